This design comes from an exercise in tuning for small area, a short achievable clock period and few clock cycles per item on the open sky130 flow, not from production work. In this exercise RTL edits were held to simulation tests only and were not proved equivalent to the original. Runs are listed by start time; runs that overlapped did not see each other's results, and the first one shown may already differ from the original design. Not every run is shown, and edits may drop behaviour that the tests do not exercise. Power figures rest on the tool's default switching activity, not on a simulated workload.

### design/flow/design.v
package dctfi_pkg;
   localparam int SAMPLE_W     = 8;
   localparam int COEF_W       = 12;
   localparam int RECON_W      = 10;
   localparam int POS_W        = 6;
   localparam int TABLE_BITS   = 30;
   localparam int COEF_MIN     = -1024;
   localparam int COEF_MAX     = 1024;
   localparam int RECON_MIN    = -16;
   localparam int RECON_MAX    = 271;
   localparam int RECON_OFFSET = 128;
   localparam logic [POS_W-1:0] LAST_POS = 6'd63;
   function automatic logic [63:0] cos_q30(input int m);
      case (m)
         0:       cos_q30 = 64'd1073741824;
         1:       cos_q30 = 64'd1053110176;
         2:       cos_q30 = 64'd992008094;
         3:       cos_q30 = 64'd892783698;
         4:       cos_q30 = 64'd759250125;
         5:       cos_q30 = 64'd596538995;
         6:       cos_q30 = 64'd410903207;
         7:       cos_q30 = 64'd209476638;
         default: cos_q30 = 64'd0;
      endcase
   endfunction
   localparam logic [63:0] INV_SQRT2_Q30 = 64'd759250125;
   typedef enum logic [1:0] {
      PASS_FROW = 2'd0,
      PASS_FCOL = 2'd1,
      PASS_IROW = 2'd2,
      PASS_ICOL = 2'd3
   } pass_type;
   typedef struct packed {
      logic                 vld;
      logic                 first;
      logic                 last;
      pass_type             pass;
      logic [POS_W-1:0]     idx;
   } mac_tag_type;
   function automatic logic [31:0] basis_val(input int k, input int n, input int frac);
      logic [63:0] mag;
      logic [63:0] r;
      int          m;
      int          sh;
      logic        neg;
      neg = 1'b0;
      sh  = TABLE_BITS - frac;
      m   = 0;
      if (k == 0) begin
         mag = INV_SQRT2_Q30;
      end else begin
         m = ((2 * n + 1) * k) & 31;
         if (m > 16) m = 32 - m;
         if (m > 8) begin
            m   = 16 - m;
            neg = 1'b1;
         end
         mag = cos_q30(m);
      end
      r = (mag + (64'd1 << (sh - 1))) >> sh;
      basis_val = neg ? (32'd0 - r[31:0]) : r[31:0];
   endfunction
endpackage
module dctfi_mac #(
   parameter int AW = 28,
   parameter int BW = 16,
   parameter int ACCW = 46
) (
   input  logic                   clock,
   input  logic                   reset,
   input  dctfi_pkg::mac_tag_type tag_in,
   input  logic signed [AW-1:0]   a_in,
   input  logic signed [BW-1:0]   b_in,
   output dctfi_pkg::mac_tag_type tag_out,
   output logic signed [ACCW-1:0] acc_out,
   output logic                   busy
);
   dctfi_pkg::mac_tag_type                  tag2_ff;
   dctfi_pkg::mac_tag_type                  tag3_ff;
   logic signed [AW+BW-1:0]      prod_ff;
   logic signed [ACCW-1:0]       acc_ff;
   logic signed [ACCW-1:0]       prod_ext;
   always_ff @(posedge clock) begin
      prod_ff <= a_in * b_in;
      if (reset) begin
         tag2_ff.vld <= 1'b0;
      end else begin
         tag2_ff <= tag_in;
      end
   end
   assign prod_ext = ACCW'(prod_ff);
   always_ff @(posedge clock) begin
      if (tag2_ff.vld) begin
         acc_ff <= tag2_ff.first ? prod_ext : acc_ff + prod_ext;
      end
      if (reset) begin
         tag3_ff.vld <= 1'b0;
      end else begin
         tag3_ff <= {tag2_ff.vld & tag2_ff.last, tag2_ff.first, tag2_ff.last,
                     tag2_ff.pass, tag2_ff.idx};
      end
   end
   assign tag_out = tag3_ff;
   assign acc_out = acc_ff;
   assign busy    = tag2_ff.vld | tag3_ff.vld;
endmodule
module dct8x8_forward_inverse #(
   parameter int COSINE_FRACTION_BITS = 14
) (
   input  logic              clock,
   input  logic              reset,
   input  logic              req_valid,
   output logic              req_ready,
   input  logic signed [7:0] req_sample,
   output logic              rsp_valid,
   input  logic              rsp_ready,
   output logic [5:0]        rsp_position,
   output logic signed [11:0] rsp_coefficient,
   output logic signed [9:0] rsp_reconstructed,
   output logic              rsp_last
);
   localparam int F    = COSINE_FRACTION_BITS;
   localparam int BW   = F + 2;
   localparam int AW   = F + 14;
   localparam int TW   = AW;
   localparam int ACCW = 2 * F + 18;
   localparam int SH   = 2 * F + 2;
   localparam int QW   = ACCW - SH;
   typedef enum logic [3:0] {
      ST_LOAD  = 4'b0001,
      ST_RUN   = 4'b0010,
      ST_DRAIN = 4'b0100,
      ST_EMIT  = 4'b1000
   } state_type;
   state_type               state_ff, state_in;
   dctfi_pkg::pass_type                pass_ff, pass_in;
   logic [dctfi_pkg::POS_W-1:0]        load_cnt_ff;
   logic [dctfi_pkg::POS_W-1:0]        idx_ff;
   logic [2:0]              tap_ff;
   logic [dctfi_pkg::POS_W:0]          emit_cnt_ff;
   logic signed [BW-1:0]    basis_tbl [64];
   logic [dctfi_pkg::POS_W-1:0]        aaddr;
   logic [dctfi_pkg::POS_W-1:0]        bidx;
   logic                    issue;
   logic                    req_xfer;
   logic                    advance;
   logic                    emit_rd;
   logic                    pipe_empty;
   logic signed [dctfi_pkg::SAMPLE_W-1:0] sample_mem [64];
   logic signed [TW-1:0]       tmp_mem    [64];
   logic signed [dctfi_pkg::COEF_W-1:0]   coef_mem   [64];
   logic signed [dctfi_pkg::RECON_W-1:0]  recon_mem  [64];
   logic signed [dctfi_pkg::SAMPLE_W-1:0] sample_rd_ff;
   logic signed [TW-1:0]       tmp_rd_ff;
   logic signed [dctfi_pkg::COEF_W-1:0]   coef_rd_ff;
   logic signed [dctfi_pkg::RECON_W-1:0]  recon_rd_ff;
   logic [dctfi_pkg::POS_W-1:0]           coef_raddr;
   dctfi_pkg::mac_tag_type             s1_tag_ff, s1_tag_in;
   logic signed [BW-1:0]    s1_b_ff;
   logic signed [AW-1:0]    op_a;
   dctfi_pkg::mac_tag_type             mac_tag;
   logic signed [ACCW-1:0]  mac_acc;
   logic                    mac_busy;
   logic                    rnd_neg;
   logic [ACCW-1:0]         rnd_mag;
   logic [ACCW-1:0]         rnd_sum;
   logic [QW-1:0]           rnd_q;
   logic signed [QW:0]      rnd_val;
   logic signed [QW+1:0]    rec_val;
   logic signed [dctfi_pkg::COEF_W-1:0] wr_data_in;
   logic                    wr_vld_ff;
   dctfi_pkg::pass_type                wr_pass_ff;
   logic [dctfi_pkg::POS_W-1:0]        wr_idx_ff;
   logic signed [dctfi_pkg::COEF_W-1:0] wr_data_ff;
   logic                    rsp_vld_ff;
   logic [dctfi_pkg::POS_W-1:0]        rsp_pos_ff;
   always_comb begin
      for (int i = 0; i < 64; i++) begin
         basis_tbl[i] = BW'(dctfi_pkg::basis_val(i / 8, i % 8, F));
      end
   end
   assign req_xfer   = req_valid & req_ready;
   assign issue      = (state_ff == ST_RUN);
   assign advance    = ~rsp_vld_ff | rsp_ready;
   assign emit_rd    = (state_ff == ST_EMIT) & advance & ~emit_cnt_ff[dctfi_pkg::POS_W];
   assign pipe_empty = ~s1_tag_ff.vld & ~mac_busy & ~wr_vld_ff;
   always_comb begin
      unique case (pass_ff)
         dctfi_pkg::PASS_FROW: begin
            aaddr = {idx_ff[5:3], tap_ff};
            bidx  = {idx_ff[2:0], tap_ff};
         end
         dctfi_pkg::PASS_FCOL: begin
            aaddr = {tap_ff, idx_ff[2:0]};
            bidx  = {idx_ff[5:3], tap_ff};
         end
         dctfi_pkg::PASS_IROW: begin
            aaddr = {idx_ff[5:3], tap_ff};
            bidx  = {tap_ff, idx_ff[2:0]};
         end
         dctfi_pkg::PASS_ICOL: begin
            aaddr = {tap_ff, idx_ff[2:0]};
            bidx  = {tap_ff, idx_ff[5:3]};
         end
         default: begin
            aaddr = '0;
            bidx  = '0;
         end
      endcase
   end
   always_comb begin
      state_in = state_ff;
      pass_in  = pass_ff;
      unique case (state_ff)
         ST_LOAD: begin
            if (req_xfer && load_cnt_ff == dctfi_pkg::LAST_POS) state_in = ST_RUN;
         end
         ST_RUN: begin
            if (idx_ff == dctfi_pkg::LAST_POS && tap_ff == 3'd7) state_in = ST_DRAIN;
         end
         ST_DRAIN: begin
            if (pipe_empty) begin
               if (pass_ff == dctfi_pkg::PASS_ICOL) begin
                  state_in = ST_EMIT;
                  pass_in  = dctfi_pkg::PASS_FROW;
               end else begin
                  state_in = ST_RUN;
                  unique case (pass_ff)
                     dctfi_pkg::PASS_FROW: pass_in = dctfi_pkg::PASS_FCOL;
                     dctfi_pkg::PASS_FCOL: pass_in = dctfi_pkg::PASS_IROW;
                     default:   pass_in = dctfi_pkg::PASS_ICOL;
                  endcase
               end
            end
         end
         ST_EMIT: begin
            if (advance && emit_cnt_ff[dctfi_pkg::POS_W]) state_in = ST_LOAD;
         end
         default: state_in = ST_LOAD;
      endcase
   end
   always_ff @(posedge clock) begin
      if (reset) begin
         state_ff    <= ST_LOAD;
         pass_ff     <= dctfi_pkg::PASS_FROW;
         load_cnt_ff <= '0;
         idx_ff      <= '0;
         tap_ff      <= '0;
         emit_cnt_ff <= '0;
      end else begin
         state_ff <= state_in;
         pass_ff  <= pass_in;
         if (req_xfer) load_cnt_ff <= load_cnt_ff + 1'b1;
         if (issue) begin
            tap_ff <= tap_ff + 1'b1;
            if (tap_ff == 3'd7) idx_ff <= idx_ff + 1'b1;
         end
         if (state_ff != ST_EMIT) begin
            emit_cnt_ff <= '0;
         end else if (emit_rd) begin
            emit_cnt_ff <= emit_cnt_ff + 1'b1;
         end
      end
   end
   assign coef_raddr = (state_ff == ST_EMIT) ? emit_cnt_ff[dctfi_pkg::POS_W-1:0] : aaddr;
   always_ff @(posedge clock) begin
      if (req_xfer) sample_mem[load_cnt_ff] <= req_sample;
      sample_rd_ff <= sample_mem[aaddr];
   end
   always_ff @(posedge clock) begin
      if (mac_tag.vld && (mac_tag.pass == dctfi_pkg::PASS_FROW || mac_tag.pass == dctfi_pkg::PASS_IROW)) begin
         tmp_mem[mac_tag.idx] <= mac_acc[TW-1:0];
      end
      tmp_rd_ff <= tmp_mem[aaddr];
   end
   always_ff @(posedge clock) begin
      if (wr_vld_ff && wr_pass_ff == dctfi_pkg::PASS_FCOL) coef_mem[wr_idx_ff] <= wr_data_ff;
      if (issue || emit_rd) coef_rd_ff <= coef_mem[coef_raddr];
   end
   always_ff @(posedge clock) begin
      if (wr_vld_ff && wr_pass_ff == dctfi_pkg::PASS_ICOL) recon_mem[wr_idx_ff] <= wr_data_ff[dctfi_pkg::RECON_W-1:0];
      if (emit_rd) recon_rd_ff <= recon_mem[emit_cnt_ff[dctfi_pkg::POS_W-1:0]];
   end
   always_comb begin
      s1_tag_in.vld   = issue;
      s1_tag_in.first = (tap_ff == 3'd0);
      s1_tag_in.last  = (tap_ff == 3'd7);
      s1_tag_in.pass  = pass_ff;
      s1_tag_in.idx   = idx_ff;
   end
   always_ff @(posedge clock) begin
      s1_b_ff <= basis_tbl[bidx];
      if (reset) begin
         s1_tag_ff.vld <= 1'b0;
      end else begin
         s1_tag_ff <= s1_tag_in;
      end
   end
   always_comb begin
      case (s1_tag_ff.pass)
         dctfi_pkg::PASS_FROW: op_a = {{(AW-dctfi_pkg::SAMPLE_W){sample_rd_ff[dctfi_pkg::SAMPLE_W-1]}}, sample_rd_ff};
         dctfi_pkg::PASS_IROW: op_a = {{(AW-dctfi_pkg::COEF_W){coef_rd_ff[dctfi_pkg::COEF_W-1]}}, coef_rd_ff};
         default:   op_a = tmp_rd_ff;
      endcase
   end
   dctfi_mac #(
      .AW   (AW),
      .BW   (BW),
      .ACCW (ACCW)
   ) u_mac (
      .clock   (clock),
      .reset   (reset),
      .tag_in  (s1_tag_ff),
      .a_in    (op_a),
      .b_in    (s1_b_ff),
      .tag_out (mac_tag),
      .acc_out (mac_acc),
      .busy    (mac_busy)
   );
   always_comb begin
      rnd_neg = mac_acc[ACCW-1];
      rnd_mag = rnd_neg ? (~mac_acc + 1'b1) : mac_acc;
      rnd_sum = rnd_mag + (ACCW'(1) << (SH - 1));
      rnd_q   = rnd_sum[ACCW-1:SH];
      rnd_val = rnd_neg ? -$signed({1'b0, rnd_q}) : $signed({1'b0, rnd_q});
      rec_val = (QW+2)'(rnd_val) + (QW+2)'(dctfi_pkg::RECON_OFFSET);
      if (mac_tag.pass == dctfi_pkg::PASS_FCOL) begin
         if (rnd_val < $signed((QW+1)'(dctfi_pkg::COEF_MIN))) begin
            wr_data_in = dctfi_pkg::COEF_W'(dctfi_pkg::COEF_MIN);
         end else if (rnd_val > $signed((QW+1)'(dctfi_pkg::COEF_MAX))) begin
            wr_data_in = dctfi_pkg::COEF_W'(dctfi_pkg::COEF_MAX);
         end else begin
            wr_data_in = rnd_val[dctfi_pkg::COEF_W-1:0];
         end
      end else begin
         if (rec_val < $signed((QW+2)'(dctfi_pkg::RECON_MIN))) begin
            wr_data_in = dctfi_pkg::COEF_W'(dctfi_pkg::RECON_MIN);
         end else if (rec_val > $signed((QW+2)'(dctfi_pkg::RECON_MAX))) begin
            wr_data_in = dctfi_pkg::COEF_W'(dctfi_pkg::RECON_MAX);
         end else begin
            wr_data_in = rec_val[dctfi_pkg::COEF_W-1:0];
         end
      end
   end
   always_ff @(posedge clock) begin
      wr_pass_ff <= mac_tag.pass;
      wr_idx_ff  <= mac_tag.idx;
      wr_data_ff <= wr_data_in;
      if (reset) begin
         wr_vld_ff <= 1'b0;
      end else begin
         wr_vld_ff <= mac_tag.vld &
                      (mac_tag.pass == dctfi_pkg::PASS_FCOL || mac_tag.pass == dctfi_pkg::PASS_ICOL);
      end
   end
   always_ff @(posedge clock) begin
      if (emit_rd) rsp_pos_ff <= emit_cnt_ff[dctfi_pkg::POS_W-1:0];
      if (reset) begin
         rsp_vld_ff <= 1'b0;
      end else if (advance) begin
         rsp_vld_ff <= emit_rd;
      end
   end
   assign req_ready         = (state_ff == ST_LOAD);
   assign rsp_valid         = rsp_vld_ff;
   assign rsp_position      = rsp_pos_ff;
   assign rsp_coefficient   = coef_rd_ff;
   assign rsp_reconstructed = recon_rd_ff;
   assign rsp_last          = (rsp_pos_ff == dctfi_pkg::LAST_POS);
endmodule
### design/flow/run.sh
#!/bin/bash
# synth_recipe.tcl (not shown) runs the flow's synth.tcl, then flattens the netlist and writes it again
# the make line also repeats each setting of config.mk as NAME=value (left out here)
make -C /OpenROAD-flow-scripts/flow DESIGN_CONFIG=/design/flow/config.mk WORK_HOME=/design/flow/orfs CLKGATE_MAP_FILE= SYNTH_SCRIPT=/design/flow/synth_recipe.tcl finish
### design/flow/config.mk
export PLATFORM = sky130hd
export DESIGN_NAME = dct8x8_forward_inverse
export DESIGN_NICKNAME = dct8x8_forward_inverse
export VERILOG_FILES = /design/flow/design.v
export SDC_FILE = /design/flow/constraint.sdc
export NUM_CORES = 4
export LEC_CHECK = 0
export CAP_MARGIN = 20
export CORE_MARGIN = 2
export CORE_UTILIZATION = 40
export SLEW_MARGIN = 20
### design/flow/constraint.sdc
create_clock -name core_clock -period 10.0 [get_ports {clock}]
set_input_delay 2.0000 -clock core_clock [delete_from_list [all_inputs] [get_ports {clock}]]
set_output_delay 2.0000 -clock core_clock [all_outputs]
set_load 0.01 [all_outputs]
==> results of run 1 <==
## flip-flops by register name, indices dropped and copies added (netlist names), 7 cells and up
name and cells:
coef_rd_ff 12, s1_b_ff 15, tmp_rd_ff 28, wr_data_ff 12, u_mac.acc_ff 46, sample_mem 512
u_mac.tag2_ff 11, emit_cnt_ff 7, u_mac.prod_ff 44, recon_rd_ff 10, s1_tag_ff 11, sample_rd_ff 8
u_mac.tag3_ff 9, coef_mem 768, tmp_mem 1792, recon_mem 640
## worst max-delay path: cells and delay by family (launching register included)
kind            cells  cell delay (ns)
fa+ha+maj           7             3.34
compound gates     12             3.19
simple gates        4             1.06
buf+inv             5             0.67
flops               1             0.35
xor+xnor            1             0.14
## logic make-up after synthesis
group                      Yosys count  share of synthesized area, %
AOI/OAI and AO/OA                 1049                          4.13
adders and majority gates          597                          6.22
xor gates and xnor gates           149                         0.768
buffers and inverters             1074                          2.35
DFF                               3962                          68.2
muxes                             1056                          13.2
and+or+nand+nor                   1852                          5.10
## metal layers
| metal | vias up | part of all wire, % | wire length (um) |
|---|---|---|---|
| li1 | 38300 | - | - |
| met1 | 47800 | 42 | 182000 |
| met2 | 3083 | 48 | 207000 |
| met3 | 637 | 6.3 | 27100 |
| met4 | 6 | 3.5 | 15100 |
| met5 | - | 0.0095 | 41 |
## power groups by stage
stage               Combinational (uW)  Sequential (uW)  Clock (uW)
detailed placement               14700            19000           0
CTS                              14800            18700       14400
global placement                 14600            19000           0
finish                           14600            18700       14200
global route                     16100            18700       15100
floorplan                         9930            19000           0
## through the flow
step                      setup slack [ns]  power [uW]
after global routing                 0.611       49900
after floorplan                       2.11       28900
final                                 1.11       47400
after global placement                1.09       33600
after CTS                             1.22       47900
after detailed placement              1.25       33700
## final cells by class
cell class	instances	area (sq um)
timing repair buffer	318	3190
fill	36900	236000
inverter	536	2010
sequential	3962	118000
tap	5710	7140
multi-input combinational	4703	51600
clock inverter	233	1940
antenna	8	20.0
clock buffer	486	10300
## cell usage in the layout, fill, tap and decap left out, drive strengths merged, types with 94 or more instances in the layout
cell / Yosys / routed
nor2: 427 / 427
a211oi: 278 / 278
o21ai: 142 / 142
buf: 148 / 284
fa: 432 / 432
nand2: 717 / 717
dfxtp: 148 / 148
inv: 534 / 551
edfxtp: 3814 / 3814
and2: 348 / 348
ha: 165 / 165
a21oi: 256 / 256
clkinv: 2 / 188
mux4: 978 / 978
clkbuf: 390 / 486
xnor2: 94 / 94
## worst paths after layout
path / start / endpoint / slack (ns) / depth (start not counted)
worst max-delay path: s1_tag_ff[7] / u_mac.prod_ff[42] / 1.11 / 29
worst min-delay path: u_mac.tag2_ff[0] / u_mac.tag3_ff[0] / 0.42 / 0
worst max register to register: s1_tag_ff[7] / u_mac.prod_ff[42] / 1.11 / 29
worst min register to register: u_mac.tag2_ff[0] / u_mac.tag3_ff[0] / 0.42 / 0
==> impl_metrics.json, run 1 <==
{
  "final-setup-viol-count": 0,
  "yosysMostFrequentCell": "edfxtp_1",
  "async_reset_ff_share_pct": 0,
  "crit_type": "reg -> reg",
  "p_sw_share_pct": 32.1,
  "grt_max_degree": 133,
  "synth_common_cells": "3814 x edfxtp_1, 978 x mux4_2, 717 x nand2_1",
  "grt_pass1_wl_um": 636000,
  "htree_num_levels": 5,
  "start_util_pct": 40.1,
  "final_cells": 16000,
  "synthFlopType": "edfxtp_1",
  "ys_seq_area_share_pct": 68.2,
  "tightestPinTransition_ns": 1.30,
  "hold-worst-slack_ns": 0.417,
  "grtUsageTotal_pct": 19.6,
  "fp-row-count": 241,
  "finalSetupTns_ns": 0,
  "hold_violations": 0,
  "cp_max_fo": 14,
  "dp.cells": 15200,
  "die_x_um": 660,
  "syn_to_final_growth_pct": 12.5,
  "syn_inst": 9739,
  "grt_util_met1_pct": 27.2,
  "grt_use_met3_pct": 2.96,
  "die_h_um": 660,
  "fin_crit_ns": 8.89,
  "nets": 10500,
  "start_kind": "flop",
  "pwr-share-comb_pct": 30.7,
  "cts_tree": "built",
  "die_area_sq_um": 436000,
  "fin_area_sq_um": 194000,
  "pwr-share-seq_pct": 39.4,
  "vias": 89800,
  "cellPowerDensity_nw_per_um2": 245,
  "postRouteWirelength_um": 432000,
  "fin_crit_sh_pct": 88.9,
  "syn-num-nets": 10300,
  "cts-hold-fix-buffers": 0,
  "peakVddDrop_uv": 546,
  "ys_warn_count": 3,
  "grtUsageMet2_pct": 31.8,
  "fin_util_pct": 45.1,
  "status": "finished clean",
  "cts.sinks": 3962,
  "drive_above_1_share_pct": 19.8,
  "synth.avg_cell_area_sq_um": 17.7,
  "fmax_mhz": 113,
  "antenna_found_initial": 16,
  "skew_ns": 0.105,
  "crit_arrival_ns": 9.73,
  "netlist_area_sq_um": 172000,
  "hold_class": "reg -> reg",
  "p_leak_uw": 0.0636,
  "grt_pass1_vias": 92700,
  "grt_overflow_total": 0,
  "cp_slowest_stage_delay_ns": 0.61,
  "yosysUniqueCellTypes": 100,
  "place_area_sq_um": 181000,
  "post-synth-top-area-fraction_pct": 66.5,
  "routedWlPerCell_um": 27.0,
  "clock-root-buffer": "clkbuf_16",
  "report.final.slew_viol_count": 0,
  "required_ns": 10.84,
  "pin_count": 43,
  "routabilityCongestion": 0.877,
  "cts-buffers-inserted": 392,
  "internal-power_uw": 32200,
  "critPathCaptureType": "flop",
  "crit_top_cell": "fa_1",
  "yosys.area.top_type": "edfxtp_1",
  "cp_slowest_cell": "o21ai_1",
  "rsz0062_at_grt": "no",
  "grt.busiest_layer": "met2",
  "cts.repair.resized": 0,
  "insertion_delay_ns": 1.02,
  "cts.repair_timing.setup_buffer_count": 0,
  "drtIter0Drc": 8965,
  "ys_ff_latch": 3962,
  "ant_nets": 0,
  "via_per_inst": 5.63,
  "drc": 0,
  "io_buffers": 42,
  "drt_first_pass_iters": 6,
  "path_clk_slew_ns": 0.06,
  "core_sq_um": 430000,
  "p_sw_uw": 15200,
  "cap_violations": 0,
  "relSlewSlack_pct": 13.1,
  "synth_area_leaders": "edfxtp_1 66%, mux4_2 13%, fa_1 5.0%, dfxtp_1 1.7%, nand2_1 1.6%",
  "clkPwrFrac_pct": 29.9,
  "hpwl_um": 258000,
  "synth_edf_count": 3814,
  "clk_path_buf_depth": 4
}
Testbench counts, summed over its fixed seeds: cycles 105,360, blocks 48.
==> inputs of run 2 (changes only) <==
==> design/flow/design.v (replaced) <==
package dctfi_pkg;
   function automatic logic signed [15:0] basis(input int k, input int n);
      case (k * 8 + n)
         6'd0: basis = 16'sd11585;
         6'd1: basis = 16'sd11585;
         6'd2: basis = 16'sd11585;
         6'd3: basis = 16'sd11585;
         6'd4: basis = 16'sd11585;
         6'd5: basis = 16'sd11585;
         6'd6: basis = 16'sd11585;
         6'd7: basis = 16'sd11585;
         6'd8: basis = 16'sd16069;
         6'd9: basis = 16'sd13623;
         6'd10: basis = 16'sd9102;
         6'd11: basis = 16'sd3196;
         6'd12: basis = -16'sd3196;
         6'd13: basis = -16'sd9102;
         6'd14: basis = -16'sd13623;
         6'd15: basis = -16'sd16069;
         6'd16: basis = 16'sd15137;
         6'd17: basis = 16'sd6270;
         6'd18: basis = -16'sd6270;
         6'd19: basis = -16'sd15137;
         6'd20: basis = -16'sd15137;
         6'd21: basis = -16'sd6270;
         6'd22: basis = 16'sd6270;
         6'd23: basis = 16'sd15137;
         6'd24: basis = 16'sd13623;
         6'd25: basis = -16'sd3196;
         6'd26: basis = -16'sd16069;
         6'd27: basis = -16'sd9102;
         6'd28: basis = 16'sd9102;
         6'd29: basis = 16'sd16069;
         6'd30: basis = 16'sd3196;
         6'd31: basis = -16'sd13623;
         6'd32: basis = 16'sd11585;
         6'd33: basis = -16'sd11585;
         6'd34: basis = -16'sd11585;
         6'd35: basis = 16'sd11585;
         6'd36: basis = 16'sd11585;
         6'd37: basis = -16'sd11585;
         6'd38: basis = -16'sd11585;
         6'd39: basis = 16'sd11585;
         6'd40: basis = 16'sd9102;
         6'd41: basis = -16'sd16069;
         6'd42: basis = 16'sd3196;
         6'd43: basis = 16'sd13623;
         6'd44: basis = -16'sd13623;
         6'd45: basis = -16'sd3196;
         6'd46: basis = 16'sd16069;
         6'd47: basis = -16'sd9102;
         6'd48: basis = 16'sd6270;
         6'd49: basis = -16'sd15137;
         6'd50: basis = 16'sd15137;
         6'd51: basis = -16'sd6270;
         6'd52: basis = -16'sd6270;
         6'd53: basis = 16'sd15137;
         6'd54: basis = -16'sd15137;
         6'd55: basis = 16'sd6270;
         6'd56: basis = 16'sd3196;
         6'd57: basis = -16'sd9102;
         6'd58: basis = 16'sd13623;
         6'd59: basis = -16'sd16069;
         6'd60: basis = 16'sd16069;
         6'd61: basis = -16'sd13623;
         6'd62: basis = 16'sd9102;
         6'd63: basis = -16'sd3196;
         default: basis = 16'sd0;
      endcase
   endfunction
   function automatic logic [3:0] bsel(input int k, input int n);
      case (k * 8 + n)
         6'd0: bsel = {1'b0, 3'd0};
         6'd1: bsel = {1'b0, 3'd0};
         6'd2: bsel = {1'b0, 3'd0};
         6'd3: bsel = {1'b0, 3'd0};
         6'd4: bsel = {1'b0, 3'd0};
         6'd5: bsel = {1'b0, 3'd0};
         6'd6: bsel = {1'b0, 3'd0};
         6'd7: bsel = {1'b0, 3'd0};
         6'd8: bsel = {1'b0, 3'd3};
         6'd9: bsel = {1'b0, 3'd4};
         6'd10: bsel = {1'b0, 3'd5};
         6'd11: bsel = {1'b0, 3'd6};
         6'd12: bsel = {1'b1, 3'd6};
         6'd13: bsel = {1'b1, 3'd5};
         6'd14: bsel = {1'b1, 3'd4};
         6'd15: bsel = {1'b1, 3'd3};
         6'd16: bsel = {1'b0, 3'd1};
         6'd17: bsel = {1'b0, 3'd2};
         6'd18: bsel = {1'b1, 3'd2};
         6'd19: bsel = {1'b1, 3'd1};
         6'd20: bsel = {1'b1, 3'd1};
         6'd21: bsel = {1'b1, 3'd2};
         6'd22: bsel = {1'b0, 3'd2};
         6'd23: bsel = {1'b0, 3'd1};
         6'd24: bsel = {1'b0, 3'd4};
         6'd25: bsel = {1'b1, 3'd6};
         6'd26: bsel = {1'b1, 3'd3};
         6'd27: bsel = {1'b1, 3'd5};
         6'd28: bsel = {1'b0, 3'd5};
         6'd29: bsel = {1'b0, 3'd3};
         6'd30: bsel = {1'b0, 3'd6};
         6'd31: bsel = {1'b1, 3'd4};
         6'd32: bsel = {1'b0, 3'd0};
         6'd33: bsel = {1'b1, 3'd0};
         6'd34: bsel = {1'b1, 3'd0};
         6'd35: bsel = {1'b0, 3'd0};
         6'd36: bsel = {1'b0, 3'd0};
         6'd37: bsel = {1'b1, 3'd0};
         6'd38: bsel = {1'b1, 3'd0};
         6'd39: bsel = {1'b0, 3'd0};
         6'd40: bsel = {1'b0, 3'd5};
         6'd41: bsel = {1'b1, 3'd3};
         6'd42: bsel = {1'b0, 3'd6};
         6'd43: bsel = {1'b0, 3'd4};
         6'd44: bsel = {1'b1, 3'd4};
         6'd45: bsel = {1'b1, 3'd6};
         6'd46: bsel = {1'b0, 3'd3};
         6'd47: bsel = {1'b1, 3'd5};
         6'd48: bsel = {1'b0, 3'd2};
         6'd49: bsel = {1'b1, 3'd1};
         6'd50: bsel = {1'b0, 3'd1};
         6'd51: bsel = {1'b1, 3'd2};
         6'd52: bsel = {1'b1, 3'd2};
         6'd53: bsel = {1'b0, 3'd1};
         6'd54: bsel = {1'b1, 3'd1};
         6'd55: bsel = {1'b0, 3'd2};
         6'd56: bsel = {1'b0, 3'd6};
         6'd57: bsel = {1'b1, 3'd5};
         6'd58: bsel = {1'b0, 3'd4};
         6'd59: bsel = {1'b1, 3'd3};
         6'd60: bsel = {1'b0, 3'd3};
         6'd61: bsel = {1'b1, 3'd4};
         6'd62: bsel = {1'b0, 3'd5};
         6'd63: bsel = {1'b1, 3'd6};
         default: bsel = 4'd0;
      endcase
   endfunction
   function automatic logic [3:0] booth_digit(input logic [15:0] c, input int g);
      logic [16:0] ce;
      logic b2, b1, b0;
      ce = {c, 1'b0};
      b2 = ce[2*g+2];
      b1 = ce[2*g+1];
      b0 = ce[2*g];
      booth_digit = {1'b0, b2 & ~(b1 & b0), b1 ^ b0, (b2 & ~b1 & ~b0) | (~b2 & b1 & b0)};
   endfunction
   function automatic logic [24:0] booth_row25(input logic signed [8:0] x, input logic [3:0] d);
      logic signed [24:0] m;
      m = d[0] ? ($signed({x, 1'b0})) : (d[1] ? x : 25'sd0);
      booth_row25 = d[2] ? ~m : m;
   endfunction
   function automatic logic [27:0] booth_row28(input logic signed [12:0] x, input logic [3:0] d);
      logic signed [27:0] m;
      m = d[0] ? ($signed({x, 1'b0})) : (d[1] ? x : 28'sd0);
      booth_row28 = d[2] ? ~m : m;
   endfunction
endpackage
module dctfi_mcm #(
   parameter int W    = 41,
   parameter int IW   = 25,
   parameter int PIPE = 1
) (
   input  logic                  clock,
   input  logic signed [W-1:0]   x,
   output logic signed [W-1:0]   p0,
   output logic signed [W-1:0]   p1,
   output logic signed [W-1:0]   p2,
   output logic signed [W-1:0]   p3,
   output logic signed [W-1:0]   p4,
   output logic signed [W-1:0]   p5,
   output logic signed [W-1:0]   p6
);
   logic signed [IW-1:0]    xi, rx;
   logic signed [IW+6:0]    x65, r65;
   logic signed [IW+10:0]   x1025, r1025;
   logic signed [IW+11:0]   x3135, r3135;
   logic signed [IW+11:0]   x4031, r4031;
   logic signed [IW+5:0]    x61, r61;
   assign xi = x[IW-1:0];
   assign x65   = xi + (xi <<< 6);
   assign x1025 = xi + (xi <<< 10);
   assign x3135 = (xi <<< 12) + (xi <<< 6) - (xi <<< 10) - xi;
   assign x4031 = (xi <<< 12) - (xi <<< 6) - xi;
   assign x61   = (xi <<< 6) - (xi <<< 2) + xi;
   generate
      if (PIPE != 0) begin : g_pipe
         always_ff @(posedge clock) begin
            r65   <= x65;
            r1025 <= x1025;
            r3135 <= x3135;
            r4031 <= x4031;
            r61   <= x61;
            rx    <= xi;
         end
      end else begin : g_comb
         assign r65   = x65;
         assign r1025 = x1025;
         assign r3135 = x3135;
         assign r4031 = x4031;
         assign r61   = x61;
         assign rx    = xi;
      end
   endgenerate
   assign p0 = (r61 <<< 8) - r4031;                                           
   assign p1 = (r65 <<< 9) - (r65 <<< 5) - (r4031 <<< 2) + r61;              
   assign p2 = r3135 <<< 1;                                                   
   assign p3 = (r4031 <<< 2) - r61 + (rx <<< 2) + (rx <<< 1);                  
   assign p4 = (r1025 <<< 1) + (r4031 <<< 1) + r4031 - (r65 <<< 3);           
   assign p5 = (r65 <<< 4) + (r4031 <<< 1);                                   
   assign p6 = r61 + r3135;                                                   
endmodule
module dctfi_csa_36_25_4 (
   input  logic [899:0] ops,
   output logic [99:0] r
);
   logic [24:0] w0, w1, m0;
   assign w0   = ops[0 +: 25] ^ ops[25 +: 25] ^ ops[50 +: 25];
   assign m0   = (ops[0 +: 25] & ops[25 +: 25]) | (ops[0 +: 25] & ops[50 +: 25]) | (ops[25 +: 25] & ops[50 +: 25]);
   assign w1 = {m0[23:0], 1'b0};
   logic [24:0] w2, w3, m2;
   assign w2   = ops[75 +: 25] ^ ops[100 +: 25] ^ ops[125 +: 25];
   assign m2   = (ops[75 +: 25] & ops[100 +: 25]) | (ops[75 +: 25] & ops[125 +: 25]) | (ops[100 +: 25] & ops[125 +: 25]);
   assign w3 = {m2[23:0], 1'b0};
   logic [24:0] w4, w5, m4;
   assign w4   = ops[150 +: 25] ^ ops[175 +: 25] ^ ops[200 +: 25];
   assign m4   = (ops[150 +: 25] & ops[175 +: 25]) | (ops[150 +: 25] & ops[200 +: 25]) | (ops[175 +: 25] & ops[200 +: 25]);
   assign w5 = {m4[23:0], 1'b0};
   logic [24:0] w6, w7, m6;
   assign w6   = ops[225 +: 25] ^ ops[250 +: 25] ^ ops[275 +: 25];
   assign m6   = (ops[225 +: 25] & ops[250 +: 25]) | (ops[225 +: 25] & ops[275 +: 25]) | (ops[250 +: 25] & ops[275 +: 25]);
   assign w7 = {m6[23:0], 1'b0};
   logic [24:0] w8, w9, m8;
   assign w8   = ops[300 +: 25] ^ ops[325 +: 25] ^ ops[350 +: 25];
   assign m8   = (ops[300 +: 25] & ops[325 +: 25]) | (ops[300 +: 25] & ops[350 +: 25]) | (ops[325 +: 25] & ops[350 +: 25]);
   assign w9 = {m8[23:0], 1'b0};
   logic [24:0] w10, w11, m10;
   assign w10   = ops[375 +: 25] ^ ops[400 +: 25] ^ ops[425 +: 25];
   assign m10   = (ops[375 +: 25] & ops[400 +: 25]) | (ops[375 +: 25] & ops[425 +: 25]) | (ops[400 +: 25] & ops[425 +: 25]);
   assign w11 = {m10[23:0], 1'b0};
   logic [24:0] w12, w13, m12;
   assign w12   = ops[450 +: 25] ^ ops[475 +: 25] ^ ops[500 +: 25];
   assign m12   = (ops[450 +: 25] & ops[475 +: 25]) | (ops[450 +: 25] & ops[500 +: 25]) | (ops[475 +: 25] & ops[500 +: 25]);
   assign w13 = {m12[23:0], 1'b0};
   logic [24:0] w14, w15, m14;
   assign w14   = ops[525 +: 25] ^ ops[550 +: 25] ^ ops[575 +: 25];
   assign m14   = (ops[525 +: 25] & ops[550 +: 25]) | (ops[525 +: 25] & ops[575 +: 25]) | (ops[550 +: 25] & ops[575 +: 25]);
   assign w15 = {m14[23:0], 1'b0};
   logic [24:0] w16, w17, m16;
   assign w16   = ops[600 +: 25] ^ ops[625 +: 25] ^ ops[650 +: 25];
   assign m16   = (ops[600 +: 25] & ops[625 +: 25]) | (ops[600 +: 25] & ops[650 +: 25]) | (ops[625 +: 25] & ops[650 +: 25]);
   assign w17 = {m16[23:0], 1'b0};
   logic [24:0] w18, w19, m18;
   assign w18   = ops[675 +: 25] ^ ops[700 +: 25] ^ ops[725 +: 25];
   assign m18   = (ops[675 +: 25] & ops[700 +: 25]) | (ops[675 +: 25] & ops[725 +: 25]) | (ops[700 +: 25] & ops[725 +: 25]);
   assign w19 = {m18[23:0], 1'b0};
   logic [24:0] w20, w21, m20;
   assign w20   = ops[750 +: 25] ^ ops[775 +: 25] ^ ops[800 +: 25];
   assign m20   = (ops[750 +: 25] & ops[775 +: 25]) | (ops[750 +: 25] & ops[800 +: 25]) | (ops[775 +: 25] & ops[800 +: 25]);
   assign w21 = {m20[23:0], 1'b0};
   logic [24:0] w22, w23, m22;
   assign w22   = ops[825 +: 25] ^ ops[850 +: 25] ^ ops[875 +: 25];
   assign m22   = (ops[825 +: 25] & ops[850 +: 25]) | (ops[825 +: 25] & ops[875 +: 25]) | (ops[850 +: 25] & ops[875 +: 25]);
   assign w23 = {m22[23:0], 1'b0};
   logic [24:0] w24, w25, m24;
   assign w24   = w0 ^ w1 ^ w2;
   assign m24   = (w0 & w1) | (w0 & w2) | (w1 & w2);
   assign w25 = {m24[23:0], 1'b0};
   logic [24:0] w26, w27, m26;
   assign w26   = w3 ^ w4 ^ w5;
   assign m26   = (w3 & w4) | (w3 & w5) | (w4 & w5);
   assign w27 = {m26[23:0], 1'b0};
   logic [24:0] w28, w29, m28;
   assign w28   = w6 ^ w7 ^ w8;
   assign m28   = (w6 & w7) | (w6 & w8) | (w7 & w8);
   assign w29 = {m28[23:0], 1'b0};
   logic [24:0] w30, w31, m30;
   assign w30   = w9 ^ w10 ^ w11;
   assign m30   = (w9 & w10) | (w9 & w11) | (w10 & w11);
   assign w31 = {m30[23:0], 1'b0};
   logic [24:0] w32, w33, m32;
   assign w32   = w12 ^ w13 ^ w14;
   assign m32   = (w12 & w13) | (w12 & w14) | (w13 & w14);
   assign w33 = {m32[23:0], 1'b0};
   logic [24:0] w34, w35, m34;
   assign w34   = w15 ^ w16 ^ w17;
   assign m34   = (w15 & w16) | (w15 & w17) | (w16 & w17);
   assign w35 = {m34[23:0], 1'b0};
   logic [24:0] w36, w37, m36;
   assign w36   = w18 ^ w19 ^ w20;
   assign m36   = (w18 & w19) | (w18 & w20) | (w19 & w20);
   assign w37 = {m36[23:0], 1'b0};
   logic [24:0] w38, w39, m38;
   assign w38   = w21 ^ w22 ^ w23;
   assign m38   = (w21 & w22) | (w21 & w23) | (w22 & w23);
   assign w39 = {m38[23:0], 1'b0};
   logic [24:0] w40, w41, m40;
   assign w40   = w24 ^ w25 ^ w26;
   assign m40   = (w24 & w25) | (w24 & w26) | (w25 & w26);
   assign w41 = {m40[23:0], 1'b0};
   logic [24:0] w42, w43, m42;
   assign w42   = w27 ^ w28 ^ w29;
   assign m42   = (w27 & w28) | (w27 & w29) | (w28 & w29);
   assign w43 = {m42[23:0], 1'b0};
   logic [24:0] w44, w45, m44;
   assign w44   = w30 ^ w31 ^ w32;
   assign m44   = (w30 & w31) | (w30 & w32) | (w31 & w32);
   assign w45 = {m44[23:0], 1'b0};
   logic [24:0] w46, w47, m46;
   assign w46   = w33 ^ w34 ^ w35;
   assign m46   = (w33 & w34) | (w33 & w35) | (w34 & w35);
   assign w47 = {m46[23:0], 1'b0};
   logic [24:0] w48, w49, m48;
   assign w48   = w36 ^ w37 ^ w38;
   assign m48   = (w36 & w37) | (w36 & w38) | (w37 & w38);
   assign w49 = {m48[23:0], 1'b0};
   logic [24:0] w50, w51, m50;
   assign w50   = w40 ^ w41 ^ w42;
   assign m50   = (w40 & w41) | (w40 & w42) | (w41 & w42);
   assign w51 = {m50[23:0], 1'b0};
   logic [24:0] w52, w53, m52;
   assign w52   = w43 ^ w44 ^ w45;
   assign m52   = (w43 & w44) | (w43 & w45) | (w44 & w45);
   assign w53 = {m52[23:0], 1'b0};
   logic [24:0] w54, w55, m54;
   assign w54   = w46 ^ w47 ^ w48;
   assign m54   = (w46 & w47) | (w46 & w48) | (w47 & w48);
   assign w55 = {m54[23:0], 1'b0};
   logic [24:0] w56, w57, m56;
   assign w56   = w50 ^ w51 ^ w52;
   assign m56   = (w50 & w51) | (w50 & w52) | (w51 & w52);
   assign w57 = {m56[23:0], 1'b0};
   logic [24:0] w58, w59, m58;
   assign w58   = w53 ^ w54 ^ w55;
   assign m58   = (w53 & w54) | (w53 & w55) | (w54 & w55);
   assign w59 = {m58[23:0], 1'b0};
   logic [24:0] w60, w61, m60;
   assign w60   = w56 ^ w57 ^ w58;
   assign m60   = (w56 & w57) | (w56 & w58) | (w57 & w58);
   assign w61 = {m60[23:0], 1'b0};
   logic [24:0] w62, w63, m62;
   assign w62   = w59 ^ w49 ^ w39;
   assign m62   = (w59 & w49) | (w59 & w39) | (w49 & w39);
   assign w63 = {m62[23:0], 1'b0};
   assign r = {w63, w62, w61, w60};
endmodule
module dctfi_csa_36_28_4 (
   input  logic [1007:0] ops,
   output logic [111:0] r
);
   logic [27:0] w0, w1, m0;
   assign w0   = ops[0 +: 28] ^ ops[28 +: 28] ^ ops[56 +: 28];
   assign m0   = (ops[0 +: 28] & ops[28 +: 28]) | (ops[0 +: 28] & ops[56 +: 28]) | (ops[28 +: 28] & ops[56 +: 28]);
   assign w1 = {m0[26:0], 1'b0};
   logic [27:0] w2, w3, m2;
   assign w2   = ops[84 +: 28] ^ ops[112 +: 28] ^ ops[140 +: 28];
   assign m2   = (ops[84 +: 28] & ops[112 +: 28]) | (ops[84 +: 28] & ops[140 +: 28]) | (ops[112 +: 28] & ops[140 +: 28]);
   assign w3 = {m2[26:0], 1'b0};
   logic [27:0] w4, w5, m4;
   assign w4   = ops[168 +: 28] ^ ops[196 +: 28] ^ ops[224 +: 28];
   assign m4   = (ops[168 +: 28] & ops[196 +: 28]) | (ops[168 +: 28] & ops[224 +: 28]) | (ops[196 +: 28] & ops[224 +: 28]);
   assign w5 = {m4[26:0], 1'b0};
   logic [27:0] w6, w7, m6;
   assign w6   = ops[252 +: 28] ^ ops[280 +: 28] ^ ops[308 +: 28];
   assign m6   = (ops[252 +: 28] & ops[280 +: 28]) | (ops[252 +: 28] & ops[308 +: 28]) | (ops[280 +: 28] & ops[308 +: 28]);
   assign w7 = {m6[26:0], 1'b0};
   logic [27:0] w8, w9, m8;
   assign w8   = ops[336 +: 28] ^ ops[364 +: 28] ^ ops[392 +: 28];
   assign m8   = (ops[336 +: 28] & ops[364 +: 28]) | (ops[336 +: 28] & ops[392 +: 28]) | (ops[364 +: 28] & ops[392 +: 28]);
   assign w9 = {m8[26:0], 1'b0};
   logic [27:0] w10, w11, m10;
   assign w10   = ops[420 +: 28] ^ ops[448 +: 28] ^ ops[476 +: 28];
   assign m10   = (ops[420 +: 28] & ops[448 +: 28]) | (ops[420 +: 28] & ops[476 +: 28]) | (ops[448 +: 28] & ops[476 +: 28]);
   assign w11 = {m10[26:0], 1'b0};
   logic [27:0] w12, w13, m12;
   assign w12   = ops[504 +: 28] ^ ops[532 +: 28] ^ ops[560 +: 28];
   assign m12   = (ops[504 +: 28] & ops[532 +: 28]) | (ops[504 +: 28] & ops[560 +: 28]) | (ops[532 +: 28] & ops[560 +: 28]);
   assign w13 = {m12[26:0], 1'b0};
   logic [27:0] w14, w15, m14;
   assign w14   = ops[588 +: 28] ^ ops[616 +: 28] ^ ops[644 +: 28];
   assign m14   = (ops[588 +: 28] & ops[616 +: 28]) | (ops[588 +: 28] & ops[644 +: 28]) | (ops[616 +: 28] & ops[644 +: 28]);
   assign w15 = {m14[26:0], 1'b0};
   logic [27:0] w16, w17, m16;
   assign w16   = ops[672 +: 28] ^ ops[700 +: 28] ^ ops[728 +: 28];
   assign m16   = (ops[672 +: 28] & ops[700 +: 28]) | (ops[672 +: 28] & ops[728 +: 28]) | (ops[700 +: 28] & ops[728 +: 28]);
   assign w17 = {m16[26:0], 1'b0};
   logic [27:0] w18, w19, m18;
   assign w18   = ops[756 +: 28] ^ ops[784 +: 28] ^ ops[812 +: 28];
   assign m18   = (ops[756 +: 28] & ops[784 +: 28]) | (ops[756 +: 28] & ops[812 +: 28]) | (ops[784 +: 28] & ops[812 +: 28]);
   assign w19 = {m18[26:0], 1'b0};
   logic [27:0] w20, w21, m20;
   assign w20   = ops[840 +: 28] ^ ops[868 +: 28] ^ ops[896 +: 28];
   assign m20   = (ops[840 +: 28] & ops[868 +: 28]) | (ops[840 +: 28] & ops[896 +: 28]) | (ops[868 +: 28] & ops[896 +: 28]);
   assign w21 = {m20[26:0], 1'b0};
   logic [27:0] w22, w23, m22;
   assign w22   = ops[924 +: 28] ^ ops[952 +: 28] ^ ops[980 +: 28];
   assign m22   = (ops[924 +: 28] & ops[952 +: 28]) | (ops[924 +: 28] & ops[980 +: 28]) | (ops[952 +: 28] & ops[980 +: 28]);
   assign w23 = {m22[26:0], 1'b0};
   logic [27:0] w24, w25, m24;
   assign w24   = w0 ^ w1 ^ w2;
   assign m24   = (w0 & w1) | (w0 & w2) | (w1 & w2);
   assign w25 = {m24[26:0], 1'b0};
   logic [27:0] w26, w27, m26;
   assign w26   = w3 ^ w4 ^ w5;
   assign m26   = (w3 & w4) | (w3 & w5) | (w4 & w5);
   assign w27 = {m26[26:0], 1'b0};
   logic [27:0] w28, w29, m28;
   assign w28   = w6 ^ w7 ^ w8;
   assign m28   = (w6 & w7) | (w6 & w8) | (w7 & w8);
   assign w29 = {m28[26:0], 1'b0};
   logic [27:0] w30, w31, m30;
   assign w30   = w9 ^ w10 ^ w11;
   assign m30   = (w9 & w10) | (w9 & w11) | (w10 & w11);
   assign w31 = {m30[26:0], 1'b0};
   logic [27:0] w32, w33, m32;
   assign w32   = w12 ^ w13 ^ w14;
   assign m32   = (w12 & w13) | (w12 & w14) | (w13 & w14);
   assign w33 = {m32[26:0], 1'b0};
   logic [27:0] w34, w35, m34;
   assign w34   = w15 ^ w16 ^ w17;
   assign m34   = (w15 & w16) | (w15 & w17) | (w16 & w17);
   assign w35 = {m34[26:0], 1'b0};
   logic [27:0] w36, w37, m36;
   assign w36   = w18 ^ w19 ^ w20;
   assign m36   = (w18 & w19) | (w18 & w20) | (w19 & w20);
   assign w37 = {m36[26:0], 1'b0};
   logic [27:0] w38, w39, m38;
   assign w38   = w21 ^ w22 ^ w23;
   assign m38   = (w21 & w22) | (w21 & w23) | (w22 & w23);
   assign w39 = {m38[26:0], 1'b0};
   logic [27:0] w40, w41, m40;
   assign w40   = w24 ^ w25 ^ w26;
   assign m40   = (w24 & w25) | (w24 & w26) | (w25 & w26);
   assign w41 = {m40[26:0], 1'b0};
   logic [27:0] w42, w43, m42;
   assign w42   = w27 ^ w28 ^ w29;
   assign m42   = (w27 & w28) | (w27 & w29) | (w28 & w29);
   assign w43 = {m42[26:0], 1'b0};
   logic [27:0] w44, w45, m44;
   assign w44   = w30 ^ w31 ^ w32;
   assign m44   = (w30 & w31) | (w30 & w32) | (w31 & w32);
   assign w45 = {m44[26:0], 1'b0};
   logic [27:0] w46, w47, m46;
   assign w46   = w33 ^ w34 ^ w35;
   assign m46   = (w33 & w34) | (w33 & w35) | (w34 & w35);
   assign w47 = {m46[26:0], 1'b0};
   logic [27:0] w48, w49, m48;
   assign w48   = w36 ^ w37 ^ w38;
   assign m48   = (w36 & w37) | (w36 & w38) | (w37 & w38);
   assign w49 = {m48[26:0], 1'b0};
   logic [27:0] w50, w51, m50;
   assign w50   = w40 ^ w41 ^ w42;
   assign m50   = (w40 & w41) | (w40 & w42) | (w41 & w42);
   assign w51 = {m50[26:0], 1'b0};
   logic [27:0] w52, w53, m52;
   assign w52   = w43 ^ w44 ^ w45;
   assign m52   = (w43 & w44) | (w43 & w45) | (w44 & w45);
   assign w53 = {m52[26:0], 1'b0};
   logic [27:0] w54, w55, m54;
   assign w54   = w46 ^ w47 ^ w48;
   assign m54   = (w46 & w47) | (w46 & w48) | (w47 & w48);
   assign w55 = {m54[26:0], 1'b0};
   logic [27:0] w56, w57, m56;
   assign w56   = w50 ^ w51 ^ w52;
   assign m56   = (w50 & w51) | (w50 & w52) | (w51 & w52);
   assign w57 = {m56[26:0], 1'b0};
   logic [27:0] w58, w59, m58;
   assign w58   = w53 ^ w54 ^ w55;
   assign m58   = (w53 & w54) | (w53 & w55) | (w54 & w55);
   assign w59 = {m58[26:0], 1'b0};
   logic [27:0] w60, w61, m60;
   assign w60   = w56 ^ w57 ^ w58;
   assign m60   = (w56 & w57) | (w56 & w58) | (w57 & w58);
   assign w61 = {m60[26:0], 1'b0};
   logic [27:0] w62, w63, m62;
   assign w62   = w59 ^ w49 ^ w39;
   assign m62   = (w59 & w49) | (w59 & w39) | (w49 & w39);
   assign w63 = {m62[26:0], 1'b0};
   assign r = {w63, w62, w61, w60};
endmodule
module dctfi_csa_27_28_4 (
   input  logic [755:0] ops,
   output logic [111:0] r
);
   logic [27:0] w0, w1, m0;
   assign w0   = ops[0 +: 28] ^ ops[28 +: 28] ^ ops[56 +: 28];
   assign m0   = (ops[0 +: 28] & ops[28 +: 28]) | (ops[0 +: 28] & ops[56 +: 28]) | (ops[28 +: 28] & ops[56 +: 28]);
   assign w1 = {m0[26:0], 1'b0};
   logic [27:0] w2, w3, m2;
   assign w2   = ops[84 +: 28] ^ ops[112 +: 28] ^ ops[140 +: 28];
   assign m2   = (ops[84 +: 28] & ops[112 +: 28]) | (ops[84 +: 28] & ops[140 +: 28]) | (ops[112 +: 28] & ops[140 +: 28]);
   assign w3 = {m2[26:0], 1'b0};
   logic [27:0] w4, w5, m4;
   assign w4   = ops[168 +: 28] ^ ops[196 +: 28] ^ ops[224 +: 28];
   assign m4   = (ops[168 +: 28] & ops[196 +: 28]) | (ops[168 +: 28] & ops[224 +: 28]) | (ops[196 +: 28] & ops[224 +: 28]);
   assign w5 = {m4[26:0], 1'b0};
   logic [27:0] w6, w7, m6;
   assign w6   = ops[252 +: 28] ^ ops[280 +: 28] ^ ops[308 +: 28];
   assign m6   = (ops[252 +: 28] & ops[280 +: 28]) | (ops[252 +: 28] & ops[308 +: 28]) | (ops[280 +: 28] & ops[308 +: 28]);
   assign w7 = {m6[26:0], 1'b0};
   logic [27:0] w8, w9, m8;
   assign w8   = ops[336 +: 28] ^ ops[364 +: 28] ^ ops[392 +: 28];
   assign m8   = (ops[336 +: 28] & ops[364 +: 28]) | (ops[336 +: 28] & ops[392 +: 28]) | (ops[364 +: 28] & ops[392 +: 28]);
   assign w9 = {m8[26:0], 1'b0};
   logic [27:0] w10, w11, m10;
   assign w10   = ops[420 +: 28] ^ ops[448 +: 28] ^ ops[476 +: 28];
   assign m10   = (ops[420 +: 28] & ops[448 +: 28]) | (ops[420 +: 28] & ops[476 +: 28]) | (ops[448 +: 28] & ops[476 +: 28]);
   assign w11 = {m10[26:0], 1'b0};
   logic [27:0] w12, w13, m12;
   assign w12   = ops[504 +: 28] ^ ops[532 +: 28] ^ ops[560 +: 28];
   assign m12   = (ops[504 +: 28] & ops[532 +: 28]) | (ops[504 +: 28] & ops[560 +: 28]) | (ops[532 +: 28] & ops[560 +: 28]);
   assign w13 = {m12[26:0], 1'b0};
   logic [27:0] w14, w15, m14;
   assign w14   = ops[588 +: 28] ^ ops[616 +: 28] ^ ops[644 +: 28];
   assign m14   = (ops[588 +: 28] & ops[616 +: 28]) | (ops[588 +: 28] & ops[644 +: 28]) | (ops[616 +: 28] & ops[644 +: 28]);
   assign w15 = {m14[26:0], 1'b0};
   logic [27:0] w16, w17, m16;
   assign w16   = ops[672 +: 28] ^ ops[700 +: 28] ^ ops[728 +: 28];
   assign m16   = (ops[672 +: 28] & ops[700 +: 28]) | (ops[672 +: 28] & ops[728 +: 28]) | (ops[700 +: 28] & ops[728 +: 28]);
   assign w17 = {m16[26:0], 1'b0};
   logic [27:0] w18, w19, m18;
   assign w18   = w0 ^ w1 ^ w2;
   assign m18   = (w0 & w1) | (w0 & w2) | (w1 & w2);
   assign w19 = {m18[26:0], 1'b0};
   logic [27:0] w20, w21, m20;
   assign w20   = w3 ^ w4 ^ w5;
   assign m20   = (w3 & w4) | (w3 & w5) | (w4 & w5);
   assign w21 = {m20[26:0], 1'b0};
   logic [27:0] w22, w23, m22;
   assign w22   = w6 ^ w7 ^ w8;
   assign m22   = (w6 & w7) | (w6 & w8) | (w7 & w8);
   assign w23 = {m22[26:0], 1'b0};
   logic [27:0] w24, w25, m24;
   assign w24   = w9 ^ w10 ^ w11;
   assign m24   = (w9 & w10) | (w9 & w11) | (w10 & w11);
   assign w25 = {m24[26:0], 1'b0};
   logic [27:0] w26, w27, m26;
   assign w26   = w12 ^ w13 ^ w14;
   assign m26   = (w12 & w13) | (w12 & w14) | (w13 & w14);
   assign w27 = {m26[26:0], 1'b0};
   logic [27:0] w28, w29, m28;
   assign w28   = w15 ^ w16 ^ w17;
   assign m28   = (w15 & w16) | (w15 & w17) | (w16 & w17);
   assign w29 = {m28[26:0], 1'b0};
   logic [27:0] w30, w31, m30;
   assign w30   = w18 ^ w19 ^ w20;
   assign m30   = (w18 & w19) | (w18 & w20) | (w19 & w20);
   assign w31 = {m30[26:0], 1'b0};
   logic [27:0] w32, w33, m32;
   assign w32   = w21 ^ w22 ^ w23;
   assign m32   = (w21 & w22) | (w21 & w23) | (w22 & w23);
   assign w33 = {m32[26:0], 1'b0};
   logic [27:0] w34, w35, m34;
   assign w34   = w24 ^ w25 ^ w26;
   assign m34   = (w24 & w25) | (w24 & w26) | (w25 & w26);
   assign w35 = {m34[26:0], 1'b0};
   logic [27:0] w36, w37, m36;
   assign w36   = w27 ^ w28 ^ w29;
   assign m36   = (w27 & w28) | (w27 & w29) | (w28 & w29);
   assign w37 = {m36[26:0], 1'b0};
   logic [27:0] w38, w39, m38;
   assign w38   = w30 ^ w31 ^ w32;
   assign m38   = (w30 & w31) | (w30 & w32) | (w31 & w32);
   assign w39 = {m38[26:0], 1'b0};
   logic [27:0] w40, w41, m40;
   assign w40   = w33 ^ w34 ^ w35;
   assign m40   = (w33 & w34) | (w33 & w35) | (w34 & w35);
   assign w41 = {m40[26:0], 1'b0};
   logic [27:0] w42, w43, m42;
   assign w42   = w38 ^ w39 ^ w40;
   assign m42   = (w38 & w39) | (w38 & w40) | (w39 & w40);
   assign w43 = {m42[26:0], 1'b0};
   logic [27:0] w44, w45, m44;
   assign w44   = w41 ^ w36 ^ w37;
   assign m44   = (w41 & w36) | (w41 & w37) | (w36 & w37);
   assign w45 = {m44[26:0], 1'b0};
   assign r = {w45, w44, w43, w42};
endmodule
module dct8x8_forward_inverse #(
   parameter int COSINE_FRACTION_BITS = 14
) (
   input  logic              clock,
   input  logic              reset,
   input  logic              req_valid,
   output logic              req_ready,
   input  logic signed [7:0] req_sample,
   output logic              rsp_valid,
   input  logic              rsp_ready,
   output logic [5:0]        rsp_position,
   output logic signed [11:0] rsp_coefficient,
   output logic signed [9:0] rsp_reconstructed,
   output logic              rsp_last
);
   localparam int MCM_PIPE = 1;
   localparam int PW  = 25;             
   localparam int AW2 = 41;             
   localparam int UW  = 28;             
   localparam int AW4 = 44;             
   localparam int FSP = 20;             
   localparam int ISP = 22;
   localparam int FA  = 4 + MCM_PIPE;
   localparam int IA  = 4 + MCM_PIPE;
   localparam logic [2:0] PH_W0    = (FA + 1) % 8;
   localparam logic [2:0] PH_ISSUE = (FA + 0) % 8;
   logic [2:0] ph;
   logic       idle;
   always_ff @(posedge clock) begin
      if (reset) ph <= 3'd0;
      else if (idle && !req_valid) ph <= 3'd0;
      else ph <= ph + 3'd1;
   end
   logic [5:0]    lc;
   logic          wb;
   logic [1:0]    xfull;
   logic          xfer;
   logic [1023:0] xr;
   logic          f_release;      
   logic          fxb;
   assign req_ready = !xfull[wb] && (ph == lc[2:0]);
   assign xfer      = req_valid && req_ready;
   always_ff @(posedge clock) begin
      if (reset) begin
         lc    <= '0;
         wb    <= 1'b0;
         xfull <= '0;
      end else begin
         if (xfer) begin
            lc <= lc + 6'd1;
            if (lc == 6'd63) wb <= ~wb;
         end
         for (int b = 0; b < 2; b++) begin
            if (xfer && lc == 6'd63 && wb == b[0]) xfull[b] <= 1'b1;
            else if (f_release && fxb == b[0]) xfull[b] <= 1'b0;
         end
      end
   end
   logic       iw_v;
   logic [3:0] iw_ring;
   logic [7:0] iw_s;
   always_ff @(posedge clock) begin
      iw_v    <= xfer;
      iw_ring <= {wb, lc[5:3]};
      iw_s    <= req_sample;
   end
   always_ff @(posedge clock) begin
      for (int n = 0; n < 16; n++) begin
         xr[n*64 +: 64] <= {xr[n*64 +: 8],
                            (iw_v && iw_ring == n) ? iw_s : xr[n*64+56 +: 8],
                            xr[n*64+8 +: 48]};
      end
   end
   logic       f_act;
   logic [2:0] f_row;
   logic [1:0] fcb;
   logic [2:0] cfull;
   logic       nxb;
   logic [1:0] ncb;
   logic       xfull_now;
   assign f_release = (ph == 3'd7) && f_act && (f_row == 3'd7);
   assign nxb       = f_release ? ~fxb : fxb;
   assign ncb       = f_release ? ((fcb == 2'd2) ? 2'd0 : fcb + 2'd1) : fcb;
   assign xfull_now = xfull[nxb] || (xfer && lc == 6'd63 && wb == nxb);
   always_ff @(posedge clock) begin
      if (reset) begin
         f_act <= 1'b0;
         f_row <= '0;
         fxb   <= 1'b0;
         fcb   <= '0;
      end else if (ph == 3'd7) begin
         if (f_act && f_row != 3'd7) begin
            f_row <= f_row + 3'd1;
         end else begin
            fxb   <= nxb;
            fcb   <= ncb;
            f_row <= '0;
            f_act <= xfull_now && !cfull[ncb];
         end
      end
   end
   logic signed [7:0]  xcol [8];
   logic signed [8:0]  a1 [4];
   logic [127:0]       bd1;      
   logic               a1_v, a1_first, a1_last;
   logic [2:0]         a1_u;
   logic [1:0]         a1_cb;
   logic signed [PW-1:0] p2;
   logic               p2_v, p2_first, p2_last;
   logic [2:0]         p2_u;
   logic [1:0]         p2_cb;
   always_comb begin
      for (int i = 0; i < 8; i++) xcol[i] = xr[(fxb * 8 + i) * 64 +: 8];
   end
   always_ff @(posedge clock) begin
      for (int i = 0; i < 4; i++) begin
         a1[i] <= f_row[0] ? ($signed({xcol[i][7], xcol[i]}) - $signed({xcol[7-i][7], xcol[7-i]}))
                            : ($signed({xcol[i][7], xcol[i]}) + $signed({xcol[7-i][7], xcol[7-i]}));
      end
      for (int i = 0; i < 4; i++)
         for (int g = 0; g < 8; g++) bd1[(i*8+g)*4 +: 4] <= dctfi_pkg::booth_digit(dctfi_pkg::basis(f_row, i), g);
      a1_u     <= f_row;
      a1_cb    <= fcb;
      a1_first <= (ph == 3'd0);
      a1_last  <= (ph == 3'd7);
      if (reset) a1_v <= 1'b0;
      else       a1_v <= f_act;
   end
   logic signed [PW-1:0] pp [4];
   logic               pp_v, pp_first, pp_last;
   logic [2:0]         pp_u, pp_j;
   logic [1:0]         pp_cb;
   logic [36*PW-1:0] r1ops;
   logic [4*PW-1:0]  r1r;
   always_comb begin
      for (int i = 0; i < 4; i++) begin
         logic [PW-1:0] corr;
         corr = '0;
         for (int g = 0; g < 8; g++) begin
            logic [3:0] bd;
            bd = bd1[(i*8+g)*4 +: 4];
            r1ops[(i*9+g)*PW +: PW] = dctfi_pkg::booth_row25(a1[i], bd) << (2*g);
            corr[2*g] = bd[2];
         end
         r1ops[(i*9+8)*PW +: PW] = corr;
      end
   end
   dctfi_csa_36_25_4 u_csa1 (.ops (r1ops), .r (r1r));
   always_ff @(posedge clock) begin
      for (int k = 0; k < 4; k++) pp[k] <= r1r[k*PW +: PW];
      pp_u     <= a1_u;
      pp_cb    <= a1_cb;
      pp_j     <= a1_j;
      pp_first <= a1_first;
      pp_last  <= a1_last;
      if (reset) pp_v <= 1'b0;
      else       pp_v <= a1_v;
   end
   always_ff @(posedge clock) begin
      p2       <= (pp[0] + pp[1]) + (pp[2] + pp[3]);
      p2_u     <= pp_u;
      p2_cb    <= pp_cb;
      p2_j     <= pp_j;
      p2_first <= pp_first;
      p2_last  <= pp_last;
      if (reset) p2_v <= 1'b0;
      else       p2_v <= pp_v;
   end
   logic signed [AW2-1:0] fm_in;
   logic signed [AW2-1:0] fm [7];
   logic signed [AW2-1:0] fp [7];
   logic [MCM_PIPE:0]     fd_v, fd_first, fd_last;
   logic [3*(MCM_PIPE+1)-1:0] fd_u;
   logic [2*(MCM_PIPE+1)-1:0] fd_cb;
   logic                  f3_v, f3_first, f3_last;
   logic [2:0]            f3_u;
   logic [1:0]            f3_cb;
   logic [2:0]            f3_j;
   logic [2:0]            fd_j [MCM_PIPE+1];
   logic [2:0]            p2_j, a1_j;
   logic signed [AW2-1:0] facc [8];
   logic                  fdone;
   logic [2:0]            fdone_u;
   logic [1:0]            fdone_cb;
   assign fm_in = p2;
   dctfi_mcm #(.W(AW2), .IW(PW), .PIPE(MCM_PIPE)) u_fmcm (
      .clock (clock), .x (fm_in),
      .p0 (fm[0]), .p1 (fm[1]), .p2 (fm[2]), .p3 (fm[3]), .p4 (fm[4]), .p5 (fm[5]), .p6 (fm[6])
   );
   always_ff @(posedge clock) begin
      a1_j <= ph;
   end
   always_ff @(posedge clock) begin
      fd_v[0]     <= reset ? 1'b0 : p2_v;
      fd_first[0] <= p2_first;
      fd_last[0]  <= p2_last;
      fd_u[2:0]   <= p2_u;
      fd_cb[1:0]  <= p2_cb;
      fd_j[0]     <= p2_j;
      for (int s = 1; s <= MCM_PIPE; s++) begin
         fd_v[s]       <= reset ? 1'b0 : fd_v[s-1];
         fd_first[s]   <= fd_first[s-1];
         fd_last[s]    <= fd_last[s-1];
         fd_u[3*s +: 3] <= fd_u[3*(s-1) +: 3];
         fd_cb[2*s +: 2] <= fd_cb[2*(s-1) +: 2];
         fd_j[s]       <= fd_j[s-1];
      end
   end
   always_ff @(posedge clock) begin
      for (int k = 0; k < 7; k++) fp[k] <= fm[k];
   end
   assign f3_v     = fd_v[MCM_PIPE];
   assign f3_first = fd_first[MCM_PIPE];
   assign f3_last  = fd_last[MCM_PIPE];
   assign f3_u     = fd_u[3*MCM_PIPE +: 3];
   assign f3_cb    = fd_cb[2*MCM_PIPE +: 2];
   assign f3_j     = fd_j[MCM_PIPE];
   logic signed [AW2-1:0] fterm [8];
   logic signed [AW2-1:0] finit [8];
   logic [7:0] fsel [8];    
   localparam logic [63:0] FSEL0 = 64'h0101010101010101;
   localparam logic [63:0] FSEL1 = 64'h8890a0c040201008;
   localparam logic [63:0] FSEL2 = 64'h0204848282840402;
   localparam logic [63:0] FSEL3 = 64'h90400820a088c010;
   localparam logic [63:0] FSEL4 = 64'h0181810101818101;
   localparam logic [63:0] FSEL5 = 64'ha008c09010408820;
   localparam logic [63:0] FSEL6 = 64'h0482028484028204;
   localparam logic [63:0] FSEL7 = 64'hc02090088810a040;
   always_ff @(posedge clock) begin
      fsel[0] <= FSEL0[fd_j[MCM_PIPE-1]*8 +: 8];
      fsel[1] <= FSEL1[fd_j[MCM_PIPE-1]*8 +: 8];
      fsel[2] <= FSEL2[fd_j[MCM_PIPE-1]*8 +: 8];
      fsel[3] <= FSEL3[fd_j[MCM_PIPE-1]*8 +: 8];
      fsel[4] <= FSEL4[fd_j[MCM_PIPE-1]*8 +: 8];
      fsel[5] <= FSEL5[fd_j[MCM_PIPE-1]*8 +: 8];
      fsel[6] <= FSEL6[fd_j[MCM_PIPE-1]*8 +: 8];
      fsel[7] <= FSEL7[fd_j[MCM_PIPE-1]*8 +: 8];
   end
   always_comb begin
      finit[0] = AW2'(0);
      fterm[0] = (({AW2{fsel[0][0]}} & fp[0])) ^ {AW2{fsel[0][7]}};
      finit[1] = AW2'(4);
      fterm[1] = (({AW2{fsel[1][3]}} & fp[3]) | ({AW2{fsel[1][4]}} & fp[4]) | ({AW2{fsel[1][5]}} & fp[5]) | ({AW2{fsel[1][6]}} & fp[6])) ^ {AW2{fsel[1][7]}};
      finit[2] = AW2'(4);
      fterm[2] = (({AW2{fsel[2][1]}} & fp[1]) | ({AW2{fsel[2][2]}} & fp[2])) ^ {AW2{fsel[2][7]}};
      finit[3] = AW2'(4);
      fterm[3] = (({AW2{fsel[3][3]}} & fp[3]) | ({AW2{fsel[3][4]}} & fp[4]) | ({AW2{fsel[3][5]}} & fp[5]) | ({AW2{fsel[3][6]}} & fp[6])) ^ {AW2{fsel[3][7]}};
      finit[4] = AW2'(4);
      fterm[4] = (({AW2{fsel[4][0]}} & fp[0])) ^ {AW2{fsel[4][7]}};
      finit[5] = AW2'(4);
      fterm[5] = (({AW2{fsel[5][3]}} & fp[3]) | ({AW2{fsel[5][4]}} & fp[4]) | ({AW2{fsel[5][5]}} & fp[5]) | ({AW2{fsel[5][6]}} & fp[6])) ^ {AW2{fsel[5][7]}};
      finit[6] = AW2'(4);
      fterm[6] = (({AW2{fsel[6][1]}} & fp[1]) | ({AW2{fsel[6][2]}} & fp[2])) ^ {AW2{fsel[6][7]}};
      finit[7] = AW2'(4);
      fterm[7] = (({AW2{fsel[7][3]}} & fp[3]) | ({AW2{fsel[7][4]}} & fp[4]) | ({AW2{fsel[7][5]}} & fp[5]) | ({AW2{fsel[7][6]}} & fp[6])) ^ {AW2{fsel[7][7]}};
   end
   logic [FSP:0] flo [8];
   logic [AW2-FSP-1:0] fhi [8];
   always_ff @(posedge clock) begin
      for (int a = 0; a < 8; a++) begin
         flo[a] <= {1'b0, (f3_first ? finit[a][FSP-1:0] : flo[a][FSP-1:0])} + {1'b0, fterm[a][FSP-1:0]};
         fhi[a] <= (f3_first ? finit[a][AW2-1:FSP] : fhi[a]) + fterm[a][AW2-1:FSP] + (AW2-FSP)'(!f3_first && flo[a][FSP]);
      end
   end
   always_comb begin
      for (int a = 0; a < 8; a++) facc[a] = {fhi[a] + (AW2-FSP)'(flo[a][FSP]), flo[a][FSP-1:0]};
   end
   always_ff @(posedge clock) begin
      fdone_u  <= f3_u;
      fdone_cb <= f3_cb;
      if (reset) fdone <= 1'b0;
      else       fdone <= f3_v && f3_last;
   end
   logic [95:0]  ch;
   logic         ch_valid;
   logic [2:0]   ch_cnt;
   logic [2:0]   ch_u;
   logic [1:0]   ch_cb;
   logic [11:0]  ch_col;
   logic [2303:0] cr;
   logic [2:0]   cfull_set;
   logic [2:0]   cfull_clr;
   function automatic logic [11:0] descale_c(input logic signed [AW2-1:0] a);
      logic r;
      logic signed [11:0] h;
      r = a[29] & (~a[AW2-1] | (|a[28:0]));
      h = $signed(a[AW2-1:30]);
      descale_c = h + {11'd0, r};
   endfunction
   always_ff @(posedge clock) begin
      if (fdone) begin
         for (int v = 0; v < 8; v++) ch[v*12 +: 12] <= descale_c(facc[v]);
         ch_u  <= fdone_u;
         ch_cb <= fdone_cb;
      end
      if (reset) begin
         ch_valid <= 1'b0;
         ch_cnt   <= '0;
      end else if (fdone) begin
         ch_valid <= 1'b1;
         ch_cnt   <= '0;
      end else if (ch_valid) begin
         ch_cnt <= ch_cnt + 3'd1;
         if (ch_cnt == 3'd7) ch_valid <= 1'b0;
      end
   end
   assign ch_col = ch[ph*12 +: 12];
   always_ff @(posedge clock) begin
      for (int n = 0; n < 24; n++) begin
         cr[n*96 +: 96] <= {(ch_valid && ({ch_cb, ch_u} == n)) ? ch_col : cr[n*96 +: 12],
                            cr[n*96+12 +: 84]};
      end
   end
   always_comb begin
      for (int k = 0; k < 3; k++)
         cfull_set[k] = ch_valid && ch_cnt == 3'd7 && ch_u == 3'd7 && ch_cb == k;
   end
   always_ff @(posedge clock) begin
      for (int k = 0; k < 3; k++) begin
         if (reset) cfull[k] <= 1'b0;
         else if (cfull_set[k]) cfull[k] <= 1'b1;
         else if (cfull_clr[k]) cfull[k] <= 1'b0;
      end
   end
   logic       iv;
   logic [2:0] irow;
   logic [1:0] ibank;
   logic [2:0] nr;
   logic [1:0] nb;
   logic       commit_ok, commit_fail;
   logic       idone;
   logic [2:0] idone_row;
   logic [1:0] idone_bank;
   logic       kill;
   logic       cfull_nb;
   assign cfull_nb = cfull[nb] || cfull_set[nb];
   assign kill     = commit_fail;
   always_ff @(posedge clock) begin
      if (reset) begin
         iv    <= 1'b0;
         irow  <= '0;
         ibank <= '0;
         nr    <= '0;
         nb    <= '0;
      end else if (commit_fail) begin
         iv <= 1'b0;
         nr <= idone_row;
         nb <= idone_bank;
      end else if (ph == PH_ISSUE) begin
         iv    <= cfull_nb;
         irow  <= nr;
         ibank <= nb;
         if (cfull_nb) begin
            nr <= nr + 3'd1;
            if (nr == 3'd7) nb <= (nb == 2'd2) ? 2'd0 : nb + 2'd1;
         end
      end
   end
   logic signed [11:0] ccol [8];
   logic signed [11:0] q1 [8];
   logic               q1_v, q1_first, q1_last;
   logic [2:0]         q1_row, q1_j;
   logic [1:0]         q1_bank;
   logic signed [UW-1:0] u2;
   logic               u2_v, u2_first, u2_last;
   logic [2:0]         u2_row, u2_j;
   logic [1:0]         u2_bank;
   always_comb begin
      for (int u = 0; u < 8; u++) ccol[u] = cr[(ibank * 8 + u) * 96 +: 12];
   end
   logic signed [12:0] q04;
   logic [191:0]       bd3;      
   always_ff @(posedge clock) begin
      for (int u = 1; u < 8; u++) q1[u] <= ccol[u];
      for (int g = 0; g < 8; g++) begin
         bd3[(0*8+g)*4 +: 4] <= dctfi_pkg::booth_digit(dctfi_pkg::basis(2, irow), g);
         bd3[(1*8+g)*4 +: 4] <= dctfi_pkg::booth_digit(dctfi_pkg::basis(6, irow), g);
         bd3[(2*8+g)*4 +: 4] <= dctfi_pkg::booth_digit(dctfi_pkg::basis(1, irow), g);
         bd3[(3*8+g)*4 +: 4] <= dctfi_pkg::booth_digit(dctfi_pkg::basis(3, irow), g);
         bd3[(4*8+g)*4 +: 4] <= dctfi_pkg::booth_digit(dctfi_pkg::basis(5, irow), g);
         bd3[(5*8+g)*4 +: 4] <= dctfi_pkg::booth_digit(dctfi_pkg::basis(7, irow), g);
      end
      q04 <= (dctfi_pkg::basis(4, irow) < 0) ? ($signed({ccol[0][11], ccol[0]}) - $signed({ccol[4][11], ccol[4]}))
                                             : ($signed({ccol[0][11], ccol[0]}) + $signed({ccol[4][11], ccol[4]}));
      q1_row   <= irow;
      q1_bank  <= ibank;
      q1_j     <= ph;
      q1_first <= (ph == PH_W0);
      q1_last  <= (ph == PH_W0 - 3'd1);
      if (reset || kill) q1_v <= 1'b0;
      else               q1_v <= iv;
   end
   logic signed [UW-1:0] up [8];
   logic               up_v, up_first, up_last;
   logic [2:0]         up_row, up_j;
   logic [1:0]         up_bank;
   logic [63*UW-1:0] r3ops;
   logic [4*UW-1:0]  r3a, r3b;
   always_comb begin
      for (int p = 0; p < 7; p++) begin
         logic signed [12:0] xx;
         logic [31:0] kd;
         logic [UW-1:0] corr;
         case (p)
            0: begin
               xx = q04;
               for (int g = 0; g < 8; g++) kd[g*4 +: 4] = dctfi_pkg::booth_digit(16'sd11585, g);
            end
            1:       begin xx = q1[2]; kd = bd3[0   +: 32]; end
            2:       begin xx = q1[6]; kd = bd3[32  +: 32]; end
            3:       begin xx = q1[1]; kd = bd3[64  +: 32]; end
            4:       begin xx = q1[3]; kd = bd3[96  +: 32]; end
            5:       begin xx = q1[5]; kd = bd3[128 +: 32]; end
            default: begin xx = q1[7]; kd = bd3[160 +: 32]; end
         endcase
         corr = '0;
         for (int g = 0; g < 8; g++) begin
            logic [3:0] bd;
            bd = kd[g*4 +: 4];
            r3ops[(p*9+g)*UW +: UW] = dctfi_pkg::booth_row28(xx, bd) << (2*g);
            corr[2*g] = bd[2];
         end
         r3ops[(p*9+8)*UW +: UW] = corr;
      end
   end
   dctfi_csa_36_28_4 u_csa3a (.ops (r3ops[0 +: 36*UW]), .r (r3a));
   dctfi_csa_27_28_4 u_csa3b (.ops (r3ops[36*UW +: 27*UW]), .r (r3b));
   always_ff @(posedge clock) begin
      for (int k = 0; k < 4; k++) begin
         up[k]   <= r3a[k*UW +: UW];
         up[4+k] <= r3b[k*UW +: UW];
      end
      up_row   <= q1_row;
      up_bank  <= q1_bank;
      up_j     <= q1_j;
      up_first <= q1_first;
      up_last  <= q1_last;
      if (reset || kill) up_v <= 1'b0;
      else               up_v <= q1_v;
   end
   always_ff @(posedge clock) begin
      u2 <= ((up[0] + up[1]) + (up[2] + up[3])) + ((up[4] + up[5]) + (up[6] + up[7]));
      u2_row   <= up_row;
      u2_bank  <= up_bank;
      u2_j     <= up_j;
      u2_first <= up_first;
      u2_last  <= up_last;
      if (reset || kill) u2_v <= 1'b0;
      else               u2_v <= up_v;
   end
   logic signed [AW4-1:0] im_in;
   logic signed [AW4-1:0] im [7];
   logic signed [AW4-1:0] ip [7];
   logic [MCM_PIPE:0]     id_v, id_first, id_last;
   logic [2:0]            id_row [MCM_PIPE+1];
   logic [1:0]            id_bank [MCM_PIPE+1];
   logic [2:0]            id_j [MCM_PIPE+1];
   logic                  i3_v, i3_first, i3_last;
   logic [2:0]            i3_row, i3_j;
   logic [1:0]            i3_bank;
   logic signed [AW4-1:0] iacc [8];
   assign im_in = u2;
   dctfi_mcm #(.W(AW4), .IW(UW), .PIPE(MCM_PIPE)) u_imcm (
      .clock (clock), .x (im_in),
      .p0 (im[0]), .p1 (im[1]), .p2 (im[2]), .p3 (im[3]), .p4 (im[4]), .p5 (im[5]), .p6 (im[6])
   );
   always_ff @(posedge clock) begin
      id_v[0]     <= (reset || kill) ? 1'b0 : u2_v;
      id_first[0] <= u2_first;
      id_last[0]  <= u2_last;
      id_row[0]   <= u2_row;
      id_bank[0]  <= u2_bank;
      id_j[0]     <= u2_j;
      for (int s = 1; s <= MCM_PIPE; s++) begin
         id_v[s]     <= (reset || kill) ? 1'b0 : id_v[s-1];
         id_first[s] <= id_first[s-1];
         id_last[s]  <= id_last[s-1];
         id_row[s]   <= id_row[s-1];
         id_bank[s]  <= id_bank[s-1];
         id_j[s]     <= id_j[s-1];
      end
      for (int k = 0; k < 7; k++) ip[k] <= im[k];
   end
   assign i3_v     = id_v[MCM_PIPE];
   assign i3_first = id_first[MCM_PIPE];
   assign i3_last  = id_last[MCM_PIPE];
   assign i3_row   = id_row[MCM_PIPE];
   assign i3_bank  = id_bank[MCM_PIPE];
   assign i3_j     = id_j[MCM_PIPE];
   logic signed [AW4-1:0] iterm [8];
   logic signed [AW4-1:0] iinit [8];
   logic [7:0] isel [8];    
   localparam logic [63:0] ISEL0 = 64'h4004200110020801;
   localparam logic [63:0] ISEL1 = 64'ha0828881c0041001;
   localparam logic [63:0] ISEL2 = 64'h1002408188842001;
   localparam logic [63:0] ISEL3 = 64'h88841001a0824001;
   localparam logic [63:0] ISEL4 = 64'h088490012082c001;
   localparam logic [63:0] ISEL5 = 64'h9002c0810884a001;
   localparam logic [63:0] ISEL6 = 64'h2082088140049001;
   localparam logic [63:0] ISEL7 = 64'hc004a00190028801;
   always_ff @(posedge clock) begin
      isel[0] <= ISEL0[id_j[MCM_PIPE-1]*8 +: 8];
      isel[1] <= ISEL1[id_j[MCM_PIPE-1]*8 +: 8];
      isel[2] <= ISEL2[id_j[MCM_PIPE-1]*8 +: 8];
      isel[3] <= ISEL3[id_j[MCM_PIPE-1]*8 +: 8];
      isel[4] <= ISEL4[id_j[MCM_PIPE-1]*8 +: 8];
      isel[5] <= ISEL5[id_j[MCM_PIPE-1]*8 +: 8];
      isel[6] <= ISEL6[id_j[MCM_PIPE-1]*8 +: 8];
      isel[7] <= ISEL7[id_j[MCM_PIPE-1]*8 +: 8];
   end
   always_comb begin
      iinit[0] = AW4'(0);
      iterm[0] = (({AW4{isel[0][0]}} & ip[0]) | ({AW4{isel[0][1]}} & ip[1]) | ({AW4{isel[0][2]}} & ip[2]) | ({AW4{isel[0][3]}} & ip[3]) | ({AW4{isel[0][4]}} & ip[4]) | ({AW4{isel[0][5]}} & ip[5]) | ({AW4{isel[0][6]}} & ip[6])) ^ {AW4{isel[0][7]}};
      iinit[1] = AW4'(5);
      iterm[1] = (({AW4{isel[1][0]}} & ip[0]) | ({AW4{isel[1][1]}} & ip[1]) | ({AW4{isel[1][2]}} & ip[2]) | ({AW4{isel[1][3]}} & ip[3]) | ({AW4{isel[1][4]}} & ip[4]) | ({AW4{isel[1][5]}} & ip[5]) | ({AW4{isel[1][6]}} & ip[6])) ^ {AW4{isel[1][7]}};
      iinit[2] = AW4'(3);
      iterm[2] = (({AW4{isel[2][0]}} & ip[0]) | ({AW4{isel[2][1]}} & ip[1]) | ({AW4{isel[2][2]}} & ip[2]) | ({AW4{isel[2][3]}} & ip[3]) | ({AW4{isel[2][4]}} & ip[4]) | ({AW4{isel[2][5]}} & ip[5]) | ({AW4{isel[2][6]}} & ip[6])) ^ {AW4{isel[2][7]}};
      iinit[3] = AW4'(4);
      iterm[3] = (({AW4{isel[3][0]}} & ip[0]) | ({AW4{isel[3][1]}} & ip[1]) | ({AW4{isel[3][2]}} & ip[2]) | ({AW4{isel[3][3]}} & ip[3]) | ({AW4{isel[3][4]}} & ip[4]) | ({AW4{isel[3][5]}} & ip[5]) | ({AW4{isel[3][6]}} & ip[6])) ^ {AW4{isel[3][7]}};
      iinit[4] = AW4'(4);
      iterm[4] = (({AW4{isel[4][0]}} & ip[0]) | ({AW4{isel[4][1]}} & ip[1]) | ({AW4{isel[4][2]}} & ip[2]) | ({AW4{isel[4][3]}} & ip[3]) | ({AW4{isel[4][4]}} & ip[4]) | ({AW4{isel[4][5]}} & ip[5]) | ({AW4{isel[4][6]}} & ip[6])) ^ {AW4{isel[4][7]}};
      iinit[5] = AW4'(5);
      iterm[5] = (({AW4{isel[5][0]}} & ip[0]) | ({AW4{isel[5][1]}} & ip[1]) | ({AW4{isel[5][2]}} & ip[2]) | ({AW4{isel[5][3]}} & ip[3]) | ({AW4{isel[5][4]}} & ip[4]) | ({AW4{isel[5][5]}} & ip[5]) | ({AW4{isel[5][6]}} & ip[6])) ^ {AW4{isel[5][7]}};
      iinit[6] = AW4'(3);
      iterm[6] = (({AW4{isel[6][0]}} & ip[0]) | ({AW4{isel[6][1]}} & ip[1]) | ({AW4{isel[6][2]}} & ip[2]) | ({AW4{isel[6][3]}} & ip[3]) | ({AW4{isel[6][4]}} & ip[4]) | ({AW4{isel[6][5]}} & ip[5]) | ({AW4{isel[6][6]}} & ip[6])) ^ {AW4{isel[6][7]}};
      iinit[7] = AW4'(4);
      iterm[7] = (({AW4{isel[7][0]}} & ip[0]) | ({AW4{isel[7][1]}} & ip[1]) | ({AW4{isel[7][2]}} & ip[2]) | ({AW4{isel[7][3]}} & ip[3]) | ({AW4{isel[7][4]}} & ip[4]) | ({AW4{isel[7][5]}} & ip[5]) | ({AW4{isel[7][6]}} & ip[6])) ^ {AW4{isel[7][7]}};
   end
   logic [ISP:0] ilo [8];
   logic [AW4-ISP-1:0] ihi [8];
   always_ff @(posedge clock) begin
      for (int a = 0; a < 8; a++) begin
         ilo[a] <= {1'b0, (i3_first ? iinit[a][ISP-1:0] : ilo[a][ISP-1:0])} + {1'b0, iterm[a][ISP-1:0]};
         ihi[a] <= (i3_first ? iinit[a][AW4-1:ISP] : ihi[a]) + iterm[a][AW4-1:ISP] + (AW4-ISP)'(!i3_first && ilo[a][ISP]);
      end
   end
   always_comb begin
      for (int a = 0; a < 8; a++) iacc[a] = {ihi[a] + (AW4-ISP)'(ilo[a][ISP]), ilo[a][ISP-1:0]};
   end
   always_ff @(posedge clock) begin
      idone_row  <= i3_row;
      idone_bank <= i3_bank;
      if (reset || kill) idone <= 1'b0;
      else               idone <= i3_v && i3_last;
   end
   logic [95:0] crow;
   logic [11:0] ccap;
   assign ccap = cr[(i3_bank * 8 + i3_row) * 96 +: 12];
   always_ff @(posedge clock) begin
      for (int c = 0; c < 8; c++) if (ph == c) crow[c*12 +: 12] <= ccap;
   end
   logic        oh_valid;
   logic [2:0]  oh_row;
   logic [2:0]  oh_e;
   logic [79:0] oh_r;
   logic [95:0] oh_c;
   logic        emit;
   logic        oh_free;
   logic        rsp_v;
   logic [5:0]  rsp_pos;
   logic [11:0] rsp_c;
   logic [9:0]  rsp_r;
   function automatic logic [9:0] descale_r(input logic signed [AW4-1:0] a);
      logic r;
      logic signed [13:0] h;
      logic [9:0] d;
      logic lo_sat, hi_sat;
      r = a[29] & (~a[AW4-1] | (|a[28:0]));
      h = $signed(a[AW4-1:30]);
      d = h[9:0] + {9'd0, r} + 10'd128;
      lo_sat = r ? (h < -14'sd145) : (h < -14'sd144);
      hi_sat = r ? (h > 14'sd142) : (h > 14'sd143);
      if (lo_sat) descale_r = 10'h3f0;
      else if (hi_sat) descale_r = 10'd271;
      else descale_r = d;
   endfunction
   logic        sk_v;
   logic [5:0]  sk_pos;
   logic [11:0] sk_c;
   logic [9:0]  sk_r;
   assign emit        = oh_valid && !sk_v;
   assign oh_free     = !oh_valid || (emit && oh_e == 3'd7);
   assign commit_ok   = idone && oh_free;
   assign commit_fail = idone && !oh_free;
   always_comb begin
      for (int k = 0; k < 3; k++)
         cfull_clr[k] = commit_ok && idone_row == 3'd7 && idone_bank == k;
   end
   always_ff @(posedge clock) begin
      if (commit_ok) begin
         for (int j = 0; j < 8; j++) oh_r[j*10 +: 10] <= descale_r(iacc[j]);
         oh_c   <= crow;
         oh_row <= idone_row;
      end
      if (reset) begin
         oh_valid <= 1'b0;
         oh_e     <= '0;
      end else if (commit_ok) begin
         oh_valid <= 1'b1;
         oh_e     <= '0;
      end else if (emit) begin
         oh_e <= oh_e + 3'd1;
         if (oh_e == 3'd7) oh_valid <= 1'b0;
      end
   end
   always_ff @(posedge clock) begin
      if (sk_v) begin
         if (rsp_ready) begin
            rsp_pos <= sk_pos;
            rsp_c   <= sk_c;
            rsp_r   <= sk_r;
         end
      end else if (emit) begin
         if (!rsp_v || rsp_ready) begin
            rsp_pos <= {oh_row, oh_e};
            rsp_c   <= oh_c[oh_e*12 +: 12];
            rsp_r   <= oh_r[oh_e*10 +: 10];
         end else begin
            sk_pos <= {oh_row, oh_e};
            sk_c   <= oh_c[oh_e*12 +: 12];
            sk_r   <= oh_r[oh_e*10 +: 10];
         end
      end
      if (reset) begin
         rsp_v <= 1'b0;
         sk_v  <= 1'b0;
      end else if (sk_v) begin
         if (rsp_ready) sk_v <= 1'b0;
      end else if (emit) begin
         rsp_v <= 1'b1;
         if (rsp_v && !rsp_ready) sk_v <= 1'b1;
      end else if (rsp_ready) begin
         rsp_v <= 1'b0;
      end
   end
   assign rsp_valid         = rsp_v;
   assign rsp_position      = rsp_pos;
   assign rsp_coefficient   = rsp_c;
   assign rsp_reconstructed = rsp_r;
   assign rsp_last          = (rsp_pos == 6'd63);
   assign idle = (lc == 6'd0) && (xfull == 2'b00) && !f_act && !a1_v && !p2_v &&
                 (fd_v == '0) && !fdone && !ch_valid && (cfull == 3'b000) &&
                 !iw_v && !pp_v && !iv && !q1_v && !up_v && !u2_v && (id_v == '0) && !idone && !oh_valid;
endmodule
--- a/design/flow/config.mk
+++ b/design/flow/config.mk
@@ -8,4 +8,4 @@
 export CAP_MARGIN = 20
 export CORE_MARGIN = 2
-export CORE_UTILIZATION = 40
+export CORE_UTILIZATION = 50
 export SLEW_MARGIN = 20
==> impl_metrics.json, run 2 <==
{
  "status": "finished clean",
  "grtUsageTotal_pct": 26.6,
  "min_path_cells": 0,
  "htree_num_levels": 6,
  "top_regs": "cr: 2304 flops, xr: 1024 flops, ip: 289 flops",
  "cts.repair.resized": 0,
  "crit_arrival_ns": 6.92,
  "synthFlopType": "dfxtp_1",
  "critPathCaptureType": "flop",
  "setup_ws_ns": 4.01,
  "crit_type": "reg -> reg",
  "cts_tree": "built",
  "netlist_area_sq_um": 313000,
  "crit_buf_inv": 1,
  "grt_pass1_wl_um": 1280000,
  "synth_area_leaders": "dfxtp_1 37%, fa_1 12%, ha_1 9.3%, xnor2_1 5.9%, edfxtp_1 4.1%",
  "yosys.area.top_type": "dfxtp_1",
  "grt_max_degree": 143,
  "drive_above_1_share_pct": 6.36,
  "routedWlPerCell_um": 22.5,
  "drt_first_pass_iters": 13,
  "io_buffers": 42,
  "die_area_sq_um": 632000,
  "hpwl_um": 669000,
  "syn_to_final_growth_pct": 10.1,
  "top_register": "cr",
  "syn-num-nets": 33700,
  "ys_ff_latch": 6240,
  "required_ns": 10.94,
  "fill_cells": 54300,
  "drc": 0,
  "routabilityCongestion": 0.921,
  "die_h_um": 795,
  "cp_top_family": "compound AO/OA/AOI/OAI gates",
  "hp-start": "cr[1321]",
  "cts.sinks": 6240,
  "crit_path_cell_trace": "inv_1, fa_1, ha_1, ha_1, a21oi_1, nand2b_1, nand3_1, a41oi_1, nor3_1, nor4_1, o21ai_1, nor3b_1, o21a_1, nor2_1, nor3b_1, a211o_1",
  "tightestPinTransition_ns": 1.21,
  "ys_seq_area_share_pct": 41.3,
  "fin_crit_sh_pct": 59.9,
  "cp_slowest_stage_delay_ns": 0.91,
  "hold_violations": 0,
  "grt_overflow_total": 0,
  "whs_endpoint": "cr[1309]",
  "ant_nets": 0,
  "syn_inst": 29400,
  "core_sq_um": 623000,
  "final_common_cell": "dfxtp_1",
  "fin_crit_ns": 5.99,
  "clk_path_buf_depth": 4,
  "rr_endpoint": "fp[1][39]",
  "vias": 208000,
  "cap_violations": 0,
  "async_reset_ff_share_pct": 0,
  "largest_register_ffs": 2304,
  "hold-worst-slack_ns": 0.287,
  "ys_warn_count": 53,
  "antenna_found_initial": 61,
  "post-place-ws_ns": 4.18,
  "cts-buffers-inserted": 644,
  "r2r-start": "u_fmcm.r61[0]",
  "post-synth-top-area-fraction_pct": 37.2,
  "cp_slowest_cell": "dfxtp_1",
  "synth_common_cells": "5808 x dfxtp_1, 2815 x inv_1, 2324 x ha_1",
  "pin_count": 43,
  "grt_pass1_vias": 206000,
  "cts-hold-fix-buffers": 0,
  "path_clk_slew_ns": 0.06,
  "start_kind": "flop",
  "rr_worst_depth": 16,
  "insertion_delay_ns": 1.12,
  "hold_class": "reg -> reg",
  "report.final.slew_viol_count": 0,
  "cp_max_fo": 16,
  "yosysUniqueCellTypes": 107,
  "rsz0062_at_grt": "no",
  "ff2ff_setup_slack_ns": 4.01,
  "fmax_mhz": 167,
  "final-setup-viol-count": 0,
  "skew_ns": 0.0977,
  "fin_util_pct": 55.2,
  "fp-row-count": 290,
  "cts.repair_timing.setup_buffer_count": 0,
  "finalSetupTns_ns": 0,
  "start_util_pct": 50.1,
  "clock-root-buffer": "clkbuf_16",
  "drtIter0Drc": 16800,
  "synth_edf_count": 432,
  "postRouteWirelength_um": 858000,
  "mostFrequentLayoutCells": "5766 x dfxtp_1, 2814 x inv_1, 2323 x ha_1",
  "yosysMostFrequentCell": "dfxtp_1",
  "synth.avg_cell_area_sq_um": 10.6,
  "nets": 33600,
  "die_x_um": 795,
  "via_per_inst": 5.45,
  "relSlewSlack_pct": 19.0
}
[run 2: changes by cell type after synthesis, moves of 811 or more]
| cell | change |
|---|---|
| ha_1 | +2159 |
| fa_1 | +1518 |
| a22oi_1 | +811 |
| nor2_1 | +947 |
| inv_1 | +2281 |
| xor2_1 | +1127 |
| edfxtp_1 | -3382 |
| mux4_2 | -826 |
| o21ai_0 | +977 |
| xnor2_1 | +2002 |
| nor2b_1 | +823 |
| dfxtp_1 | +5660 |
| a21oi_1 | +944 |
[run 2: cell type report]
type	instances	area, sq um	share of cell area [%]
Antenna cell	33	82.6	0.0240
Tap cell	8322	10400	3.02
Multi-Input combinational cell	19300	169000	49.2
Inverter	2827	10600	3.08
Clock inverter	283	3980	1.16
Sequential cell	6240	129000	37.6
Timing Repair Buffer	269	2190	0.637
Clock buffer	890	18300	5.33
[run 2: kinds of logic after synthesis]
logic type      count (synthesis)  synth area share (%)
simple gates                 5882                  9.19
buf+inv                      3812                  4.58
compound gates               5361                  11.5
flops                        6240                  41.3
mux                           554                  2.47
xor+xnor                     3277                  9.18
fa+ha+maj                    4274                  21.8
[run 2: worst register-to-register path, cell delays in order, from the launching register on]
cell and delay [ns]:
dfxtp_1 0.91, inv_1 0.39, fa_1 0.64, ha_1 0.23, ha_1 0.33, a21oi_1 0.20, nand2b_1 0.15, nand3_1 0.11
a41oi_1 0.69, nor3_1 0.13, nor4_1 0.69, o21ai_1 0.41, nor3b_1 0.29, o21a_1 0.19, nor2_1 0.16, nor3b_1 0.07
a211o_1 0.26
[run 2: worst max path at each step]
stage,startpoint,end,slack [ns],cells after the start
after floorplan,a1[2][8],pp[0][19],4.75,15
after global placement,u_fmcm.r61[0],fp[1][39],4.21,16
after detailed placement,u_fmcm.r61[0],fp[1][39],4.18,16
after CTS,u_fmcm.r61[0],fp[1][39],4.12,16
after global routing,a1[2][8],pp[0][20],3.78,14
final,u_fmcm.r61[0],fp[1][39],4.01,16
[run 2: per-layer routing]
layer	track usage, %	wire length (um)	vias up
li1	-	-	99000
met1	38.3	399000	102000
met2	41.6	380000	5823
met3	3.62	51500	1224
met4	8.03	28100	8
met5	0	53	-
[run 2: metrics by stage]
stage | instance area [sq um] | instances
floorplan | 313000 | 29400
detailed placement | 322000 | 37000
finish | 344000 | 38200
CTS | 344000 | 38200
global route | 344000 | 38200
global placement | 322000 | 37000
Testbench counts for the RTL of run 2, summed over its fixed seeds: cycles 4,328, blocks 48.
Power of run 2 is left out: the tool's default activity adds up to more than one toggle a clock period on the data nets, which glitch-free logic cannot reach.
==> inputs of run 3 (changes only) <==
--- a/design/flow/design.v
+++ b/design/flow/design.v
@@ -173,10 +173,20 @@
    output logic signed [W-1:0]   p6
 );
-   logic signed [IW-1:0]    xi, rx;
-   logic signed [IW+6:0]    x65, r65;
+   logic signed [IW-1:0]    xi;
+   logic signed [IW+6:0]    x65, r65, s65;
    logic signed [IW+10:0]   x1025, r1025;
-   logic signed [IW+11:0]   x3135, r3135;
+   logic signed [IW+11:0]   x3135, r3135, s3135;
    logic signed [IW+11:0]   x4031, r4031;
    logic signed [IW+5:0]    x61, r61;
+   logic signed [IW+12:0]   x4551, s4551;
+   logic signed [IW+11:0]   x3196, s3196;
+   logic signed [IW+13:0]   x11585, s11585;
+   logic signed [IW+13:0]   x9087;
+   logic signed [IW+10:0]   x1037, s1037;
+   logic signed [IW+13:0]   x13623, s13623;
+   logic signed [IW+14:0]   x18143, s18143;
+   logic signed [IW+13:0]   x15137, x16069;
+   logic signed [IW+13:0]   x6270;
+   logic signed [IW+13:0]   x9102;
    assign xi = x[IW-1:0];
    assign x65   = xi + (xi <<< 6);
@@ -193,5 +203,4 @@
             r4031 <= x4031;
             r61   <= x61;
-            rx    <= xi;
          end
       end else begin : g_comb
@@ -201,14 +210,47 @@
          assign r4031 = x4031;
          assign r61   = x61;
-         assign rx    = xi;
       end
    endgenerate
-   assign p0 = (r61 <<< 8) - r4031;                                           
-   assign p1 = (r65 <<< 9) - (r65 <<< 5) - (r4031 <<< 2) + r61;              
-   assign p2 = r3135 <<< 1;                                                   
-   assign p3 = (r4031 <<< 2) - r61 + (rx <<< 2) + (rx <<< 1);                  
-   assign p4 = (r1025 <<< 1) + (r4031 <<< 1) + r4031 - (r65 <<< 3);           
-   assign p5 = (r65 <<< 4) + (r4031 <<< 1);                                   
-   assign p6 = r61 + r3135;                                                   
+   assign x4551  = (r65 <<< 3) + r4031;
+   assign x3196  = r61 + r3135;
+   assign x11585 = (r61 <<< 8) - r4031;
+   assign x9087  = r1025 + (r4031 <<< 1);
+   assign x1037  = r61 + (r61 <<< 4);
+   assign x13623 = (r1025 <<< 1) + (r4031 <<< 1) + r4031 - (r65 <<< 3);
+   assign x18143 = (r65 <<< 5) + (r4031 <<< 2) - r61;
+   generate
+      if (PIPE > 1) begin : g_pipe2
+         always_ff @(posedge clock) begin
+            s65    <= r65;
+            s4551  <= x4551;
+            s3135  <= r3135;
+            s3196  <= x3196;
+            s11585 <= x11585;
+            s1037  <= x1037;
+            s13623 <= x13623;
+            s18143 <= x18143;
+         end
+      end else begin : g_comb2
+         assign s65    = r65;
+         assign s4551  = x4551;
+         assign s3135  = r3135;
+         assign s3196  = x3196;
+         assign s11585 = x11585;
+         assign s1037  = x1037;
+         assign s13623 = x13623;
+         assign s18143 = x18143;
+      end
+   endgenerate
+   assign x15137 = (s65 <<< 9) - s18143;
+   assign x16069 = s18143 - (s1037 <<< 1);
+   assign x6270 = s3135 <<< 1;
+   assign x9102 = s4551 <<< 1;
+   assign p0 = s11585;
+   assign p1 = x15137;
+   assign p2 = x6270;
+   assign p3 = x16069;
+   assign p4 = s13623;
+   assign p5 = x9102;
+   assign p6 = s3196;
 endmodule
 module dctfi_csa_36_25_4 (
@@ -593,5 +635,5 @@
    output logic              rsp_last
 );
-   localparam int MCM_PIPE = 1;
+   localparam int MCM_PIPE = 2;
    localparam int PW  = 25;             
    localparam int AW2 = 41;             
@@ -1142,15 +1184,12 @@
    function automatic logic [9:0] descale_r(input logic signed [AW4-1:0] a);
       logic r;
-      logic signed [13:0] h;
-      logic [9:0] d;
-      logic lo_sat, hi_sat;
+      logic signed [15:0] d;
+      logic signed [15:0] h;
       r = a[29] & (~a[AW4-1] | (|a[28:0]));
       h = $signed(a[AW4-1:30]);
-      d = h[9:0] + {9'd0, r} + 10'd128;
-      lo_sat = r ? (h < -14'sd145) : (h < -14'sd144);
-      hi_sat = r ? (h > 14'sd142) : (h > 14'sd143);
-      if (lo_sat) descale_r = 10'h3f0;
-      else if (hi_sat) descale_r = 10'd271;
-      else descale_r = d;
+      d = h + $signed({15'd0, r}) + 16'sd128;
+      if (d < -16'sd16) descale_r = 10'h3f0;
+      else if (d > 16'sd271) descale_r = 10'd271;
+      else descale_r = d[9:0];
    endfunction
    logic        sk_v;
==> impl_metrics.json, run 3 <==
{
  "ys_seq_area_share_pct": 43.4,
  "report.final.slew_viol_count": 0,
  "fin_crit_sh_pct": 59.2,
  "synth-simple-area-share_pct": 9.32,
  "hold_class": "reg -> reg",
  "drtIter0Drc": 16700,
  "crit_type": "reg -> reg",
  "synth_comb_area_leader": "adder cells",
  "drt_first_pass_iters": 12,
  "insertion_delay_ns": 1.11,
  "synthFlopType": "dfxtp_1",
  "htree_num_levels": 6,
  "grt_pass1_wl_um": 1320000,
  "syn_inst": 30500,
  "path_clk_slew_ns": 0.07,
  "tightestPinTransition_ns": 1.29,
  "pin_count": 43,
  "cts_tree": "built",
  "drc": 0,
  "cts-buffers-inserted": 698,
  "cp_max_fo": 9,
  "start_kind": "flop",
  "status": "finished clean",
  "yosysMostFrequentCell": "dfxtp_1",
  "crit_top_cell": "ha_1",
  "vias": 216000,
  "grt_max_degree": 127,
  "async_reset_ff_share_pct": 0,
  "grt_overflow_total": 0,
  "hold_violations": 0,
  "cp_top_family": "simple AND/OR/NAND/NOR gates",
  "muxShareOfSynthArea_pct": 2.40,
  "grtUsageTotal_pct": 26.4,
  "cap_violations": 0,
  "nets": 34600,
  "yosysUniqueCellTypes": 105,
  "cp_slowest_stage_delay_ns": 0.58,
  "synth.avg_cell_area_sq_um": 10.6,
  "start_util_pct": 50.2,
  "top_regs": "cr: 2304 flops, xr: 1024 flops, ip: 280 flops",
  "antenna_found_initial": 73,
  "syn_to_final_growth_pct": 10.6,
  "ys_ff_latch": 6798,
  "yosys.area.top_type": "dfxtp_1",
  "syn-num-nets": 34600,
  "grt_pass1_vias": 214000,
  "critPathCaptureType": "flop",
  "clk_path_buf_depth": 4,
  "final_common_cell": "dfxtp_1",
  "drive_above_1_share_pct": 6.59,
  "io_buffers": 42,
  "cts.repair.resized": 0,
  "synth_xor_area_share_pct": 9.14,
  "cts.sinks": 6798,
  "netlist_area_sq_um": 324000,
  "relSlewSlack_pct": 13.0,
  "rsz0062_at_grt": "no",
  "required_ns": 10.81,
  "hpwl_um": 686000,
  "ys_warn_count": 53,
  "synth_common_cells": "6366 x dfxtp_1, 2895 x inv_1, 2305 x ha_1",
  "crit_arrival_ns": 6.73,
  "ant_nets": 0,
  "cp_slowest_cell": "nor3_2",
  "fin_crit_ns": 5.92,
  "via_per_inst": 5.43,
  "largest_register_ffs": 2304,
  "routedWlPerCell_um": 22.2,
  "cts-hold-fix-buffers": 0,
  "clock-root-buffer": "clkbuf_16",
  "mostFrequentLayoutCells": "6325 x dfxtp_1, 2895 x inv_1, 2304 x ha_1",
  "final-setup-viol-count": 0,
  "skew_ns": 0.0761,
  "crit_path_cell_trace": "ha_1, nand3_1, nor3_2, and4_1, and4_1, xor2_1, a21oi_1, ha_1, ha_1, nand2b_1, or4_1, mux2i_1, a211oi_2, or3_1, a21oi_1, xnor2_1, inv_1, or3_1, nor4_1, a21boi_1, a21o_1",
  "postRouteWirelength_um": 883000,
  "synth_area_leaders": "dfxtp_1 39%, fa_1 11%, ha_1 8.9%, xnor2_1 5.7%, edfxtp_1 4.0%",
  "crit_buf_inv": 1,
  "post-synth-top-area-fraction_pct": 39.4,
  "die_x_um": 809,
  "core_sq_um": 645000,
  "fmax_mhz": 169,
  "die_area_sq_um": 654000,
  "cts.repair_timing.setup_buffer_count": 0,
  "top_register": "cr",
  "finalSetupTns_ns": 0,
  "die_h_um": 809,
  "fp-row-count": 295,
  "routabilityCongestion": 0.928,
  "synth_edf_count": 432,
  "synth_adder_area_share_pct": 19.8,
  "synth_compound_area_share_pct": 11.4
}
[run 3: worst paths after layout]
check                                start  endpoint  slack, ns  depth (start not counted)
worst max-delay path            ilo[3][22]  oh_r[37]       4.08                         21
worst min-delay path               cr[317]   cr[305]       0.30                          0
worst max register to register  ilo[3][22]  oh_r[37]       4.08                         21
worst min register to register     cr[317]   cr[305]       0.30                          0
[run 3: metal layers]
layer / vias up / wire length [um] / track usage [%] / part of all wire, %
li1: 103000 / - / - / -
met5: - / 27 / 0 / 0.0031
met2: 5964 / 395000 / 41.9 / 45
met4: 4 / 28200 / 7.76 / 3.2
met3: 1268 / 50900 / 3.00 / 5.8
met1: 105000 / 409000 / 38.0 / 46
[run 3: cell type report]
class                   count  area [sq um]
fillers                 55900        287000
multi-input cells       19800        169000
flip-flops and latches   6798        141000
clock buffers             931         19700
inverters                2907         10900
well taps                8613         10800
clock inverters           355          4890
repair buffers            275          2210
diodes                     30          75.1
[run 3: through the flow]
step / hold slack (ns) / cell area, sq um / util (%) / setup WS, ns / cells
3_3_place_gp: 0.310 / 333000 / 51.7 / 4.11 / 38400
4_1_cts: 0.286 / 358000 / 55.5 / 4.12 / 39700
6_report: 0.297 / 358000 / 55.5 / 4.08 / 39700
3_5_place_dp: 0.312 / 333000 / 51.7 / 4.12 / 38400
5_1_grt: 0.291 / 358000 / 55.5 / 3.51 / 39700
2_1_floorplan: 0.310 / 324000 / - / 3.82 / 30500
[run 3: kinds of logic after synthesis]
family | Yosys count
AO/OA/AOI/OAI | 5624
XOR/XNOR | 3378
adder cells (fa/ha/maj) | 4074
buffers and inverters | 3870
flip-flops | 6798
multiplexers | 560
AND/OR/NAND/NOR | 6163
Testbench counts for the RTL of run 3, summed over its fixed seeds: cycles 4,344, blocks 48.
Power of run 3 is not shown: the default activity estimate is doubtful for this run.

## re-timing with driven ports
How much do the figures lean on ideal ports? The routed layouts below were timed once more, with nothing changed but the port constraints. Step 1 sets driving cells, clkbuf_16 on the clock port and buf_2 on the other inputs (assumed; they add their load-dependent delay and slew). Step 2 adds t to the input delays and takes it off the output delays; t is the mean of the earliest and latest rising clock arrival at the registers after step 1. Input paths then give back, and output paths get back, about the clock's delay inside the block. a / b / c = ideal ports / drivers / drivers and shift; a / b = the first two.
run | shift t [ns] | setup WS [ns] | worst setup path at the end | latest minus earliest clock arrival (ns) | pins driven straight from the clock port
run 1 | 1.050 | 1.115 / 1.115 / 1.115 | register to register | 0.149 / 0.149 | 1
run 2 | 1.212 | 4.015 / 4.015 / 4.015 | register to register | 0.103 / 0.103 | 1
run 3 | 1.206 | 4.075 / 4.075 / 4.075 | register to register | 0.082 / 0.082 | 1
After both steps every run listed still meets setup and hold.
